Source: an optimization exercise on an open RTL-to-GDS flow (aim: small area and few clock cycles). Production flows keep margins and buffers that such runs may drop.
RTL that was checked went through simulation tests only; none was proved equivalent to the original.
The runs stand in the order in which they began. Some may have run side by side, so a run need not build on the results above it, and the first need not be the original design.
Some runs may be left out. An edit can pass the tests and still lose a function that they never use.
Only the layout flow was run in runs 2 and 3; the RTL was not checked for function there.
Power and IR drop assume default switching activity.

===== flow/config.mk =====
export PLATFORM = sky130hd
export DESIGN_NAME = image_window_ctrl
export DESIGN_NICKNAME = image_window_ctrl
export VERILOG_FILES = /design/flow/design.v
export SDC_FILE = /design/flow/constraint.sdc
export NUM_CORES = 4
export LEC_CHECK = 0
export CAP_MARGIN = 20
export CORE_MARGIN = 2
export CORE_UTILIZATION = 25
export PLACE_DENSITY = 0.45
export SLEW_MARGIN = 20

===== flow/design.v =====
package image_window_pkg;
  localparam logic [3:0] CMD_WRITE    = 4'd0;
  localparam logic [3:0] CMD_UP       = 4'd1;
  localparam logic [3:0] CMD_DOWN     = 4'd2;
  localparam logic [3:0] CMD_LEFT     = 4'd3;
  localparam logic [3:0] CMD_RIGHT    = 4'd4;
  localparam logic [3:0] CMD_AVG      = 4'd5;
  localparam logic [3:0] CMD_MIRROR_X = 4'd6;
  localparam logic [3:0] CMD_MIRROR_Y = 4'd7;
  localparam logic [3:0] CMD_MAX      = 4'd8;
  localparam logic [3:0] CMD_MIN      = 4'd9;
  localparam logic [3:0] CMD_ROT_CW   = 4'd10;
  localparam logic [3:0] CMD_ROT_CCW  = 4'd11;
  localparam logic [3:0] CMD_ORIGIN   = 4'd12;
  typedef enum logic [1:0] {
    ST_LOAD  = 2'd0,
    ST_IDLE  = 2'd1,
    ST_EXEC  = 2'd2,
    ST_WRITE = 2'd3
  } state_e;
endpackage
import image_window_pkg::*;
module image_window_alu
#(
  parameter int DW = 8
) (
  input  logic [3:0]    op,
  input  logic          flip,    
  input  logic [DW-1:0] v00,
  input  logic [DW-1:0] v01,
  input  logic [DW-1:0] v10,
  input  logic [DW-1:0] v11,
  output logic [DW-1:0] n00,
  output logic [DW-1:0] n01,
  output logic [DW-1:0] n10,
  output logic [DW-1:0] n11
);
  logic [DW+1:0] sum_s;
  logic [DW-1:0] avg_s, mx0_s, mn0_s, mx1_s, mn1_s, max_s, min_s, red_s;
  logic          g0_s, g1_s, cw_s;
  always_comb begin
    sum_s = (DW+2)'(v00) + (DW+2)'(v01) + (DW+2)'(v10) + (DW+2)'(v11);
    avg_s = DW'(sum_s >> 2);
    g0_s  = v00 > v01;
    g1_s  = v10 > v11;
    mx0_s = g0_s ? v00 : v01;
    mn0_s = g0_s ? v01 : v00;
    mx1_s = g1_s ? v10 : v11;
    mn1_s = g1_s ? v11 : v10;
    max_s = (mx0_s > mx1_s) ? mx0_s : mx1_s;
    min_s = (mn0_s < mn1_s) ? mn0_s : mn1_s;
    red_s = (op == CMD_AVG) ? avg_s : (op == CMD_MAX) ? max_s : min_s;
    cw_s  = (op == CMD_ROT_CW) ^ flip;
  end
  always_comb begin
    case (op)
      CMD_MIRROR_X: begin n00 = v10; n01 = v11; n10 = v00; n11 = v01; end
      CMD_MIRROR_Y: begin n00 = v01; n01 = v00; n10 = v11; n11 = v10; end
      CMD_ROT_CW, CMD_ROT_CCW: begin
        n00 = cw_s ? v10 : v01;
        n11 = cw_s ? v01 : v10;
        n01 = cw_s ? v00 : v11;
        n10 = cw_s ? v11 : v00;
      end
      default:      begin n00 = red_s; n01 = red_s; n10 = red_s; n11 = red_s; end
    endcase
  end
endmodule
import image_window_pkg::*;
module image_window_ctrl
#(
  parameter int IMG_W = 8,
  parameter int IMG_H = 8,
  parameter int DW    = 8
) (
  input  logic                          clk,
  input  logic                          reset,
  input  logic [3:0]                    cmd,
  input  logic                          cmd_valid,
  output logic                          busy,
  output logic                          done,
  output logic                          rom_rd,
  output logic [$clog2(IMG_W*IMG_H)-1:0] rom_addr,
  input  logic [DW-1:0]                 rom_data,
  output logic                          ram_we,
  output logic [$clog2(IMG_W*IMG_H)-1:0] ram_addr,
  output logic [DW-1:0]                 ram_wdata
);
  localparam logic [2:0] X_HOME = 3'(IMG_W / 2 - 1);
  localparam logic [2:0] Y_HOME = 3'(IMG_H / 2 - 1);
  localparam logic [2:0] X_MAX  = 3'(IMG_W - 2);
  localparam logic [2:0] Y_MAX  = 3'(IMG_H - 2);
  localparam logic [5:0] S_LAST = 6'd32;    
  logic [5:0]    s_r, s_nxt_s;
  logic          busy_r, done_r, ld_r, cap_r;
  logic [2:0]    x_r, y_r;
  logic [2:0]    vx_s, vy_s;
  logic [1:0]    ri_s [2];
  logic [1:0]    ci_s [2];
  logic [DW-1:0] mem_r [2][2][16];
  logic [DW-1:0] v_s [2][2];
  logic [DW-1:0] n_s [2][2];
  logic          acc_s, op_wr_s, ld_end_s, rd_s, wr_s;
  assign s_nxt_s = {s_r[4:0], s_r[5] ^ s_r[4] ^ (s_r[4:0] == 5'd0)};
  assign acc_s   = cmd_valid && !busy_r;
  assign rd_s    = busy_r && ld_r && !(cap_r && s_r == 6'd0);
  assign ld_end_s = busy_r && ld_r && cap_r && s_r == 6'd0;
  assign wr_s    = busy_r && !ld_r;
  always_comb begin
    case (cmd)
      CMD_AVG, CMD_MIRROR_X, CMD_MIRROR_Y, CMD_MAX, CMD_MIN, CMD_ROT_CW, CMD_ROT_CCW:
               op_wr_s = 1'b1;
      default: op_wr_s = 1'b0;
    endcase
  end
  assign vx_s = busy_r ? s_r[2:0] : x_r;
  assign vy_s = busy_r ? s_r[5:3] : y_r;
  assign ci_s[1] = vx_s[2:1];
  assign ci_s[0] = vx_s[2:1] + 2'(vx_s[0]);
  assign ri_s[1] = vy_s[2:1];
  assign ri_s[0] = vy_s[2:1] + 2'(vy_s[0]);
  for (genvar py = 0; py < 2; py++) begin : g_py
    for (genvar px = 0; px < 2; px++) begin : g_px
      logic          bank_we_s;
      logic [DW-1:0] wd_s;
      assign v_s[py][px] = mem_r[py][px][{ri_s[py], ci_s[px]}];
      assign bank_we_s = busy_r ? (ld_r && cap_r && s_r[3] == 1'(py) && s_r[0] == 1'(px))
                                : (cmd_valid && op_wr_s);
      assign wd_s = busy_r ? rom_data : n_s[py][px];
      always_ff @(posedge clk) begin
        if (bank_we_s) mem_r[py][px][{ri_s[py], ci_s[px]}] <= wd_s;
      end
    end
  end
  image_window_alu #(.DW(DW)) u_alu (
    .op   (cmd),
    .flip (x_r[0] ^ y_r[0]),
    .v00  (v_s[0][0]),
    .v01  (v_s[0][1]),
    .v10  (v_s[1][0]),
    .v11  (v_s[1][1]),
    .n00  (n_s[0][0]),
    .n01  (n_s[0][1]),
    .n10  (n_s[1][0]),
    .n11  (n_s[1][1])
  );
  always_ff @(posedge clk or posedge reset) begin
    if (reset) begin
      s_r    <= 6'd0;
      busy_r <= 1'b1;
      done_r <= 1'b0;
      ld_r   <= 1'b1;
      cap_r  <= 1'b0;
      x_r    <= X_HOME;
      y_r    <= Y_HOME;
    end else begin
      cap_r <= 1'b1;
      if (rd_s || wr_s) s_r <= s_nxt_s;
      if (ld_end_s) begin
        ld_r   <= 1'b0;
        busy_r <= 1'b0;
      end
      if (wr_s && s_r == S_LAST) begin
        busy_r <= 1'b0;
        done_r <= 1'b1;
      end
      if (acc_s) begin
        done_r <= 1'b0;
        case (cmd)
          CMD_WRITE:  busy_r <= 1'b1;
          CMD_UP:     if (y_r != 3'd0) y_r <= y_r - 3'd1;
          CMD_DOWN:   if (y_r < Y_MAX) y_r <= y_r + 3'd1;
          CMD_LEFT:   if (x_r != 3'd0) x_r <= x_r - 3'd1;
          CMD_RIGHT:  if (x_r < X_MAX) x_r <= x_r + 3'd1;
          CMD_ORIGIN: begin x_r <= X_HOME; y_r <= Y_HOME; end
          default:    ;
        endcase
      end
    end
  end
  assign busy      = busy_r;
  assign done      = done_r;
  assign rom_rd    = rd_s;
  assign rom_addr  = s_nxt_s;
  assign ram_we    = wr_s;
  assign ram_addr  = s_r;
  assign ram_wdata = v_s[s_r[3]][s_r[0]];
endmodule

===== flow/run.sh =====
#!/bin/bash
# synth_recipe.tcl (not shown) runs the flow's synth.tcl, then flattens the netlist and writes it again
# the make line also repeats each setting of config.mk as NAME=value (left out here)
make -C /OpenROAD-flow-scripts/flow DESIGN_CONFIG=/design/flow/config.mk WORK_HOME=/design/flow/orfs CLKGATE_MAP_FILE= SYNTH_SCRIPT=/design/flow/synth_recipe.tcl finish

===== flow/constraint.sdc =====
create_clock -name core_clock -period 12.0 [get_ports {clk}]
set_input_delay 2.4000 -clock core_clock [delete_from_list [all_inputs] [get_ports {clk}]]
set_output_delay 2.4000 -clock core_clock [all_outputs]
set_load 0.01 [all_outputs]

==> run_results.csv, run 1 <==
group,metric,value,unit
run_status,status,"complete, no violations",
floorplan,core.rowCount,115,
final_layout,fillerInstances,9916,
cts,cts_setup_buffers,0,
cts,postCtsHoldBufs,0,
yosys,synth_area_leader_cell,"edfxtp_1",
timing,finalCritPeriodShare,80.2,%
yosys,async_reset_ff_share,3.03,%
timing,setup-tns-final,0,ns
setup_path,end_kind,"flop",
drt,post_drt_wl_per_cell,23.8,um
worst_hold_path,hold_class,"reg -> reg",
global_routing,grt.overflow.total,0,
timing,finalHoldViolCount,0,
drt,drt-initial-drc-count,1674,
drt,drcViolationCount,0,
yosys,yosys_warnings,9,
final_layout,drive_gt1_share,11.5,%
cts,htreeDepth,2,
yosys,synth_comb_area_leader,"compound AO/OA/AOI/OAI gates",
yosys,synthXorXnorAreaFrac,0.810,%
yosys,synth-simple-area-share,11.3,%
setup_path,critPathArrivalTime,9.79,ns
global_routing,grt_usage,15.3,%
timing,fmax,104,MHz
cts,cts_inserted_buffers,55,
yosys,netlist_area,0.0247,mm^2
final_layout,ff_latch_area,0.0158,mm^2
drt,firstDrtPassIters,8,
setup_path,slowest_delay,0.99,ns
timing,setup_viol,0,
timing,relSlewSlack,19.1,%
setup_path,crit_path_start_kind,"flop",
yosys,syn_area_per_cell,12.6,um^2
yosys,synthCells,1956,
yosys,synth_top_area_share,62.2,%
timing,worst_pin_slew,1.21,ns
yosys,ys_seq_area_share,63.8,%
yosys,synth_edf_count,512,
drt,routed_wl,79300,um
yosys,ys_ff_latch,528,
cts,clock_sinks,528,
setup_path,critical_path_class,"reg -> reg",
global_routing,grt_pass1_wl,117000,um
cts,clk_latency,0.61,ns
power,leakagePower,9.83,nW
cts,cts-resized-gates,0,
floorplan,io_pins,39,
power,power.total,3.81,mW
floorplan,die_w,318,um
setup_path,path_max_fanout,35,
global_routing,antenna_found_initial,1,
global_routing,grt_pass1_vias,16700,
run,cap_violations,0,
cts,cts_root_buf,"clkbuf_16",
timing,rsz0062_at_grt,"false",
final_layout,area_delta_synth_final,15.9,%
global_routing,grt_max_degree,66,
floorplan,dieArea,0.101,mm^2
floorplan,fp.dieH,318,um
timing,finalClockSkew,0.0330,ns
yosys,ys.flop_type,"edfxtp_1",
drt,num_vias,16900,
yosys,synth_nets,2036,
yosys,ys_top_cells_by_area,"edfxtp_1 (62%), nand2_1 (4.6%), mux4_2 (2.8%)",
yosys,synth_cell_types,83,
final_layout,multi_input_area,0.00838,mm^2
final_layout,nNetsFinal,2085,
floorplan,core,0.0983,mm^2
yosys,synthAdderAreaFrac,3.64,%
placed_design,hpwlAfterDp,51700,um
cts,clock_path_buffers,3,
setup_path,critPathSlowestCell,"dfstp_2",
yosys,synth_compound_area_share,11.9,%
floorplan,start_util,25.2,%
timing,slew_viol_final,0,
drt,via_per_inst,5.07,
setup_path,worstPathRequired,12.16,ns
drt,ant_nets,0,
placed_design,port_buffers,38,
placed_design,routabilityCongestion,0.913,
power,peakVddDrop,0.0941,mV
timing,fin_crit,9.63,ns
cts,cts_tree,"built",
cts,clk_transition_reported_paths,0.06,ns
yosys,synthMuxAreaShare,5.57,%
power,power.density,133,mW/mm^2
==> cell type report <==
class                      instances  area share (%)
clock buffer                      71            5.01
timing repair buffer             109            3.27
inverter                          49           0.642
multi-input combinational       1262            29.3
tap                             1287            5.62
clock inverter                    29            1.14
sequential                       528            55.1
antenna                            1         0.00873
==> cells in the final DEF (no fill, tap or decap), types with 30 or more instances in the layout <==
master and count:
mux4_2 31, buf_4 68, o21ai_0 69, a22oi_1 45, a21oi_1 101, clkdlybuf4s50_1 38, inv_1 46, a31oi_1 33
ha_1 53, nand2_1 304, edfxtp_1 512, clkbuf_16 55, nor2_1 125, nand3_1 79, nor3_1 30, mux2i_1 52
==> sequential cells by signal, summed over array words and instances, names as in the netlist <==
register	cells
cap_r	1
mem_r	512
x_r	3
y_r	3
busy_r	1
ld_r	1
done_r	1
s_r	6
==> power breakdown <==
group	leakage, nW	internal, mW	switching, mW	total [mW]
clock	0.856	0.992	0.714	1.71
sequential	4.76	2.02	0.00119	2.03
combinational	4.22	0.0167	0.0590	0.0757
total	9.83	3.03	0.774	3.81
==> cells in the mapped netlist (8+ instances only) <==
cell type	number
a221oi_1	20
o211ai_1	13
a21o_1	19
buf_4	14
o21ai_0	81
ha_1	55
nand4_1	9
mux2_2	9
fa_1	10
buf_1	14
dfrtp_1	10
mux2i_1	54
nand3_1	79
nor3_1	32
or3_1	9
inv_1	47
a311o_1	8
a31oi_1	33
xor2_1	8
mux4_2	31
a22oi_1	45
clkbuf_1	55
and3_1	21
nor2b_1	15
nand2b_1	12
xnor2_1	13
a211oi_1	11
buf_2	30
nor4_1	8
nand2_1	304
nor2_1	134
edfxtp_1	512
a311oi_1	16
a21oi_1	101
o21ai_1	10
==> stage by stage <==
| stage | area [um^2] | util (%) | instances | hold slack [ns] | worst slack, ns |
|---|---|---|---|---|---|
| floorplan | 24700 | - | 1956 | 0.492 | 3.36 |
| global placement | 26800 | 27.3 | 3233 | 0.514 | 2.61 |
| detailed placement | 26900 | 27.3 | 3234 | 0.516 | 2.61 |
| CTS | 28600 | 29.1 | 3334 | 0.527 | 2.57 |
| global route | 28700 | 29.2 | 3335 | 0.539 | 1.89 |
| finish | 28700 | 29.2 | 3336 | 0.524 | 2.37 |
==> worst max-delay path: cells and delay by family, from the launching register on <==
kind / cells / cell delay (ns)
AO/OA/AOI/OAI: 9 / 2.35
adder cells (fa/ha/maj): 5 / 2.24
AND/OR/NAND/NOR: 10 / 2.13
flip-flops: 1 / 0.99
buffers and inverters: 1 / 0.89
XOR/XNOR: 2 / 0.53
==> metal layers <==
layer / share of wire [%] / global-route usage [%] / up-vias
met1: 45 / 21.3 / 8667
li1: - / - / 7550
met4: 2.5 / 4.23 / 2
met3: 5.4 / 2.31 / 115
met2: 47 / 24.8 / 577
met5: 0.016 / 0 / -
==> cells by family after synthesis <==
logic type	Yosys count
and+or+nand+nor	640
xor gates and xnor gates	22
DFF	528
adders and majority gates	66
AOI/OAI and AO/OA	437
other	1
buffers and inverters	166
muxes	96
==> path summary, 6_finish.rpt <==
kind | cells after the start | endpoint | start | slack (ns)
worst max-delay path | 27 | mem_r[59][5]$_DFFE_PP_ | busy_r$_DFF_PP1_ | 2.37
worst min-delay path | 1 | ld_r$_DFFE_PP1P_ | ld_r$_DFFE_PP1P_ | 0.52
worst max register to register | 27 | mem_r[59][5]$_DFFE_PP_ | busy_r$_DFF_PP1_ | 2.37
worst min register to register | 1 | ld_r$_DFFE_PP1P_ | ld_r$_DFFE_PP1P_ | 0.52
max in group asynchronous | 2 | s_r[1]$_DFFE_PP0P_ | reset | 9.35
min in group asynchronous | 2 | s_r[2]$_DFFE_PP0P_ | reset | 2.20
Testbench counts, summed over its fixed seeds: cycles 3,880.
==> inputs of run 2 (changes only) <==
--- a/flow/design.v
+++ b/flow/design.v
@@ -35,21 +35,21 @@
   output logic [DW-1:0] n10,
   output logic [DW-1:0] n11
 );
+  function automatic logic gt(input logic [DW-1:0] a, input logic [DW-1:0] b);
+    gt = 1'b0;
+    for (int i = 0; i < DW; i++) gt = (a[i] & ~b[i]) | (~(a[i] ^ b[i]) & gt);
+  endfunction
   logic [DW+1:0] sum_s;
-  logic [DW-1:0] avg_s, mx0_s, mn0_s, mx1_s, mn1_s, max_s, min_s, red_s;
-  logic          g0_s, g1_s, cw_s;
+  logic [DW-1:0] avg_s, c0_s, c1_s, ext_s, red_s;
+  logic          mn_s, cw_s;
   always_comb begin
     sum_s = (DW+2)'(v00) + (DW+2)'(v01) + (DW+2)'(v10) + (DW+2)'(v11);
     avg_s = DW'(sum_s >> 2);
-    g0_s  = v00 > v01;
-    g1_s  = v10 > v11;
-    mx0_s = g0_s ? v00 : v01;
-    mn0_s = g0_s ? v01 : v00;
-    mx1_s = g1_s ? v10 : v11;
-    mn1_s = g1_s ? v11 : v10;
-    max_s = (mx0_s > mx1_s) ? mx0_s : mx1_s;
-    min_s = (mn0_s < mn1_s) ? mn0_s : mn1_s;
-    red_s = (op == CMD_AVG) ? avg_s : (op == CMD_MAX) ? max_s : min_s;
+    mn_s  = (op == CMD_MIN);
+    c0_s  = (gt(v00, v01) ^ mn_s) ? v00 : v01;
+    c1_s  = (gt(v10, v11) ^ mn_s) ? v10 : v11;
+    ext_s = (gt(c0_s, c1_s) ^ mn_s) ? c0_s : c1_s;
+    red_s = (op == CMD_AVG) ? avg_s : ext_s;
     cw_s  = (op == CMD_ROT_CW) ^ flip;
   end
   always_comb begin
@@ -97,7 +97,6 @@
   logic [2:0]    vx_s, vy_s;
   logic [1:0]    ri_s [2];
   logic [1:0]    ci_s [2];
-  logic [DW-1:0] mem_r [2][2][16];
   logic [DW-1:0] v_s [2][2];
   logic [DW-1:0] n_s [2][2];
   logic          acc_s, op_wr_s, ld_end_s, rd_s, wr_s;
@@ -123,12 +122,17 @@
     for (genvar px = 0; px < 2; px++) begin : g_px
       logic          bank_we_s;
       logic [DW-1:0] wd_s;
-      assign v_s[py][px] = mem_r[py][px][{ri_s[py], ci_s[px]}];
+      logic [3:0]    idx_s;
+      logic [DW-1:0] mem_r [16];
+      assign idx_s = {ri_s[py], ci_s[px]};
+      assign v_s[py][px] = mem_r[idx_s];
       assign bank_we_s = busy_r ? (ld_r && cap_r && s_r[3] == 1'(py) && s_r[0] == 1'(px))
                                 : (cmd_valid && op_wr_s);
       assign wd_s = busy_r ? rom_data : n_s[py][px];
-      always_ff @(posedge clk) begin
-        if (bank_we_s) mem_r[py][px][{ri_s[py], ci_s[px]}] <= wd_s;
+      for (genvar e = 0; e < 16; e++) begin : g_e
+        always_ff @(posedge clk) begin
+          if (bank_we_s && idx_s == 4'(e)) mem_r[e] <= wd_s;
+        end
       end
     end
   end
--- a/flow/config.mk
+++ b/flow/config.mk
@@ -5,8 +5,11 @@
 export SDC_FILE = /design/flow/constraint.sdc
 export NUM_CORES = 4
 export LEC_CHECK = 0
+export ABC_AREA = 1
 export CAP_MARGIN = 20
 export CORE_MARGIN = 2
-export CORE_UTILIZATION = 25
-export PLACE_DENSITY = 0.45
+export CORE_UTILIZATION = 50
+export CTS_BUF_LIST = sky130_fd_sc_hd__clkbuf_4
+export CTS_CLUSTER_SIZE = 20
+export PLACE_DENSITY = 0.65
 export SLEW_MARGIN = 20
==> run 2 against run 1 <==
  * Area after synthesis decreased by 4.8%
  * Worst setup slack got worse by 0.15 ns
  * Non-clock buffer count shrank 27
  * First-iteration DRC count up 18%
  * Critical path depth is 30 higher
  * Die area decreased by 52%
  * Critical path type unchanged
  * Cell count is 16% lower
  * Highest routed layer is now met4
  * Utilization up 28 points
  * Count of clock-buffer cells in the layout is 129 higher
  * Sequential share of layout area increased by 4.3 points
  * Global-route usage rose by 12 points
==> run_results.csv, run 2 <==
group,metric,value,unit
drt,firstDrtPassIters,6,
setup_path,timing.rr.end,"g_py[1].g_px[1].mem_r[14][1]$_DFFE_PP_",
drt,num_vias,16700,
cts,clock_path_buffers,3,
setup_path,worstPathRequired,12.48,ns
floorplan,die_w,221,um
cts,clk_transition_reported_paths,0.07,ns
cts,clk_latency,0.98,ns
global_routing,antenna_found_initial,3,
cts,cts_inserted_buffers,134,
setup_path,critPathArrivalTime,10.25,ns
cts,cts_tree,"built",
run_status,status,"complete, no violations",
drt,ant_nets,0,
setup_path,critical_path_class,"reg -> reg",
drt,drt-initial-drc-count,1971,
yosys,synth_top_cells_by_count,"edfxtp_1 (512), nand2_1 (407), inv_1 (156), nand3_1 (113), nor2_1 (105)",
cts,postCtsHoldBufs,0,
floorplan,core,0.0465,mm^2
setup_path,end_kind,"flop",
floorplan,start_util,50.7,%
placed_design,routabilityCongestion,1.02,
final_layout,area_delta_synth_final,12.9,%
yosys,synth_edf_count,512,
final_layout,largest_reg_flops,512,
global_routing,grt_pass1_vias,16100,
final_layout,fin_area,0.0266,mm^2
drt,drcViolationCount,0,
final_layout,final_common_cell,"edfxtp_1",
final_layout,final_cell_mix,"edfxtp_1 (512), nand2_1 (407), clkbuf_4 (200), inv_1 (156), nand3_1 (113)",
drt,post_drt_wl_per_cell,23.4,um
timing,finalHoldViolCount,0,
global_routing,grt.overflow.total,0,
cts,cts-resized-gates,0,
yosys,synth_cell_types,51,
final_layout,fillerInstances,3911,
placed_design,hpwlAfterDp,44800,um
timing,rsz0062_at_grt,"false",
yosys,synth_area_leader_cell,"edfxtp_1",
yosys,netlist_area,0.0235,mm^2
yosys,synth_top_area_share,65.3,%
floorplan,dieArea,0.0488,mm^2
setup_path,cp-endpoint,"g_py[1].g_px[1].mem_r[14][1]$_DFFE_PP_",
setup_path,crit_cells,57,
timing,slew_viol_final,0,
drt,via_per_inst,5.96,
yosys,synth_nets,2002,
yosys,yosys_warnings,17,
timing,worst_pin_slew,1.07,ns
placed_design,placed_area,0.0248,mm^2
yosys,ys_seq_area_share,67.1,%
cts,cts_setup_buffers,0,
setup_path,reg2reg_depth,57,
yosys,async_reset_ff_share,3.03,%
yosys,synthCells,1934,
cts,cts_root_buf,"clkbuf_4",
placed_design,port_buffers,38,
global_routing,grt_usage,27.0,%
cts,htreeDepth,4,
floorplan,core.rowCount,79,
global_routing,grt_pass1_wl,98700,um
cts,clock_sinks,528,
timing,setup-tns-final,0,ns
yosys,ys_ff_latch,528,
worst_hold_path,hold_class,"reg -> reg",
setup_path,crit_buf_inv,5,
setup_path,path_max_fanout,42,
yosys,ys.flop_type,"edfxtp_1",
timing,finalCritPeriodShare,81.4,%
timing,relSlewSlack,27.9,%
final_layout,nNetsFinal,2171,
yosys,syn_area_per_cell,12.2,um^2
timing,setup_viol,0,
setup_path,crit_path_start_kind,"flop",
setup_path,timing.critical_path.mode_cell,"nand2_1",
floorplan,io_pins,39,
setup_path,slowest_delay,0.98,ns
drt,routed_wl,65700,um
yosys,synth.most_common_cell,"edfxtp_1",
setup_path,r2r_setup_slack,2.23,ns
timing,fin_crit,9.77,ns
final_layout,drive_gt1_share,16.8,%
global_routing,grt_max_degree,43,
setup_path,setup.worst_path.start,"busy_r$_DFF_PP1_",
timing,fmax,102,MHz
setup_path,critPathTopFamily,"simple AND/OR/NAND/NOR gates",
floorplan,fp.dieH,221,um
timing,finalClockSkew,0.0581,ns
setup_path,r2r_start,"busy_r$_DFF_PP1_",
yosys,ys_top_cells_by_area,"edfxtp_1 (65%), nand2_1 (6.5%), a221oi_1 (2.6%)",
setup_path,critPathSlowestCell,"dfstp_2",
run,cap_violations,0,
-- run 2: cell types whose count changed in the layout (fill, tap and decap cells not counted), sizes merged, moves of 32 or more --
cell,change
a21oi,-71
a221oi,+50
a22oi,-41
a31oi,-32
clkbuf,+129
inv,+128
mux2i,-56
nand2,+135
nand3,+37
nand4,+50
-- run 2: kinds of logic (layout without fill, tap and decap cells) --
kind of cell / after synthesis / count (layout) / share of synthesized area (%)
buffers and inverters: 226 / 490 / 3.93
xor gates and xnor gates: 14 / 14 / 0.601
adders and majority gates: 53 / 53 / 3.17
AOI/OAI and AO/OA: 301 / 301 / 9.07
other: 1 / 5 / 0.0159
DFF: 528 / 528 / 67.1
and+or+nand+nor: 811 / 811 / 16.2
-- run 2: routing by layer --
layer  global-route usage (%)  vias to the layer above  part of all wire [%]
met3                     6.02                      133                   9.1
met4                     11.1                        0                   3.3
met2                     41.0                      870                    46
li1                         -                     7540                     -
met5                        0                        -                     0
met1                     37.8                     8193                    42
-- run 2: worst reg2reg max path, delay by kind of cell, from the launching register on --
family / cells / cell delay, ns
compound gates: 4 / 1.65
fa+ha+maj: 3 / 1.24
buf+inv: 5 / 1.30
flops: 1 / 0.98
simple gates: 45 / 4.12
-- run 2: cell type report --
cell class	instances	area, um^2	area share (%)
diodes	4	10.0	0.0377
clock buffers	200	1500	5.65
clock inverters	31	203	0.763
inverters	177	667	2.51
multi-input cells	1180	6930	26.1
flip-flops and latches	528	15800	59.4
well taps	607	759	2.86
repair buffers	82	711	2.67
-- run 2: how the worst min path moves through the flow --
stage                     startpoint                to  slack (ns)  depth (start not counted)
floorplan           ld_r$_DFFE_PP1P_  ld_r$_DFFE_PP1P_        0.46                          1
global placement    ld_r$_DFFE_PP1P_  ld_r$_DFFE_PP1P_        0.48                          1
detailed placement  ld_r$_DFFE_PP1P_  ld_r$_DFFE_PP1P_        0.48                          1
CTS                 ld_r$_DFFE_PP1P_  ld_r$_DFFE_PP1P_        0.49                          1
global route        ld_r$_DFFE_PP1P_  ld_r$_DFFE_PP1P_        0.52                          1
finish              ld_r$_DFFE_PP1P_  ld_r$_DFFE_PP1P_        0.50                          1
-- run 2: per-stage QoR --
| stage | hold WS (ns) | utilization [%] | cells | setup WS (ns) |
|---|---|---|---|---|
| floorplan | 0.464 | - | 1934 | 4.89 |
| global placement | 0.477 | 53.3 | 2574 | 2.41 |
| detailed placement | 0.478 | 53.4 | 2574 | 2.41 |
| CTS | 0.494 | 57.1 | 2805 | 2.34 |
| global route | 0.516 | 57.2 | 2807 | 1.38 |
| finish | 0.500 | 57.2 | 2809 | 2.23 |
Power of run 2 is not shown: default switching activity piles up to over one toggle a cycle in this logic, so the estimate is an artifact.
==> inputs of run 3 (changes only) <==
--- a/flow/config.mk
+++ b/flow/config.mk
@@ -9,7 +9,7 @@
 export CAP_MARGIN = 20
 export CORE_MARGIN = 2
 export CORE_UTILIZATION = 50
-export CTS_BUF_LIST = sky130_fd_sc_hd__clkbuf_4
-export CTS_CLUSTER_SIZE = 20
+export CTS_BUF_LIST = sky130_fd_sc_hd__clkbuf_8
+export CTS_CLUSTER_SIZE = 30
 export PLACE_DENSITY = 0.65
 export SLEW_MARGIN = 20
==> run 3 against run 2 <==
  * Still clean
  * Die area stayed put
  * Critical path depth decreased by 2
  * Utilization is 0.23 points lower
  * First-iteration DRC count shrank 2.5%
  * Global-route usage down 0.37 points
  * Worst setup slack lost 0.070 ns
  * Design area decreased by 0.41%
  * Register-to-register slack got worse by 0.07 ns
  * Flip-flop and latch count did not move
  * Critical path type unchanged
==> run_results.csv, run 3 <==
group,metric,value,unit
run_status,status,"complete, no violations",
timing,fmax,102,MHz
cts,cts_tree,"built",
yosys,ys_ff_latch,528,
floorplan,core.rowCount,79,
placed_design,pre_cts_slack,2.41,ns
global_routing,grt.overflow.total,0,
floorplan,fp.dieH,221,um
final_layout,n_antenna_cell,0,
drt,routed_wl,65400,um
yosys,yosys_warnings,17,
final_layout,final_cell_mix,"edfxtp_1 (512), nand2_1 (407), inv_1 (184), nand3_1 (113), nor2_1 (105)",
setup_path,end_kind,"flop",
final_layout,final_util,57.0,%
yosys,synthCells,1934,
drt,drt-initial-drc-count,1922,
setup_path,timing.critical_path.mode_cell,"nand2_1",
floorplan,dieArea,0.0488,mm^2
cts,clk_latency,0.69,ns
final_layout,nNetsFinal,2123,
setup_path,critPathTopFamily,"simple AND/OR/NAND/NOR gates",
setup_path,worstPathRequired,12.20,ns
drt,firstDrtPassIters,7,
yosys,synth_edf_count,512,
worst_hold_path,hold_class,"reg -> reg",
setup_path,crit_buf_inv,5,
floorplan,io_pins,39,
setup_path,timing.rr.end,"g_py[0].g_px[0].mem_r[12][7]$_DFFE_PP_",
placed_design,hpwlAfterDp,44800,um
setup_path,slowest_delay,0.99,ns
final_layout,fillerInstances,3846,
setup_path,r2r_start,"busy_r$_DFF_PP1_",
cts,clk_transition_reported_paths,0.06,ns
floorplan,die_w,221,um
setup_path,critPathSlowestCell,"dfstp_2",
setup_path,reg2reg_depth,55,
timing,setup_viol,0,
global_routing,grt_usage,26.6,%
timing,final.setup.worst_slack,2.16,ns
timing,setup-tns-final,0,ns
final_layout,final_common_cell,"edfxtp_1",
final_layout,largest_reg_flops,512,
placed_design,port_buffers,38,
timing,fin_crit,9.84,ns
setup_path,r2r_setup_slack,2.16,ns
worst_hold_path,hp-start,"ld_r$_DFFE_PP1P_",
floorplan,core,0.0465,mm^2
global_routing,grt_pass1_vias,15700,
yosys,syn_area_per_cell,12.2,um^2
yosys,ys_seq_area_share,67.1,%
final_layout,multi_input_area,0.00694,mm^2
timing,slew_viol_final,0,
cts,cts-resized-gates,0,
yosys,netlist_area,0.0235,mm^2
final_layout,ff_latch_area,0.0158,mm^2
worst_hold_path,holdPathStages,1,
setup_path,path_max_fanout,42,
yosys,synth_cell_types,51,
yosys,ys.flop_type,"edfxtp_1",
global_routing,antenna_found_initial,1,
cts,postCtsHoldBufs,0,
floorplan,start_util,50.7,%
drt,via_per_inst,6.00,
yosys,synth_area_leader_cell,"edfxtp_1",
placed_design,routabilityCongestion,1.02,
yosys,synth_nets,2002,
setup_path,critPathArrivalTime,10.04,ns
cts,cts_root_buf,"clkbuf_8",
final_layout,area_delta_synth_final,12.4,%
yosys,synth_top_area_share,65.3,%
drt,ant_nets,0,
cts,clock_sinks,528,
run,cap_violations,0,
timing,rsz0062_at_grt,"false",
cts,htreeDepth,3,
timing,finalClockSkew,0.0475,ns
timing,finalHoldViolCount,0,
drt,drcViolationCount,0,
timing,worst_pin_slew,1.12,ns
cts,cts_setup_buffers,0,
timing,finalCritPeriodShare,82.0,%
global_routing,grt_pass1_wl,97700,um
timing,relSlewSlack,24.7,%
yosys,async_reset_ff_share,3.03,%
worst_hold_path,whs_endpoint,"ld_r$_DFFE_PP1P_",
yosys,synth.most_common_cell,"edfxtp_1",
final_layout,fin_area,0.0265,mm^2
setup_path,crit_path_start_kind,"flop",
drt,num_vias,16300,
drt,post_drt_wl_per_cell,24.0,um
setup_path,critical_path_class,"reg -> reg",
cts,clock_path_buffers,3,
cts,cts_inserted_buffers,86,
yosys,ys_top_cells_by_area,"edfxtp_1 (65%), nand2_1 (6.5%), a221oi_1 (2.6%)",
placed_design,placed_area,0.0248,mm^2
global_routing,grt_max_degree,43,
final_layout,drive_gt1_share,12.5,%
yosys,synth_top_cells_by_count,"edfxtp_1 (512), nand2_1 (407), inv_1 (156), nand3_1 (113), nor2_1 (105)",
run 3: cell counts after synthesis:
Identical to the previous run, type by type.
run 3: cells by family after synthesis:
group,after synthesis,synth area share [%]
other cells,1,0.0159
flops,528,67.1
buf+inv,226,3.93
fa+ha+maj,53,3.17
xor+xnor,14,0.601
compound gates,301,9.07
simple gates,811,16.2
run 3: worst max-delay path by stage:
stage	startpoint	end	depth (start not counted)
finish	busy_r$_DFF_PP1_	g_py[0].g_px[0].mem_r[12][7]$_DFFE_PP_	55
global route	busy_r$_DFF_PP1_	g_py[0].g_px[1].mem_r[3][4]$_DFFE_PP_	52
CTS	busy_r$_DFF_PP1_	g_py[1].g_px[0].mem_r[3][7]$_DFFE_PP_	49
detailed placement	busy_r$_DFF_PP1_	g_py[0].g_px[1].mem_r[8][7]$_DFFE_PP_	49
global placement	busy_r$_DFF_PP1_	g_py[1].g_px[0].mem_r[10][7]$_DFFE_PP_	49
floorplan	busy_r$_DFF_PP1_	g_py[0].g_px[1].mem_r[0][7]$_DFFE_PP_	53
run 3: per-layer routing:
layer	track usage [%]	vias to the layer above	part of all wire, %
met5	0	-	0
li1	-	7355	-
met2	40.8	857	46
met4	10.7	0	3.5
met1	37.8	7989	42
met3	4.89	131	8.9
run 3: final cells by class:
cell class,instances,share of cell area (%)
sequential,528,59.6
multi-input combinational,1180,26.2
clock buffer,89,4.63
tap,607,2.87
timing repair buffer,82,2.69
inverter,177,2.52
clock inverter,59,1.43
run 3: stage by stage:
| stage | cells | hold slack, ns |
|---|---|---|
| 6_report | 2722 | 0.495 |
| 5_1_grt | 2722 | 0.514 |
| 4_1_cts | 2722 | 0.492 |
| 3_3_place_gp | 2574 | 0.477 |
| 2_1_floorplan | 1934 | 0.464 |
| 3_5_place_dp | 2574 | 0.478 |
Power of run 3 is left out for the same reason.
==> inputs of run 4 (changes only) <==
--- a/flow/design.v
+++ b/flow/design.v
@@ -39,11 +39,17 @@
     gt = 1'b0;
     for (int i = 0; i < DW; i++) gt = (a[i] & ~b[i]) | (~(a[i] ^ b[i]) & gt);
   endfunction
-  logic [DW+1:0] sum_s;
+  logic [DW+1:0] sum_s, cs2_s;
+  logic [DW-1:0] ss1_s;
+  logic [DW:0]   cs1_s, ss2_s;
   logic [DW-1:0] avg_s, c0_s, c1_s, ext_s, red_s;
   logic          mn_s, cw_s;
   always_comb begin
-    sum_s = (DW+2)'(v00) + (DW+2)'(v01) + (DW+2)'(v10) + (DW+2)'(v11);
+    ss1_s  = v00 ^ v01 ^ v10;
+    cs1_s  = {(v00 & v01) | (v00 & v10) | (v01 & v10), 1'b0};
+    ss2_s  = {1'b0, ss1_s} ^ cs1_s ^ {1'b0, v11};
+    cs2_s  = {({1'b0, ss1_s} & cs1_s) | ({1'b0, ss1_s} & {1'b0, v11}) | (cs1_s & {1'b0, v11}), 1'b0};
+    sum_s = {1'b0, ss2_s} + cs2_s;
     avg_s = DW'(sum_s >> 2);
     mn_s  = (op == CMD_MIN);
     c0_s  = (gt(v00, v01) ^ mn_s) ? v00 : v01;
==> run 4 against run 3 <==
  * Still clean
  * Worst setup slack got worse by 0.043 ns
  * Hold slack gained 0.0068 ns
  * Utilization decreased by 0.33 points
  * Flip-flop and latch count unchanged
  * Register-to-register slack got worse by 0.04 ns
  * Via count is 0.75% lower
  * Area after synthesis fell by 0.77%
  * Clock skew fell by 0.020 ns
  * Synthesized cell count is 2.5% lower
  * Design area is 0.78% lower
==> run_results.csv, run 4 <==
group,metric,value,unit
timing,relSlewSlack,24.5,%
placed_design,hpwlAfterDp,44000,um
yosys,synth.most_common_cell,"edfxtp_1",
floorplan,fp.dieH,220,um
drt,top_layer_used,"met5",
floorplan,start_util,50.4,%
timing,finalCritPeriodShare,82.4,%
cts,cts_root_buf,"clkbuf_8",
floorplan,io_pins,39,
yosys,yosys_warnings,17,
setup_path,slowest_delay,0.93,ns
setup_path,critPathSlowestCell,"dfstp_2",
timing,slew_viol_final,0,
global_routing,grt_pass1_wl,97600,um
cts,clk_transition_reported_paths,0.06,ns
cts,cts_inserted_buffers,84,
drt,post_drt_wl_per_cell,24.8,um
cts,cts_setup_buffers,0,
cts,clk_latency,0.69,ns
cts,postCtsHoldBufs,0,
cts,clock_path_buffers,3,
yosys,ys_top_cells_by_area,"edfxtp_1 (66%), nand2_1 (6.4%), inv_1 (2.5%)",
yosys,netlist_area,0.0234,mm^2
timing,setup_viol,0,
timing,finalHoldViolCount,0,
final_layout,multi_input_area,0.00691,mm^2
yosys,synth_cell_types,53,
final_layout,area_delta_synth_final,12.4,%
setup_path,timing.rr.end,"g_py[0].g_px[0].mem_r[14][0]$_DFFE_PP_",
floorplan,die_w,220,um
yosys,ys_seq_area_share,67.6,%
timing,finalClockSkew,0.0279,ns
setup_path,end_kind,"flop",
setup_path,critPathArrivalTime,10.28,ns
timing,worst_pin_slew,1.13,ns
drt,drt-met1-wl,27300,um
drt,route.met3.wl,6450,um
worst_hold_path,hold_class,"reg -> reg",
cts,cts-resized-gates,0,
floorplan,core.rowCount,79,
timing,setup-tns-final,0,ns
global_routing,grt_max_degree,44,
floorplan,dieArea,0.0484,mm^2
global_routing,grt_usage,27.9,%
cts,htreeDepth,3,
final_layout,drive_gt1_share,12.5,%
yosys,ys.flop_type,"edfxtp_1",
timing,rsz0062_at_grt,"false",
run_status,status,"complete, no violations",
yosys,synth_top_area_share,65.8,%
final_layout,fin_area,0.0263,mm^2
final_layout,final_common_cell,"edfxtp_1",
timing,fmax,101,MHz
yosys,synth_nets,1958,
drt,num_vias,16200,
yosys,synthCells,1885,
cts,cts_tree,"built",
final_layout,fillerInstances,3800,
drt,firstDrtPassIters,5,
yosys,syn_area_per_cell,12.4,um^2
drt,drcViolationCount,0,
worst_hold_path,whs_endpoint,"done_r$_DFFE_PP0P_",
placed_design,placed_area,0.0247,mm^2
setup_path,path_max_fanout,43,
drt,ant_nets,0,
setup_path,critical_path_class,"reg -> reg",
placed_design,routabilityCongestion,0.969,
drt,via_per_inst,6.07,
final_layout,largest_reg_flops,512,
setup_path,r2r_setup_slack,2.11,ns
timing,fin_crit,9.89,ns
global_routing,grt.overflow.total,0,
final_layout,ff_latch_area,0.0158,mm^2
global_routing,grt_pass1_vias,15700,
run,cap_violations,0,
global_routing,antenna_found_initial,2,
final_layout,nNetsFinal,2066,
yosys,synth_edf_count,512,
yosys,synth_area_leader_cell,"edfxtp_1",
yosys,ys_ff_latch,528,
worst_hold_path,hp-start,"done_r$_DFFE_PP0P_",
drt,drt-initial-drc-count,2097,
final_layout,final_cell_mix,"edfxtp_1 (512), nand2_1 (397), inv_1 (179), nor2_1 (107), nand3_1 (91)",
setup_path,crit_path_start_kind,"flop",
setup_path,r2r_start,"busy_r$_DFF_PP1_",
drt,routed_wl,66200,um
drt,routed-wl-met2,30200,um
yosys,synth_top_cells_by_count,"edfxtp_1 (512), nand2_1 (397), inv_1 (158), nor2_1 (107), nand3_1 (91)",
setup_path,reg2reg_depth,52,
yosys,async_reset_ff_share,3.03,%
setup_path,worstPathRequired,12.39,ns
floorplan,core,0.0464,mm^2
worst_hold_path,holdPathStages,2,
setup_path,timing.critical_path.mode_cell,"nand2_1",
cts,clock_sinks,528,
placed_design,port_buffers,38,
## run 4: changes by cell type after synthesis, moves of 8 or more
cell,change
nand2_1,-10
a22o_1,+8
inv_2,-10
a21oi_1,-9
nand2_4,+9
nand3_1,-22
nor2_4,-8
## run 4: cell type report
cell class	instances	area share, %
sequential	528	60.1
multi-input combinational	1144	26.3
clock buffer	87	4.56
tap	607	2.89
inverter	171	2.48
timing repair buffer	64	2.19
clock inverter	68	1.43
antenna	2	0.0191
## run 4: routing by layer
| metal | vias up | global-route usage [%] |
|---|---|---|
| li1 | 7177 | - |
| met1 | 7956 | 39.2 |
| met2 | 915 | 42.4 |
| met3 | 159 | 6.18 |
| met4 | 2 | 11.2 |
| met5 | - | 1.11 |
## run 4: how the worst max path moves through the flow
stage | startpoint | endpoint | slack [ns] | cells after the start
after floorplan | busy_r$_DFF_PP1_ | g_py[0].g_px[0].mem_r[0][0]$_DFFE_PP_ | 4.96 | 56
after global placement | busy_r$_DFF_PP1_ | g_py[0].g_px[0].mem_r[10][0]$_DFFE_PP_ | 2.69 | 52
after detailed placement | busy_r$_DFF_PP1_ | g_py[0].g_px[0].mem_r[6][0]$_DFFE_PP_ | 2.44 | 53
after CTS | busy_r$_DFF_PP1_ | g_py[0].g_px[0].mem_r[14][0]$_DFFE_PP_ | 2.37 | 53
after global routing | busy_r$_DFF_PP1_ | g_py[0].g_px[0].mem_r[2][0]$_DFFE_PP_ | 1.38 | 53
final | busy_r$_DFF_PP1_ | g_py[0].g_px[0].mem_r[14][0]$_DFFE_PP_ | 2.11 | 52
## run 4: cells by family after synthesis
logic type / after synthesis / synth area share, %
other: 1 / 0.0161
AO/OA/AOI/OAI: 292 / 9.07
flip-flops: 528 / 67.6
AND/OR/NAND/NOR: 784 / 15.4
multiplexers: 2 / 0.139
XOR/XNOR: 7 / 0.295
buffers and inverters: 213 / 3.79
adder cells (fa/ha/maj): 58 / 3.69
## run 4: stage by stage
step                      std cells  hold slack, ns  setup slack, ns  utilization, %
after CTS                      2669           0.503             2.37            56.6
final                          2671           0.502             2.11            56.6
after global routing           2669           0.515             1.38            56.6
after detailed placement       2514           0.488             2.44            53.2
after global placement         2514           0.470             2.69            53.2
after floorplan                1885           0.464             4.96               -
## run 4: critical path: cells and delay by family, from the launching register on
kind | cells | cell delay, ns
simple gates | 38 | 5.08
buf+inv | 7 | 1.28
compound gates | 4 | 1.22
fa+ha+maj | 3 | 1.04
flops | 1 | 0.93
Testbench counts for the RTL of run 4, summed over its fixed seeds: cycles 3,880.
Power of run 4 is left out for the same reason.
==> inputs of run 5 (changes only) <==
==> flow/flow/run.sh (new file) <==
#!/bin/bash
# Own layout flow: the standard ORFS flow (standard.sh) with three changes:
#  - synthesis maps with an area-oriented ABC script (flow/abc_area.script) and without
#    Yosys's full-adder extraction, so ABC sees the adders and comparators as plain logic;
#  - port buffers are the smallest buffer cell;
#  - the clock tree uses larger sink clusters and no dummy loads.
# Registers, their names and cell types are those of the standard synthesis (dfflibmap runs
# before ABC and is unchanged). Each step's output goes to its own log here.
set -euo pipefail
W=$(pwd)
S=$W/scripts_local
rm -rf "$S"
mkdir -p "$S"
cp -r "$FLOW_HOME/scripts/." "$S/"
cp "$W/flow/abc_area.script" "$S/abc_area.script"
VARS=(
  "SCRIPTS_DIR=$S"
  "ADDER_MAP_FILE="
  "BUFFER_PORTS_ARGS=-buffer_cell sky130_fd_sc_hd__buf_1"
  "CTS_ARGS=-sink_clustering_enable -repair_clock_nets -dont_use_dummy_load -sink_clustering_size 25 -sink_clustering_max_diameter 120"
)
bash standard.sh "${VARS[@]}" synth > "$W/log_synth.txt" 2>&1
bash standard.sh "${VARS[@]}" floorplan > "$W/log_floorplan.txt" 2>&1
bash standard.sh "${VARS[@]}" place > "$W/log_place.txt" 2>&1
bash standard.sh "${VARS[@]}" cts > "$W/log_cts.txt" 2>&1
bash standard.sh "${VARS[@]}" finish > "$W/log_finish.txt" 2>&1
test -s "$W/out/final.def"
==> flow/flow/abc_area.script (new file) <==
strash
&get -n
&dch
&nf -R 1000
&put
==> flow/standard.sh (new file) <==
#!/bin/bash
# synth_recipe.tcl (not shown) runs the flow's synth.tcl, then flattens the netlist and writes it again
# the make line also repeats each setting of config.mk as NAME=value (left out here)
make -C /OpenROAD-flow-scripts/flow DESIGN_CONFIG=/design/flow/config.mk WORK_HOME=/design/flow/orfs CLKGATE_MAP_FILE= SYNTH_SCRIPT=/design/flow/synth_recipe.tcl "${@:-finish}"
--- a/flow/config.mk
+++ b/flow/config.mk
@@ -9,7 +9,5 @@
 export CAP_MARGIN = 20
 export CORE_MARGIN = 2
 export CORE_UTILIZATION = 50
-export CTS_BUF_LIST = sky130_fd_sc_hd__clkbuf_8
-export CTS_CLUSTER_SIZE = 30
 export PLACE_DENSITY = 0.65
 export SLEW_MARGIN = 20
removed: flow/run.sh
==> run 5 against run 4 <==
  * Area after synthesis down 7.4%
  * Cell count down 18%
  * Hold slack worse by 0.036 ns
  * Synthesized cell count down 22%
  * Utilization down 0.83 points
  * Highest routed layer is now met4
  * Wire length down 12%
==> run_results.csv, run 5 <==
group,metric,value,unit
cts,clock_path_buffers,3,
setup_path,path_max_fanout,41,
cts,cts_tree,"built",
drt,ant_nets,0,
floorplan,io_pins,39,
cts,clk_latency,0.58,ns
yosys,netlist_area,0.0216,mm^2
yosys,synth.most_common_cell,"edfxtp_1",
setup_path,critical_path_class,"reg -> reg",
yosys,ys_ff_latch,528,
cts,cts_root_buf,"clkbuf_16",
floorplan,fp.dieH,212,um
yosys,syn_area_per_cell,14.8,um^2
drt,num_vias,14200,
global_routing,grt_pass1_vias,13400,
final_layout,ff_latch_area,0.0158,mm^2
yosys,ys_seq_area_share,73.0,%
yosys,yosys_warnings,17,
timing,relSlewSlack,28.7,%
timing,fmax,90.7,MHz
global_routing,grt_max_degree,42,
placed_design,routabilityCongestion,0.921,
timing,slew_viol_final,0,
drt,post_drt_wl_per_cell,26.4,um
drt,drt-initial-drc-count,2021,
timing,finalCritPeriodShare,91.9,%
timing,setup-tns-final,0,ns
global_routing,grt_pass1_wl,86200,um
setup_path,critPathSlowestCell,"dfstp_2",
setup_path,critPathTopFamily,"compound AO/OA/AOI/OAI gates",
placed_design,port_buffers,38,
cts,htreeDepth,1,
yosys,synth_cell_types,47,
yosys,ys_top_cells_by_area,"edfxtp_1 (71%), a22oi_1 (4.5%), a221oi_1 (2.6%)",
yosys,synthCells,1463,
timing,rsz0062_at_grt,"false",
setup_path,slowest_delay,1.06,ns
final_layout,fillerInstances,3444,
run_status,status,"complete, no violations",
cts,clk_transition_reported_paths,0.10,ns
placed_design,hpwlAfterDp,39800,um
timing,finalClockSkew,0.0613,ns
run,cap_violations,0,
yosys,synth_top_area_share,71.1,%
worst_hold_path,hold_class,"reg -> reg",
yosys,synth_area_leader_cell,"edfxtp_1",
final_layout,final_cell_mix,"edfxtp_1 (512), a22oi_1 (129), nor2_1 (127), nand2_1 (102), buf_4 (90)",
setup_path,crit_buf_inv,0,
yosys,synth_edf_count,512,
final_layout,fin_area,0.0239,mm^2
setup_path,timing.critical_path.mode_cell,"maj3_1",
drt,firstDrtPassIters,10,
final_layout,nNetsFinal,1630,
drt,via_per_inst,6.44,
timing,holdWs,0.466,ns
final_layout,n_antenna_cell,0,
final_layout,multi_input_area,0.00588,mm^2
final_layout,final_common_cell,"edfxtp_1",
timing,setup_viol,0,
cts,cts_inserted_buffers,25,
global_routing,grt.overflow.total,0,
yosys,ys.flop_type,"edfxtp_1",
floorplan,start_util,50.4,%
cts,clock_sinks,528,
global_routing,antenna_found_initial,0,
timing,worst_pin_slew,1.07,ns
final_layout,drive_gt1_share,9.73,%
yosys,synth_top_cells_by_count,"edfxtp_1 (512), a22oi_1 (129), nor2_1 (127), nand2_1 (102), o21ai_0 (67)",
drt,drcViolationCount,0,
floorplan,core.rowCount,76,
global_routing,grt_usage,25.9,%
final_layout,area_delta_synth_final,10.6,%
floorplan,core,0.0429,mm^2
setup_path,critPathArrivalTime,11.31,ns
setup_path,crit_path_start_kind,"flop",
floorplan,die_w,212,um
yosys,async_reset_ff_share,3.03,%
floorplan,dieArea,0.0449,mm^2
final_layout,largest_reg_flops,512,
setup_path,worstPathRequired,12.28,ns
setup_path,end_kind,"flop",
placed_design,placed_area,0.0232,mm^2
drt,routed_wl,58000,um
yosys,synth_nets,1478,
timing,finalHoldViolCount,0,
timing,fin_crit,11.03,ns
==> run 5: cell count changes in the layout (fill, tap and decap cells not counted), moves of 40 or more <==
cell | before | now
nand2_1 | 397 | 102
inv_1 | 179 | 0
a22oi_1 | 8 | 129
clkbuf_8 | 87 | 0
buf_4 | 26 | 90
nand3_1 | 91 | 28
a222oi_1 | 0 | 40
ha_1 | 40 | 0
==> run 5: worst paths after layout <==
kind / end / depth (start not counted) / startpoint / slack, ns
min in group asynchronous: done_r$_DFFE_PP0P_ / 2 / reset / 1.78
max in group asynchronous: ld_r$_DFFE_PP1P_ / 2 / reset / 9.86
worst min register to register: ld_r$_DFFE_PP1P_ / 2 / ld_r$_DFFE_PP1P_ / 0.47
worst max-delay path: g_py[1].g_px[0].mem_r[4][7]$_DFFE_PP_ / 35 / busy_r$_DFF_PP1_ / 0.97
worst max register to register: g_py[1].g_px[0].mem_r[4][7]$_DFFE_PP_ / 35 / busy_r$_DFF_PP1_ / 0.97
worst min-delay path: ld_r$_DFFE_PP1P_ / 2 / ld_r$_DFFE_PP1P_ / 0.47
==> run 5: kinds of logic after synthesis <==
kind of cell | Yosys count | share of synthesized area, %
compound gates | 425 | 14.5
xor+xnor | 57 | 2.31
fa+ha+maj | 20 | 0.926
buf+inv | 26 | 0.538
flops | 528 | 73.0
mux | 9 | 0.422
other cells | 1 | 0.0173
simple gates | 397 | 8.34
==> run 5: per-layer routing <==
metal	vias to the layer above	global-route usage [%]	share of wire, %
li1	6307	-	-
met1	7070	37.6	42
met2	696	41.8	47
met3	79	3.34	8.1
met4	0	6.44	2.4
met5	-	0	0
==> run 5: worst min-delay path, delay by kind of cell (launching register included) <==
| kind | cells | cell delay (ns) |
|---|---|---|
| AOI/OAI and AO/OA | 1 | 0.03 |
| buffers and inverters | 1 | 0.04 |
| DFF | 1 | 0.40 |
==> run 5: cell type report <==
type                            count  area share, %
Sequential cell                   528           66.0
Multi-Input combinational cell    909           24.6
Timing Repair Buffer              130           3.47
Tap cell                          585           3.06
Clock buffer                       25           2.61
Inverter                           21          0.329
==> run 5: repair_timing <==
action                     in CTS  in global routing
resized for setup               0                  1
setup endpoints to repair       0                 16
setup buffers                   0                  0
hold buffers                    0                  0
==> run 5: stage by stage <==
| stage | util [%] | setup slack [ns] | instances |
|---|---|---|---|
| floorplan | - | 1.92 | 1463 |
| global placement | 54.0 | 1.22 | 2170 |
| detailed placement | 54.1 | 0.960 | 2172 |
| CTS | 55.6 | 0.868 | 2197 |
| global route | 55.8 | 0.0827 | 2198 |
| finish | 55.8 | 0.974 | 2198 |
Power of run 5 is not shown: the default activity estimate is doubtful for this run.
==> inputs of run 6 (changes only) <==
--- a/flow/design.v
+++ b/flow/design.v
@@ -26,6 +26,8 @@
 ) (
   input  logic [3:0]    op,
   input  logic          flip,    
+  input  logic          ld,      
+  input  logic [DW-1:0] rom,
   input  logic [DW-1:0] v00,
   input  logic [DW-1:0] v01,
   input  logic [DW-1:0] v10,
@@ -43,7 +45,7 @@
   logic [DW-1:0] ss1_s;
   logic [DW:0]   cs1_s, ss2_s;
   logic [DW-1:0] avg_s, c0_s, c1_s, ext_s, red_s;
-  logic          mn_s, cw_s;
+  logic          mn_s, cw_s, nbr_s, vd_s, vo_s;
   always_comb begin
     ss1_s  = v00 ^ v01 ^ v10;
     cs1_s  = {(v00 & v01) | (v00 & v10) | (v01 & v10), 1'b0};
@@ -55,22 +57,16 @@
     c0_s  = (gt(v00, v01) ^ mn_s) ? v00 : v01;
     c1_s  = (gt(v10, v11) ^ mn_s) ? v10 : v11;
     ext_s = (gt(c0_s, c1_s) ^ mn_s) ? c0_s : c1_s;
-    red_s = (op == CMD_AVG) ? avg_s : ext_s;
+    red_s = ld ? rom : (op == CMD_AVG) ? avg_s : ext_s;
     cw_s  = (op == CMD_ROT_CW) ^ flip;
+    nbr_s = !ld && (op == CMD_MIRROR_X || op == CMD_MIRROR_Y || op == CMD_ROT_CW || op == CMD_ROT_CCW);
+    vd_s  = (op == CMD_MIRROR_X) || (op[3] && cw_s);
+    vo_s  = (op == CMD_MIRROR_X) || (op[3] && !cw_s);
   end
-  always_comb begin
-    case (op)
-      CMD_MIRROR_X: begin n00 = v10; n01 = v11; n10 = v00; n11 = v01; end
-      CMD_MIRROR_Y: begin n00 = v01; n01 = v00; n10 = v11; n11 = v10; end
-      CMD_ROT_CW, CMD_ROT_CCW: begin
-        n00 = cw_s ? v10 : v01;
-        n11 = cw_s ? v01 : v10;
-        n01 = cw_s ? v00 : v11;
-        n10 = cw_s ? v11 : v00;
-      end
-      default:      begin n00 = red_s; n01 = red_s; n10 = red_s; n11 = red_s; end
-    endcase
-  end
+  assign n00 = !nbr_s ? red_s : vd_s ? v10 : v01;
+  assign n11 = !nbr_s ? red_s : vd_s ? v01 : v10;
+  assign n01 = !nbr_s ? red_s : vo_s ? v11 : v00;
+  assign n10 = !nbr_s ? red_s : vo_s ? v00 : v11;
 endmodule
 import image_window_pkg::*;
 module image_window_ctrl
@@ -127,17 +123,15 @@
   for (genvar py = 0; py < 2; py++) begin : g_py
     for (genvar px = 0; px < 2; px++) begin : g_px
       logic          bank_we_s;
-      logic [DW-1:0] wd_s;
       logic [3:0]    idx_s;
       logic [DW-1:0] mem_r [16];
       assign idx_s = {ri_s[py], ci_s[px]};
       assign v_s[py][px] = mem_r[idx_s];
       assign bank_we_s = busy_r ? (ld_r && cap_r && s_r[3] == 1'(py) && s_r[0] == 1'(px))
                                 : (cmd_valid && op_wr_s);
-      assign wd_s = busy_r ? rom_data : n_s[py][px];
       for (genvar e = 0; e < 16; e++) begin : g_e
         always_ff @(posedge clk) begin
-          if (bank_we_s && idx_s == 4'(e)) mem_r[e] <= wd_s;
+          if (bank_we_s && idx_s == 4'(e)) mem_r[e] <= n_s[py][px];
         end
       end
     end
@@ -145,6 +139,8 @@
   image_window_alu #(.DW(DW)) u_alu (
     .op   (cmd),
     .flip (x_r[0] ^ y_r[0]),
+    .ld   (busy_r),
+    .rom  (rom_data),
     .v00  (v_s[0][0]),
     .v01  (v_s[0][1]),
     .v10  (v_s[1][0]),
==> run 6 against run 5 <==
  * Design area rose by 0.50%
  * Utilization rose by 0.28 points
  * Cell count rose by 1.1%
  * Critical path depth fell by 2
  * Synthesized cell count rose by 0.41%
  * Flip-flop and latch count did not move
  * Clock skew fell by 0.00051 ns
  * Register-to-register slack got worse by 0.19 ns
  * Worst setup slack got worse by 0.19 ns
  * Sequential share of layout area fell by 0.33 points
==> run_results.csv, run 6 <==
group,metric,value,unit
power,power.share.clock,30.1,%
final_layout,largest_reg_flops,512,
timing,holdWs,0.485,ns
yosys,syn_area_per_cell,14.7,um^2
global_routing,grt_pass1_wl,84900,um
yosys,synth.most_common_cell,"edfxtp_1",
global_routing,grt_pass1_vias,13300,
drt,ant_nets,0,
power,switchingPower,0.572,mW
placed_design,dp.cells,2198,
floorplan,io_pins,39,
power,switching_share,19.2,%
timing,finalClockSkew,0.0608,ns
run_status,status,"complete, no violations",
power,intPower,2.40,mW
global_routing,antenna_found_initial,1,
drt,drcViolationCount,0,
timing,fin_crit,11.21,ns
drt,drt-met1-wl,24200,um
placed_design,routabilityCongestion,0.915,
timing,finalHoldViolCount,0,
timing,slew_viol_final,0,
timing,setup-tns-final,0,ns
timing,fmax,89.2,MHz
cts,cts-resized-gates,0,
placed_design,port_buffers,38,
drt,routed-wl-met2,27100,um
power,power.density,124,mW/mm^2
setup_path,timing.critical_path.mode_cell,"maj3_1",
setup_path,end_kind,"flop",
cts,cts_tree,"built",
yosys,synthCells,1469,
yosys,synth_cell_types,46,
power,leakagePower,7.56,nW
placed_design,hpwlAfterDp,38600,um
yosys,async_reset_ff_share,3.03,%
yosys,synthAdderAreaFrac,1.30,%
global_routing,grt.overflow.total,0,
drt,top_layer_used,"met5",
cts,clk_transition_reported_paths,0.10,ns
yosys,synth_top_area_share,71.2,%
drt,num_vias,14100,
power,peakVddDrop,0.103,mV
yosys,ys.flop_type,"edfxtp_1",
setup_path,crit_path_start_kind,"flop",
yosys,synthMuxAreaShare,1.59,%
cts,clock_sinks,528,
timing,worst_pin_slew,1.03,ns
cts,cts_inserted_buffers,25,
drt,firstDrtPassIters,9,
yosys,yosys_warnings,17,
worst_hold_path,hold_class,"reg -> reg",
setup_path,critical_path_class,"reg -> reg",
yosys,ys_ff_latch,528,
floorplan,fp.dieH,212,um
yosys,synth_area_leader_cell,"edfxtp_1",
final_layout,nNetsFinal,1655,
global_routing,grt_max_degree,41,
floorplan,core.rowCount,76,
yosys,synth_edf_count,512,
floorplan,start_util,50.4,%
final_layout,final_common_cell,"edfxtp_1",
drt,via_per_inst,6.34,
final_layout,drive_gt1_share,10.8,%
drt,route.met3.wl,3720,um
cts,cts_root_buf,"clkbuf_16",
cts,cts_setup_buffers,0,
floorplan,die_w,212,um
yosys,ys_top_cells_by_area,"edfxtp_1 (71%), a22oi_1 (3.9%), a222oi_1 (2.3%)",
final_layout,area_delta_synth_final,11.4,%
power,p_seq_share,67.8,%
drt,post_drt_wl_per_cell,25.5,um
yosys,synthXorXnorAreaFrac,2.23,%
timing,relSlewSlack,30.5,%
setup_path,critPathSlowestCell,"dfstp_2",
global_routing,grt_usage,25.4,%
drt,drt-initial-drc-count,1750,
setup_path,slowest_delay,0.77,ns
timing,setup_viol,0,
cts,htreeDepth,1,
floorplan,dieArea,0.0449,mm^2
drt,routed_wl,56700,um
setup_path,critPathArrivalTime,11.36,ns
setup_path,path_max_fanout,21,
floorplan,core,0.0429,mm^2
yosys,synth-simple-area-share,8.71,%
cts,clock_path_buffers,3,
yosys,netlist_area,0.0216,mm^2
run,cap_violations,0,
yosys,ys_seq_area_share,73.1,%
cts,postCtsHoldBufs,0,
power,combPwrFrac,2.1,%
yosys,synth_compound_area_share,12.4,%
yosys,synth_nets,1484,
final_layout,final_cell_mix,"edfxtp_1 (512), nor2_1 (125), nand2_1 (119), a22oi_1 (113), buf_4 (111)",
cts,clk_latency,0.59,ns
timing,finalCritPeriodShare,93.5,%
yosys,synth_top_cells_by_count,"edfxtp_1 (512), nor2_1 (126), nand2_1 (119), a22oi_1 (113), nor3_1 (70)",
timing,rsz0062_at_grt,"false",
yosys,synth_comb_area_leader,"compound AO/OA/AOI/OAI gates",
setup_path,worstPathRequired,12.15,ns
final_layout,fin_cells,2223,
final_layout,n_antenna_cell,0,
## run 6: final timing paths
kind                                  start                                endpoint  slack (ns)  cells after the start
max in group asynchronous             reset                        busy_r$_DFF_PP1_        9.90                      2
hold reg to reg            ld_r$_DFFE_PP1P_                        ld_r$_DFFE_PP1P_        0.49                      2
setup / recovery           busy_r$_DFF_PP1_  g_py[1].g_px[1].mem_r[15][7]$_DFFE_PP_        0.79                     33
hold / removal             ld_r$_DFFE_PP1P_                        ld_r$_DFFE_PP1P_        0.49                      2
min in group asynchronous             reset                      s_r[3]$_DFFE_PP0P_        1.77                      2
setup reg to reg           busy_r$_DFF_PP1_  g_py[1].g_px[1].mem_r[15][7]$_DFFE_PP_        0.79                     33
## run 6: per-layer routing
metal  vias to the layer above  GRT usage (%)
met5                         -              0
met4                         2           7.19
met3                        83           2.82
met2                       541           41.4
met1                      7179           36.7
li1                       6282              -
## run 6: stage by stage
stage,power [mW],util [%],worst slack [ns],instance area (um^2)
2_1_floorplan,2.09,-,2.19,21600
3_3_place_gp,2.12,54.3,0.663,23300
3_5_place_dp,2.12,54.4,0.536,23300
4_1_cts,2.99,55.9,0.484,24000
5_1_grt,3.06,56.1,0.275,24100
6_report,2.98,56.1,0.785,24100
## run 6: power by group through the flow
stage          Sequential [mW]  Combinational [mW]  Clock, mW
6_report                  2.02              0.0627      0.895
3_5_place_dp              2.06              0.0613          0
4_1_cts                   2.02              0.0614      0.911
5_1_grt                   2.02              0.0681      0.972
3_3_place_gp              2.06              0.0596          0
2_1_floorplan             2.06              0.0304          0
## run 6: final cells by class
class                           instances  area (um^2)
Inverter                               28          105
Clock buffer                           25          626
Timing Repair Buffer                  149          976
Tap cell                              585          732
Fill cell                            3431        18800
Sequential cell                       528        15800
Multi-Input combinational cell        908         5830
## run 6: critical path, delay by kind of cell (launching register included)
kind | cells | cell delay (ns)
flops | 1 | 0.77
fa+ha+maj | 6 | 2.26
compound gates | 14 | 3.44
xor+xnor | 3 | 1.10
mux | 1 | 0.40
buf+inv | 1 | 0.18
simple gates | 8 | 2.61
## run 6: cells by family (layout without fill, tap and decap cells)
kind of cell	count (synthesis)	in the layout
xor+xnor	55	55
fa+ha+maj	28	28
other cells	1	1
mux	34	34
buf+inv	33	202
flops	528	528
compound gates	372	372
simple gates	418	418
Testbench counts for the RTL of run 6, summed over its fixed seeds: cycles 3,880.
==> inputs of run 7 (changes only) <==
--- a/flow/flow/run.sh
+++ b/flow/flow/run.sh
@@ -17,7 +17,7 @@
   "SCRIPTS_DIR=$S"
   "ADDER_MAP_FILE="
   "BUFFER_PORTS_ARGS=-buffer_cell sky130_fd_sc_hd__buf_1"
-  "CTS_ARGS=-sink_clustering_enable -repair_clock_nets -dont_use_dummy_load -sink_clustering_size 25 -sink_clustering_max_diameter 120"
+  "CTS_ARGS=-sink_clustering_enable -repair_clock_nets -dont_use_dummy_load -sink_clustering_size 25 -sink_clustering_max_diameter 120 -root_buf sky130_fd_sc_hd__clkbuf_4 -tree_buf sky130_fd_sc_hd__clkbuf_4"
 )
 bash standard.sh "${VARS[@]}" synth > "$W/log_synth.txt" 2>&1
 bash standard.sh "${VARS[@]}" floorplan > "$W/log_floorplan.txt" 2>&1
--- a/flow/config.mk
+++ b/flow/config.mk
@@ -6,8 +6,8 @@
 export NUM_CORES = 4
 export LEC_CHECK = 0
 export ABC_AREA = 1
-export CAP_MARGIN = 20
+export CAP_MARGIN = 5
 export CORE_MARGIN = 2
 export CORE_UTILIZATION = 50
 export PLACE_DENSITY = 0.65
-export SLEW_MARGIN = 20
+export SLEW_MARGIN = 5
==> run 7 against run 6 <==
  * Combinational power shrank 1%
  * Via count decreased by 0.25%
  * Register-to-register slack improved by 0.04 ns
  * Count of clock-buffer cells in the layout is the same
  * Wire length down 0.15%
  * Highest routed layer unchanged
  * Total power decreased by 1.4%
  * Clock skew is 0.0067 ns higher
  * Utilization is 0.34 points lower
==> run_results.csv, run 7 <==
group,metric,value,unit
cts,clock_path_buffers,3,
drt,firstDrtPassIters,7,
worst_hold_path,hold_class,"reg -> reg",
floorplan,die_w,212,um
yosys,ys_seq_area_share,73.1,%
yosys,synth_cell_types,46,
setup_path,critPathArrivalTime,11.63,ns
timing,setup_viol,0,
global_routing,grt_pass1_vias,13300,
placed_design,routabilityCongestion,0.915,
run,cap_violations,0,
worst_hold_path,whs_endpoint,"ld_r$_DFFE_PP1P_",
timing,fmax,89.5,MHz
floorplan,dieArea,0.0449,mm^2
drt,ant_nets,0,
setup_path,timing.rr.end,"g_py[1].g_px[1].mem_r[15][7]$_DFFE_PP_",
setup_path,worstPathRequired,12.45,ns
yosys,synth_top_area_share,71.2,%
run_status,status,"complete, no violations",
cts,clk_transition_reported_paths,0.11,ns
global_routing,grt_max_degree,41,
placed_design,port_buffers,38,
timing,finalCritPeriodShare,93.1,%
power,peakVddDrop,0.118,mV
drt,num_vias,14100,
yosys,ys_ff_latch,528,
yosys,async_reset_ff_share,3.03,%
setup_path,slowest_delay,0.76,ns
setup_path,critPathSlowestCell,"dfstp_2",
power,leakagePower,7.53,nW
timing,worst_pin_slew,1.24,ns
yosys,ys_top_cells_by_area,"edfxtp_1 (71%), a22oi_1 (3.9%), a222oi_1 (2.3%)",
cts,htreeDepth,1,
final_layout,final_cell_mix,"edfxtp_1 (512), nor2_1 (125), nand2_1 (119), a22oi_1 (113), buf_4 (112)",
cts,cts_inserted_buffers,25,
cts,clk_latency,0.90,ns
timing,fin_crit,11.17,ns
floorplan,io_pins,39,
floorplan,core.rowCount,76,
yosys,syn_area_per_cell,14.7,um^2
timing,rsz0062_at_grt,"false",
floorplan,fp.dieH,212,um
yosys,synth.most_common_cell,"edfxtp_1",
global_routing,antenna_found_initial,2,
placed_design,hpwlAfterDp,38500,um
yosys,yosys_warnings,17,
yosys,netlist_area,0.0216,mm^2
timing,setup-tns-final,0,ns
setup_path,end_kind,"flop",
cts,cts_tree,"built",
setup_path,timing.critical_path.mode_cell,"maj3_1",
timing,finalHoldViolCount,0,
global_routing,grt.overflow.total,0,
global_routing,grt_pass1_wl,84400,um
yosys,synth_edf_count,512,
worst_hold_path,holdPathStages,2,
final_layout,area_delta_synth_final,10.7,%
cts,cts_root_buf,"clkbuf_4",
setup_path,r2r_setup_slack,0.83,ns
yosys,synth_nets,1484,
final_layout,final_common_cell,"edfxtp_1",
worst_hold_path,hp-start,"ld_r$_DFFE_PP1P_",
cts,clock_sinks,528,
final_layout,drive_gt1_share,9.40,%
timing,finalClockSkew,0.0675,ns
yosys,synth_top_cells_by_count,"edfxtp_1 (512), nor2_1 (126), nand2_1 (119), a22oi_1 (113), nor3_1 (70)",
setup_path,reg2reg_depth,33,
power,power.density,123,mW/mm^2
setup_path,path_max_fanout,21,
final_layout,nNetsFinal,1656,
drt,drcViolationCount,0,
setup_path,critical_path_class,"reg -> reg",
drt,post_drt_wl_per_cell,25.4,um
timing,holdWs,0.488,ns
setup_path,crit_path_start_kind,"flop",
floorplan,core,0.0429,mm^2
yosys,synthCells,1469,
global_routing,grt_usage,25.3,%
drt,routed_wl,56600,um
drt,drt-initial-drc-count,1835,
final_layout,largest_reg_flops,512,
yosys,synth_area_leader_cell,"edfxtp_1",
setup_path,r2r_start,"busy_r$_DFF_PP1_",
cts,cts_setup_buffers,0,
timing,slew_viol_final,0,
timing,relSlewSlack,16.8,%
floorplan,start_util,50.4,%
setup_path,setup.worst_path.start,"busy_r$_DFF_PP1_",
cts,postCtsHoldBufs,0,
yosys,ys.flop_type,"edfxtp_1",
drt,via_per_inst,6.31,
## run 7: cell counts after synthesis
No cell type changed its count.
## run 7: final cells by class
class | count | area, um^2
diodes | 2 | 5.00
clock buffers | 25 | 573
fillers | 3456 | 19000
inverters | 28 | 105
multi-input cells | 908 | 5720
flip-flops and latches | 528 | 15800
well taps | 585 | 732
repair buffers | 150 | 983
## run 7: worst max-delay path, delay by kind of cell, from the launching register on
| family | cells | cell delay, ns |
|---|---|---|
| flip-flops | 1 | 0.76 |
| AND/OR/NAND/NOR | 8 | 2.63 |
| AO/OA/AOI/OAI | 14 | 3.39 |
| multiplexers | 1 | 0.40 |
| adder cells (fa/ha/maj) | 6 | 2.24 |
| XOR/XNOR | 3 | 1.10 |
| buffers and inverters | 1 | 0.18 |
## run 7: worst max-delay path by stage
stage / to / slack (ns) / depth (start not counted)
floorplan: g_py[0].g_px[0].mem_r[0][7]$_DFFE_PP_ / 2.19 / 31
global placement: g_py[1].g_px[0].mem_r[5][7]$_DFFE_PP_ / 0.66 / 32
detailed placement: g_py[1].g_px[0].mem_r[7][7]$_DFFE_PP_ / 0.60 / 32
CTS: g_py[1].g_px[0].mem_r[10][2]$_DFFE_PP_ / 0.55 / 32
global route: g_py[1].g_px[0].mem_r[10][7]$_DFFE_PP_ / 0.26 / 32
finish: g_py[1].g_px[1].mem_r[15][7]$_DFFE_PP_ / 0.83 / 33
## run 7: power by group
part / total [mW] / internal [mW] / switching (mW)
Clock: 0.852 / 0.332 / 0.521
Combinational: 0.0621 / 0.0135 / 0.0485
Sequential: 2.02 / 2.02 / 0.000202
## run 7: logic make-up (layout without fill, tap and decap cells)
family,Yosys count,in the layout,synth area share [%]
other cells,1,3,0.0174
fa+ha+maj,28,28,1.30
mux,34,34,1.59
simple gates,418,418,8.71
buf+inv,33,203,0.661
xor+xnor,55,55,2.23
flops,528,528,73.1
compound gates,372,372,12.4
## run 7: through the flow
| step | worst slack [ns] | area, um^2 | std cells | utilization (%) | total power, mW |
|---|---|---|---|---|---|
| 2_1_floorplan | 2.19 | 21600 | 1469 | - | 2.09 |
| 3_3_place_gp | 0.663 | 23300 | 2198 | 54.3 | 2.12 |
| 3_5_place_dp | 0.600 | 23300 | 2198 | 54.3 | 2.12 |
| 4_1_cts | 0.553 | 23800 | 2223 | 55.6 | 2.95 |
| 5_1_grt | 0.261 | 23900 | 2225 | 55.7 | 3.01 |
| 6_report | 0.825 | 23900 | 2226 | 55.7 | 2.93 |
## run 7: repair_timing
action | CTS | global route
endpoints found under the setup margin | 0 | 240
endpoints found under the hold margin | 0 | 0
gates resized for setup | 0 | 5
## run 7: metal layers
metal | global-route usage, % | routed length [um]
met1 | 36.5 | 23900
met2 | 41.0 | 27100
met3 | 2.73 | 3930
met5 | 0 | 11
met4 | 7.38 | 1620
==> inputs of run 8 (changes only) <==
--- a/flow/config.mk
+++ b/flow/config.mk
@@ -8,6 +8,6 @@
 export ABC_AREA = 1
 export CAP_MARGIN = 5
 export CORE_MARGIN = 2
-export CORE_UTILIZATION = 50
-export PLACE_DENSITY = 0.65
+export CORE_UTILIZATION = 65
+export PLACE_DENSITY = 0.8
 export SLEW_MARGIN = 5
==> run 8 against run 7 <==
  * Critical path depth is 1 lower
  * Register-to-register slack worse by 0.10 ns
  * Clock power shrank 1%
  * Sequential power about the same
  * Largest power group unchanged
  * Area after synthesis unchanged
  * Still clean
  * Utilization is 16 points higher
  * Non-clock buffer count down 40
  * Flip-flop and latch count unchanged
==> run_results.csv, run 8 <==
group,metric,value,unit
yosys,synthCells,1469,
final_layout,nNetsFinal,1616,
global_routing,antenna_found_initial,2,
yosys,synth_top_cells_by_count,"edfxtp_1 (512), nor2_1 (126), nand2_1 (119), a22oi_1 (113), nor3_1 (70)",
yosys,syn_area_per_cell,14.7,um^2
timing,finalClockSkew,0.0805,ns
drt,drcViolationCount,0,
power,power.share.clock,28.8,%
cts,clk_latency,0.88,ns
drt,num_vias,14300,
power,power.total,2.92,mW
cts,clock_sinks,528,
setup_path,path_max_fanout,21,
final_layout,final_cell_mix,"edfxtp_1 (512), nor2_1 (126), nand2_1 (119), a22oi_1 (113), buf_4 (72)",
global_routing,grt_pass1_wl,82900,um
yosys,synth_top_area_share,71.2,%
timing,relSlewSlack,6.06,%
floorplan,die_w,186,um
timing,final.setup.worst_slack,0.724,ns
floorplan,start_util,66.2,%
timing,setup-tns-final,0,ns
cts,cts_inserted_buffers,25,
drt,drt-initial-drc-count,2036,
global_routing,grt.overflow.total,0,
power,intPower,2.36,mW
final_layout,drive_gt1_share,7.00,%
power,power.density,125,mW/mm^2
setup_path,crit_path_start_kind,"flop",
setup_path,end_kind,"flop",
run_status,status,"complete, no violations",
yosys,ys_top_cells_by_area,"edfxtp_1 (71%), a22oi_1 (3.9%), a222oi_1 (2.3%)",
floorplan,fp.dieH,186,um
yosys,netlist_area,0.0216,mm^2
timing,fmax,88.7,MHz
final_layout,area_delta_synth_final,8.43,%
yosys,synth_area_leader_cell,"edfxtp_1",
yosys,ys_ff_latch,528,
timing,finalHoldViolCount,0,
timing,holdWs,0.482,ns
final_layout,largest_reg_flops,512,
setup_path,critPathSlowestCell,"nor2_1",
drt,firstDrtPassIters,6,
timing,setup_viol,0,
setup_path,critical_path_class,"reg -> reg",
cts,cts_tree,"built",
timing,slew_viol_final,0,
drt,routed_wl,55800,um
yosys,synth.most_common_cell,"edfxtp_1",
cts,cts_setup_buffers,0,
timing,worst_pin_slew,1.41,ns
setup_path,slowest_delay,0.88,ns
setup_path,worstPathRequired,12.45,ns
timing,finalCritPeriodShare,94.0,%
power,leakagePower,7.33,nW
power,combPwrFrac,2.1,%
floorplan,io_pins,39,
yosys,synth_edf_count,512,
placed_design,hpwlAfterDp,37400,um
drt,ant_nets,0,
drt,via_per_inst,7.01,
worst_hold_path,hold_class,"reg -> reg",
cts,clock_path_buffers,3,
timing,fin_crit,11.28,ns
timing,rsz0062_at_grt,"false",
power,peakVddDrop,0.137,mV
cts,cts-resized-gates,0,
cts,cts_root_buf,"clkbuf_4",
floorplan,core,0.0326,mm^2
global_routing,grt_max_degree,41,
floorplan,dieArea,0.0347,mm^2
drt,post_drt_wl_per_cell,27.3,um
power,switching_share,19.1,%
yosys,synth_cell_types,46,
run,cap_violations,0,
yosys,yosys_warnings,17,
global_routing,grt_pass1_vias,13400,
placed_design,routabilityCongestion,0.994,
yosys,async_reset_ff_share,3.03,%
yosys,ys_seq_area_share,73.1,%
global_routing,grt_usage,32.5,%
cts,htreeDepth,1,
final_layout,final_common_cell,"edfxtp_1",
floorplan,core.rowCount,66,
yosys,ys.flop_type,"edfxtp_1",
cts,postCtsHoldBufs,0,
yosys,synth_nets,1484,
power,switchingPower,0.559,mW
cts,clk_transition_reported_paths,0.11,ns
setup_path,critPathArrivalTime,11.72,ns
placed_design,port_buffers,38,
power,p_seq_share,69.1,%
placed_design,pre_cts_slack,0.839,ns
run 8: cell counts after synthesis:
Identical to the previous run, type by type.
run 8: worst paths after layout:
| path | start | slack (ns) | cells past startpoint | end |
|---|---|---|---|---|
| min in group asynchronous | reset | 1.47 | 2 | done_r$_DFFE_PP0P_ |
| worst max register to register | busy_r$_DFF_PP1_ | 0.72 | 32 | g_py[1].g_px[0].mem_r[2][7]$_DFFE_PP_ |
| max in group asynchronous | reset | 10.20 | 2 | x_r[1]$_DFFE_PP1P_ |
| worst min-delay path | ld_r$_DFFE_PP1P_ | 0.48 | 2 | ld_r$_DFFE_PP1P_ |
| worst min register to register | ld_r$_DFFE_PP1P_ | 0.48 | 2 | ld_r$_DFFE_PP1P_ |
| worst max-delay path | busy_r$_DFF_PP1_ | 0.72 | 32 | g_py[1].g_px[0].mem_r[2][7]$_DFFE_PP_ |
run 8: final cells by class:
type	instances	area (um^2)
Antenna cell	1	2.50
Clock buffer	25	573
Fill cell	2135	9210
Inverter	28	105
Multi-Input combinational cell	908	5710
Sequential cell	528	15800
Tap cell	442	553
Timing Repair Buffer	110	683
run 8: layer usage:
metal | wire, um | track usage [%]
met5 | 0 | 0
met4 | 1610 | 9.42
met3 | 5060 | 3.87
met2 | 27000 | 52.5
met1 | 22200 | 47.5
run 8: logic make-up after synthesis:
| kind of cell | Yosys count | share of synthesized area, % |
|---|---|---|
| AOI/OAI and AO/OA | 372 | 12.4 |
| xor gates and xnor gates | 55 | 2.23 |
| adders and majority gates | 28 | 1.30 |
| buffers and inverters | 33 | 0.661 |
| DFF | 528 | 73.1 |
| muxes | 34 | 1.59 |
| other | 1 | 0.0174 |
| and+or+nand+nor | 418 | 8.71 |
run 8: worst max-delay path, delay by kind of cell (launching register included):
kind | cells | cell delay [ns]
flip-flops | 1 | 0.76
adder cells (fa/ha/maj) | 6 | 2.23
AO/OA/AOI/OAI | 15 | 3.55
buffers and inverters | 1 | 0.17
AND/OR/NAND/NOR | 7 | 2.66
XOR/XNOR | 3 | 1.45
run 8: power groups by stage:
stage          Combinational, mW  Sequential [mW]  Clock (mW)
4_1_cts                   0.0583             2.02       0.847
2_1_floorplan             0.0304             2.06           0
3_5_place_dp              0.0583             2.06           0
6_report                  0.0601             2.02       0.841
5_1_grt                   0.0639             2.02       0.903
3_3_place_gp              0.0566             2.06           0
run 8: stage by stage:
stage	util (%)	instance area [um^2]	std cells
4_1_cts	71.7	23400	2041
5_1_grt	71.8	23400	2042
3_5_place_dp	69.9	22800	2016
3_3_place_gp	69.9	22800	2016
6_report	71.8	23400	2042
2_1_floorplan	-	21600	1469
==> inputs of run 9 (changes only) <==
==> flow/flow/abc_area.script (replaced) <==
strash
&get -n
&dch
&nf -R 1000
&put
topo
stime -c
upsize -c
dnsize -c
--- a/flow/config.mk
+++ b/flow/config.mk
@@ -8,6 +8,6 @@
 export ABC_AREA = 1
 export CAP_MARGIN = 5
 export CORE_MARGIN = 2
-export CORE_UTILIZATION = 65
-export PLACE_DENSITY = 0.8
+export CORE_UTILIZATION = 50
+export PLACE_DENSITY = 0.65
 export SLEW_MARGIN = 5
==> run 9 against run 8 <==
  * Still clean on timing, DRC and antenna
  * Worst setup slack better by 1.4 ns
  * Area after synthesis is 0.86% higher
  * Combinational power up 2%
  * Global-route usage decreased by 7.1 points
  * Sequential power barely moved
  * Utilization down 16 points
  * Flip-flop and latch count unchanged
  * Register-to-register slack improved by 1.4 ns
  * Cell count is 7.3% higher
  * Sequential share of layout area shrank 1.2 points
==> run_results.csv, run 9 <==
group,metric,value,unit
yosys,synth_top_cells_by_count,"edfxtp_1 (512), nor2_1 (124), a22oi_1 (113), nand2_1 (111), nor3_1 (70)",
setup_path,slowest_delay,0.78,ns
yosys,synth_area_leader_cell,"edfxtp_1",
timing,relSlewSlack,9.90,%
cts,cts_root_buf,"clkbuf_4",
cts,htreeDepth,1,
yosys,synthCells,1469,
power,peakVddDrop,0.170,mV
final_layout,final_util,55.3,%
drt,ant_nets,0,
setup_path,r2r_start,"busy_r$_DFF_PP1_",
global_routing,grt_usage,25.3,%
global_routing,grt_max_degree,41,
setup_path,end_kind,"flop",
cts,postCtsHoldBufs,0,
floorplan,dieArea,0.0452,mm^2
timing,fmax,102,MHz
setup_path,crit_path_start_kind,"flop",
run_status,status,"complete, no violations",
yosys,synth.most_common_cell,"edfxtp_1",
placed_design,hpwlAfterDp,38100,um
yosys,ys_seq_area_share,72.5,%
worst_hold_path,hold_class,"reg -> reg",
timing,slew_viol_final,0,
final_layout,final_cell_mix,"edfxtp_1 (512), nor2_1 (124), a22oi_1 (113), nand2_1 (111), buf_4 (78)",
cts,cts_setup_buffers,0,
timing,final.setup.worst_slack,2.15,ns
yosys,ys.flop_type,"edfxtp_1",
power,leakagePower,7.45,nW
worst_hold_path,whs_endpoint,"ld_r$_DFFE_PP1P_",
setup_path,critPathSlowestCell,"dfstp_2",
run,cap_violations,0,
floorplan,start_util,50.6,%
cts,cts_tree,"built",
drt,post_drt_wl_per_cell,25.8,um
placed_design,routabilityCongestion,0.928,
timing,worst_pin_slew,1.34,ns
power,power.density,123,mW/mm^2
floorplan,core.rowCount,76,
floorplan,fp.dieH,213,um
drt,num_vias,13800,
yosys,synth_edf_count,512,
setup_path,worstPathRequired,12.40,ns
floorplan,io_pins,39,
yosys,syn_area_per_cell,14.8,um^2
cts,clock_sinks,528,
setup_path,reg2reg_depth,30,
drt,via_per_inst,6.29,
yosys,synth_cell_types,63,
setup_path,timing.rr.end,"g_py[0].g_px[0].mem_r[9][5]$_DFFE_PP_",
global_routing,antenna_found_initial,1,
floorplan,core,0.0431,mm^2
setup_path,path_max_fanout,24,
final_layout,drive_gt1_share,9.91,%
setup_path,critPathArrivalTime,10.25,ns
worst_hold_path,hp-start,"ld_r$_DFFE_PP1P_",
timing,finalHoldViolCount,0,
timing,fin_crit,9.85,ns
setup_path,timing.critical_path.mode_cell,"maj3_2",
drt,firstDrtPassIters,6,
cts,cts-resized-gates,0,
drt,drcViolationCount,0,
timing,setup_viol,0,
drt,drt-initial-drc-count,1738,
yosys,synth_nets,1484,
cts,clk_latency,0.93,ns
yosys,async_reset_ff_share,3.03,%
worst_hold_path,holdPathStages,2,
timing,rsz0062_at_grt,"false",
cts,cts_inserted_buffers,25,
cts,clock_path_buffers,3,
final_layout,nNetsFinal,1622,
yosys,synth_top_area_share,70.6,%
setup_path,r2r_setup_slack,2.15,ns
yosys,yosys_warnings,17,
timing,finalClockSkew,0.0956,ns
final_layout,area_delta_synth_final,9.38,%
final_layout,largest_reg_flops,512,
timing,setup-tns-final,0,ns
placed_design,port_buffers,38,
global_routing,grt.overflow.total,0,
yosys,netlist_area,0.0218,mm^2
drt,routed_wl,56600,um
global_routing,grt_pass1_wl,84300,um
cts,clk_transition_reported_paths,0.11,ns
floorplan,die_w,213,um
yosys,ys_ff_latch,528,
global_routing,grt_pass1_vias,13400,
yosys,ys_top_cells_by_area,"edfxtp_1 (71%), a22oi_1 (3.9%), a222oi_1 (2.3%)",
final_layout,final_common_cell,"edfxtp_1",
placed_design,pre_cts_slack,2.45,ns
setup_path,critical_path_class,"reg -> reg",
timing,finalCritPeriodShare,82.1,%
==> run 9: changes by cell type after synthesis, moves of 3 or more <==
| cell | delta |
|---|---|
| a21boi_2 | +3 |
| maj3_2 | +12 |
| o21ai_0 | -20 |
| nand2_1 | -8 |
| a21boi_0 | -5 |
| nand2_2 | +6 |
| o21ai_1 | +18 |
| maj3_1 | -12 |
==> run 9: worst max path at each step <==
| stage | start | to | slack [ns] | cells past startpoint |
|---|---|---|---|---|
| global route | busy_r$_DFF_PP1_ | g_py[0].g_px[0].mem_r[9][5]$_DFFE_PP_ | 1.48 | 31 |
| floorplan | busy_r$_DFF_PP1_ | g_py[1].g_px[0].mem_r[0][0]$_DFFE_PP_ | 4.13 | 31 |
| detailed placement | busy_r$_DFF_PP1_ | g_py[1].g_px[1].mem_r[15][6]$_DFFE_PP_ | 2.45 | 31 |
| global placement | busy_r$_DFF_PP1_ | g_py[1].g_px[1].mem_r[15][6]$_DFFE_PP_ | 2.60 | 31 |
| finish | busy_r$_DFF_PP1_ | g_py[0].g_px[0].mem_r[9][5]$_DFFE_PP_ | 2.15 | 30 |
| CTS | busy_r$_DFF_PP1_ | g_py[0].g_px[0].mem_r[9][5]$_DFFE_PP_ | 2.29 | 30 |
==> run 9: logic make-up (layout without fill, tap and decap cells) <==
group	Yosys count	count (layout)	share of synthesized area [%]
flip-flops	528	528	72.5
AND/OR/NAND/NOR	418	418	8.89
AO/OA/AOI/OAI	372	372	12.6
XOR/XNOR	55	55	2.38
multiplexers	34	34	1.57
buffers and inverters	33	169	0.718
adder cells (fa/ha/maj)	28	28	1.36
other	1	2	0.0172
==> run 9: layer usage <==
| layer | global-route usage (%) | vias to the layer above | share of wire, % |
|---|---|---|---|
| met5 | 0 | - | 0 |
| met4 | 6.10 | 0 | 2.2 |
| met3 | 3.47 | 80 | 7.4 |
| met2 | 41.9 | 573 | 48 |
| met1 | 36.0 | 6930 | 42 |
| li1 | - | 6204 | - |
==> run 9: final cells by class <==
| type | count | area, um^2 |
|---|---|---|
| diodes | 1 | 2.50 |
| clock buffers | 25 | 573 |
| fillers | 3491 | 19300 |
| inverters | 28 | 119 |
| multi-input cells | 908 | 5880 |
| flip-flops and latches | 528 | 15800 |
| well taps | 585 | 732 |
| repair buffers | 116 | 728 |
==> run 9: stage by stage <==
step,total power [mW],hold WS [ns],area [um^2],cells
3_5_place_dp,2.12,0.483,23200,2162
2_1_floorplan,2.09,0.436,21800,1469
6_report,2.94,0.502,23800,2191
3_3_place_gp,2.12,0.471,23200,2161
5_1_grt,3.01,0.521,23800,2191
4_1_cts,2.95,0.499,23800,2187
==> run 9: worst max-delay path: cells and delay by family (launching register included) <==
family | cells | cell delay (ns)
XOR/XNOR | 4 | 1.40
AND/OR/NAND/NOR | 4 | 1.34
adder cells (fa/ha/maj) | 6 | 1.87
buffers and inverters | 2 | 0.40
multiplexers | 1 | 0.43
flip-flops | 1 | 0.78
AO/OA/AOI/OAI | 13 | 3.07
==> run 9: where the power goes <==
part / internal (mW) / switching, mW
Combinational: 0.0126 / 0.0487
Sequential: 2.02 / 0.000239
Clock: 0.332 / 0.527
Total: 2.36 / 0.576
==> inputs of run 10 (changes only) <==
--- a/flow/config.mk
+++ b/flow/config.mk
@@ -8,6 +8,6 @@
 export ABC_AREA = 1
 export CAP_MARGIN = 5
 export CORE_MARGIN = 2
-export CORE_UTILIZATION = 50
-export PLACE_DENSITY = 0.65
+export CORE_UTILIZATION = 80
+export PLACE_DENSITY = 0.9
 export SLEW_MARGIN = 5
==> run 10 against run 9 <==
  * Still clean
  * Combinational power decreased by 0.8%
  * Via count grew 13%
  * Clock skew increased by 0.016 ns
  * Global-route usage is 18 points higher
  * Die area fell by 37%
  * Non-clock buffer count shrank 30
  * Register-to-register slack worse by 0.16 ns
  * First-iteration DRC count is 120% higher
  * Largest cell class unchanged
  * Largest power group unchanged
==> run_results.csv, run 10 <==
group,metric,value,unit
power,leakagePower,7.31,nW
global_routing,grt.overflow.total,0,
cts,htreeDepth,1,
setup_path,timing.critical_path.mode_cell,"maj3_2",
cts,clk_transition_reported_paths,0.11,ns
yosys,ys.flop_type,"edfxtp_1",
floorplan,die_w,169,um
yosys,synth_edf_count,512,
timing,relSlewSlack,7.21,%
setup_path,critPathSlowestCell,"dfrtp_1",
setup_path,critPathArrivalTime,10.43,ns
floorplan,start_util,81.0,%
timing,finalClockSkew,0.111,ns
timing,setup_viol,0,
power,power.density,126,mW/mm^2
setup_path,crit_buf_inv,0,
floorplan,core,0.0269,mm^2
yosys,ys_ff_latch,528,
yosys,syn_area_per_cell,14.8,um^2
global_routing,antenna_found_initial,2,
setup_path,r2r_setup_slack,1.99,ns
cts,cts_root_buf,"clkbuf_4",
yosys,synth.most_common_cell,"edfxtp_1",
global_routing,grt_pass1_wl,90100,um
setup_path,critical_path_class,"reg -> reg",
drt,ant_nets,0,
timing,finalHoldViolCount,0,
setup_path,worstPathRequired,12.42,ns
floorplan,io_pins,39,
yosys,yosys_warnings,17,
placed_design,routabilityCongestion,0.971,
yosys,ys_seq_area_share,72.5,%
worst_hold_path,holdPathStages,1,
drt,drcViolationCount,0,
yosys,synth_top_cells_by_count,"edfxtp_1 (512), nor2_1 (124), a22oi_1 (113), nand2_1 (111), nor3_1 (70)",
final_layout,nNetsFinal,1592,
setup_path,r2r_start,"s_r[0]$_DFFE_PP0P_",
setup_path,reg2reg_depth,31,
setup_path,critPathTopFamily,"compound AO/OA/AOI/OAI gates",
floorplan,dieArea,0.0286,mm^2
timing,holdWs,0.458,ns
timing,fin_crit,10.01,ns
timing,worst_pin_slew,1.38,ns
cts,cts-resized-gates,0,
cts,cts_tree,"built",
final_layout,final_common_cell,"edfxtp_1",
yosys,synth_cell_types,63,
timing,fmax,99.9,MHz
cts,clock_sinks,528,
placed_design,port_buffers,38,
setup_path,timing.rr.end,"g_py[0].g_px[0].mem_r[11][5]$_DFFE_PP_",
final_layout,drive_gt1_share,8.83,%
drt,via_per_inst,8.09,
timing,setup-tns-final,0,ns
drt,firstDrtPassIters,13,
yosys,ys_top_cells_by_area,"edfxtp_1 (71%), a22oi_1 (3.9%), a222oi_1 (2.3%)",
placed_design,hpwlAfterDp,38400,um
cts,postCtsHoldBufs,0,
setup_path,crit_path_start_kind,"flop",
final_layout,fillerInstances,1158,
drt,routed_wl,61500,um
global_routing,grt_usage,42.9,%
final_layout,area_delta_synth_final,7.11,%
worst_hold_path,hold_class,"reg -> reg",
setup_path,path_max_fanout,19,
setup_path,end_kind,"flop",
global_routing,grt_max_degree,41,
drt,drt-initial-drc-count,3784,
yosys,async_reset_ff_share,3.03,%
timing,slew_viol_final,0,
run_status,status,"complete, no violations",
power,peakVddDrop,0.152,mV
power,power.total,2.94,mW
drt,num_vias,15500,
floorplan,core.rowCount,60,
timing,rsz0062_at_grt,"false",
drt,post_drt_wl_per_cell,32.1,um
floorplan,fp.dieH,169,um
worst_hold_path,whs_endpoint,"ld_r$_DFFE_PP1P_",
worst_hold_path,hp-start,"cap_r$_DFF_PP0_",
run,cap_violations,0,
setup_path,slowest_delay,0.83,ns
yosys,synthCells,1469,
cts,clock_path_buffers,3,
timing,finalCritPeriodShare,83.4,%
global_routing,grt_pass1_vias,14600,
yosys,synth_nets,1484,
final_layout,final_cell_mix,"edfxtp_1 (512), nor2_1 (124), a22oi_1 (113), nand2_1 (111), nor3_1 (58)",
yosys,synth_area_leader_cell,"edfxtp_1",
cts,cts_setup_buffers,0,
cts,cts_inserted_buffers,25,
final_layout,largest_reg_flops,512,
yosys,netlist_area,0.0218,mm^2
yosys,synth_top_area_share,70.6,%
cts,clk_latency,0.90,ns
==> run 10: through the flow <==
step | instances | util (%) | setup WS [ns] | cell area [um^2]
after floorplan | 1469 | - | 4.13 | 21800
after global placement | 1883 | 84.3 | 2.68 | 22700
after detailed placement | 1883 | 84.3 | 2.41 | 22700
after CTS | 1908 | 86.5 | 2.34 | 23200
after global routing | 1917 | 86.8 | 1.64 | 23300
final | 1917 | 86.8 | 1.99 | 23300
==> run 10: area by class of cell <==
| cell class | count | area (um^2) | area share (%) |
|---|---|---|---|
| Sequential cell | 528 | 15800 | 67.7 |
| Multi-Input combinational cell | 908 | 5930 | 25.4 |
| Clock buffer | 25 | 573 | 2.46 |
| Timing Repair Buffer | 86 | 493 | 2.11 |
| Tap cell | 341 | 427 | 1.83 |
| Inverter | 28 | 119 | 0.510 |
| Antenna cell | 1 | 2.50 | 0.0107 |
==> run 10: cells by family (layout without fill, tap and decap cells) <==
kind of cell / count (synthesis) / count (layout) / synth area share (%)
DFF: 528 / 528 / 72.5
and+or+nand+nor: 418 / 418 / 8.89
AOI/OAI and AO/OA: 372 / 372 / 12.6
xor gates and xnor gates: 55 / 55 / 2.38
muxes: 34 / 34 / 1.57
buffers and inverters: 33 / 139 / 0.718
adders and majority gates: 28 / 28 / 1.36
other: 1 / 2 / 0.0172
==> run 10: worst max path at each step <==
stage                  startpoint                                     end  slack, ns  cells past startpoint
2_1_floorplan    busy_r$_DFF_PP1_   g_py[1].g_px[0].mem_r[0][0]$_DFFE_PP_       4.13                     31
3_3_place_gp     busy_r$_DFF_PP1_  g_py[1].g_px[1].mem_r[10][4]$_DFFE_PP_       2.68                     33
3_5_place_dp     busy_r$_DFF_PP1_   g_py[0].g_px[1].mem_r[7][7]$_DFFE_PP_       2.41                     33
4_1_cts          busy_r$_DFF_PP1_  g_py[0].g_px[0].mem_r[11][7]$_DFFE_PP_       2.34                     33
5_1_grt        s_r[0]$_DFFE_PP0P_  g_py[0].g_px[0].mem_r[11][5]$_DFFE_PP_       1.64                     31
6_report       s_r[0]$_DFFE_PP0P_  g_py[0].g_px[0].mem_r[11][5]$_DFFE_PP_       1.99                     31
==> run 10: layer usage <==
metal / wire length (um) / global-route usage (%) / up-vias / share of wire [%]
li1: - / - / 6151 / -
met1: 19200 / 59.0 / 7278 / 31
met2: 29100 / 69.3 / 1752 / 47
met3: 9620 / 8.53 / 332 / 16
met4: 3490 / 17.3 / 2 / 5.7
met5: 13 / 0 / - / 0.021
==> run 10: power by group <==
part | internal [mW] | switching (mW)
logic | 0.0113 | 0.0495
registers | 2.02 | 0.000177
clock network | 0.332 | 0.526
==> inputs of run 11 (changes only) <==
==> flow/flow/abc_area.script (replaced) <==
strash
&get -n
&dc2
&dch -f
&nf -R 1000
&put
topo
stime -c
upsize -c
dnsize -c
--- a/flow/config.mk
+++ b/flow/config.mk
@@ -6,8 +6,8 @@
 export NUM_CORES = 4
 export LEC_CHECK = 0
 export ABC_AREA = 1
-export CAP_MARGIN = 5
+export CAP_MARGIN = 15
 export CORE_MARGIN = 2
-export CORE_UTILIZATION = 80
-export PLACE_DENSITY = 0.9
-export SLEW_MARGIN = 5
+export CORE_UTILIZATION = 65
+export PLACE_DENSITY = 0.8
+export SLEW_MARGIN = 10
==> run 11 against run 10 <==
  * Critical path type unchanged
  * Count of clock-buffer cells in the layout unchanged
  * Fmax up 4.5%
  * Design area up 0.56%
  * Critical path depth stayed put
  * Non-clock buffer count grew 19
  * Critical endpoint is now g_py[0].g_px[0].mem_r[9][4]$_DFFE_PP_
  * Utilization is 15 points lower
  * Global-route usage shrank 8.6 points
  * Synthesized cell count decreased by 0.27%
==> run_results.csv, run 11 <==
group,metric,value,unit
run_status,status,"complete, no violations",
final_layout,final_common_cell,"edfxtp_1",
timing,fin_crit,9.58,ns
cts,cts_root_buf,"clkbuf_4",
placed_design,port_buffers,38,
drt,firstDrtPassIters,8,
floorplan,core.rowCount,66,
setup_path,path_max_fanout,16,
final_layout,drive_gt1_share,10.0,%
yosys,ys.flop_type,"edfxtp_1",
yosys,synth_area_leader_cell,"edfxtp_1",
timing,rsz0062_at_grt,"false",
final_layout,area_delta_synth_final,8.75,%
global_routing,grt.overflow.total,0,
yosys,synth.most_common_cell,"edfxtp_1",
power,power.density,125,mW/mm^2
floorplan,core,0.0326,mm^2
global_routing,grt_usage,34.3,%
timing,slew_viol_final,0,
yosys,netlist_area,0.0216,mm^2
cts,clk_transition_reported_paths,0.09,ns
cts,htreeDepth,1,
setup_path,timing.critical_path.mode_cell,"maj3_2",
placed_design,routabilityCongestion,1.00,
timing,fmax,104,MHz
setup_path,end_kind,"flop",
cts,cts-resized-gates,0,
run,cap_violations,0,
cts,cts_setup_buffers,0,
drt,post_drt_wl_per_cell,28.7,um
yosys,async_reset_ff_share,3.03,%
setup_path,crit_path_start_kind,"flop",
drt,via_per_inst,7.22,
setup_path,worstPathRequired,12.47,ns
yosys,syn_area_per_cell,14.7,um^2
setup_path,critPathSlowestCell,"nor2_1",
drt,ant_nets,0,
yosys,yosys_warnings,17,
cts,cts_inserted_buffers,25,
cts,postCtsHoldBufs,0,
timing,finalCritPeriodShare,79.8,%
final_layout,largest_reg_flops,512,
global_routing,antenna_found_initial,1,
yosys,synth_top_area_share,71.3,%
timing,setup_viol,0,
yosys,ys_top_cells_by_area,"edfxtp_1 (71%), a222oi_1 (2.8%), nor2_1 (2.7%)",
floorplan,die_w,186,um
global_routing,grt_max_degree,41,
yosys,ys_seq_area_share,73.2,%
placed_design,hpwlAfterDp,38400,um
setup_path,critical_path_class,"reg -> reg",
final_layout,fin_area,0.0235,mm^2
timing,worst_pin_slew,1.16,ns
yosys,synthCells,1465,
timing,setup-tns-final,0,ns
drt,drt-initial-drc-count,2864,
drt,num_vias,14700,
cts,clock_path_buffers,3,
floorplan,dieArea,0.0347,mm^2
setup_path,critPathArrivalTime,10.05,ns
timing,finalClockSkew,0.0377,ns
yosys,synth_top_cells_by_count,"edfxtp_1 (512), nor2_1 (153), nand2_1 (103), nor3_1 (71), a22oi_1 (69)",
drt,routed_wl,58400,um
placed_design,placed_area,0.0228,mm^2
setup_path,slowest_delay,0.76,ns
drt,drcViolationCount,0,
cts,cts_tree,"built",
power,leakagePower,7.24,nW
placed_design,pre_cts_slack,2.78,ns
yosys,synth_edf_count,512,
global_routing,grt_pass1_vias,13900,
yosys,synth_cell_types,60,
yosys,ys_ff_latch,528,
worst_hold_path,hold_class,"reg -> reg",
final_layout,nNetsFinal,1607,
yosys,synth_nets,1480,
floorplan,start_util,66.1,%
global_routing,grt_pass1_wl,86400,um
cts,clk_latency,0.87,ns
timing,final.setup.worst_slack,2.42,ns
power,peakVddDrop,0.158,mV
floorplan,fp.dieH,186,um
cts,clock_sinks,528,
final_layout,final_cell_mix,"edfxtp_1 (512), nor2_1 (153), nand2_1 (103), a22oi_1 (69), buf_4 (64)",
timing,finalHoldViolCount,0,
floorplan,io_pins,39,
timing,relSlewSlack,22.0,%
## run 11: cell types whose count changed in the layout (fill, tap and decap cells not counted), sizes merged, moves of 8 or more
cell,previous run,this run
a22oi,113,69
a221oi,16,55
nor2,126,155
buf,85,104
mux2i,32,15
maj3,28,14
nand4,35,23
o22ai,2,14
a222oi,50,60
a31oi,5,15
clkinv,26,18
nand2,119,111
## run 11: cell type report
class | count | area (um^2)
multi-input combinational | 912 | 5830
clock buffer | 25 | 573
fill | 2087 | 9160
tap | 442 | 553
sequential | 528 | 15800
timing repair buffer | 105 | 638
inverter | 20 | 77.6
antenna | 2 | 5.00
## run 11: report_power, final
| part | switching (mW) | internal (mW) |
|---|---|---|
| registers | 0.00133 | 2.02 |
| clock network | 0.517 | 0.332 |
| logic | 0.0506 | 0.0136 |
| total | 0.569 | 2.36 |
## run 11: worst paths after layout
path	startpoint	endpoint	slack, ns	cells after the start
setup / recovery	s_r[0]$_DFFE_PP0P_	g_py[0].g_px[0].mem_r[9][4]$_DFFE_PP_	2.42	31
hold / removal	ld_r$_DFFE_PP1P_	ld_r$_DFFE_PP1P_	0.51	1
setup reg to reg	s_r[0]$_DFFE_PP0P_	g_py[0].g_px[0].mem_r[9][4]$_DFFE_PP_	2.42	31
hold reg to reg	ld_r$_DFFE_PP1P_	ld_r$_DFFE_PP1P_	0.51	1
max in group asynchronous	reset	ld_r$_DFFE_PP1P_	10.18	2
min in group asynchronous	reset	x_r[2]$_DFFE_PP0P_	1.48	2
## run 11: per-stage QoR
step | hold WS (ns) | util [%] | cells | total power, mW
global placement | 0.480 | 70.0 | 2002 | 2.12
detailed placement | 0.494 | 70.0 | 2002 | 2.12
CTS | 0.509 | 71.8 | 2027 | 2.93
floorplan | 0.460 | - | 1465 | 2.10
finish | 0.508 | 71.9 | 2034 | 2.93
global route | 0.529 | 71.9 | 2033 | 2.99
## run 11: cells by family (layout without fill, tap and decap cells)
group | count (synthesis) | in the layout | synth area share, %
simple gates | 421 | 421 | 8.74
buf+inv | 25 | 150 | 0.534
compound gates | 415 | 415 | 14.1
flops | 528 | 528 | 73.2
xor+xnor | 46 | 46 | 2.06
other cells | 1 | 3 | 0.0174
fa+ha+maj | 14 | 14 | 0.684
mux | 15 | 15 | 0.696
## run 11: worst max-delay path: cells and delay by family (launching register included)
| kind | cells | cell delay [ns] |
|---|---|---|
| flops | 1 | 0.50 |
| xor+xnor | 4 | 1.45 |
| simple gates | 6 | 1.87 |
| fa+ha+maj | 6 | 1.90 |
| buf+inv | 1 | 0.47 |
| compound gates | 14 | 2.97 |
## run 11: metal layers
metal / GRT usage (%) / wire length, um / share of wire, %
met1: 49.8 / 21500 / 37
met2: 53.8 / 27200 / 46
met3: 4.50 / 7020 / 12
met4: 13.7 / 2740 / 4.7
met5: 0 / 0 / 0
==> inputs of run 12 (changes only) <==
--- a/flow/flow/run.sh
+++ b/flow/flow/run.sh
@@ -3,7 +3,8 @@
 #  - synthesis maps with an area-oriented ABC script (flow/abc_area.script) and without
 #    Yosys's full-adder extraction, so ABC sees the adders and comparators as plain logic;
 #  - port buffers are the smallest buffer cell;
-#  - the clock tree uses larger sink clusters and no dummy loads.
+#  - the clock tree uses small clock buffers, sink clusters of up to 15 registers and no
+#    dummy loads.
 # Registers, their names and cell types are those of the standard synthesis (dfflibmap runs
 # before ABC and is unchanged). Each step's output goes to its own log here.
 set -euo pipefail
@@ -17,7 +18,7 @@
   "SCRIPTS_DIR=$S"
   "ADDER_MAP_FILE="
   "BUFFER_PORTS_ARGS=-buffer_cell sky130_fd_sc_hd__buf_1"
-  "CTS_ARGS=-sink_clustering_enable -repair_clock_nets -dont_use_dummy_load -sink_clustering_size 25 -sink_clustering_max_diameter 120 -root_buf sky130_fd_sc_hd__clkbuf_4 -tree_buf sky130_fd_sc_hd__clkbuf_4"
+  "CTS_ARGS=-sink_clustering_enable -repair_clock_nets -dont_use_dummy_load -buf_list sky130_fd_sc_hd__clkbuf_8 -sink_clustering_size 15 -sink_clustering_max_diameter 80 -root_buf sky130_fd_sc_hd__clkbuf_4 -tree_buf sky130_fd_sc_hd__clkbuf_4"
 )
 bash standard.sh "${VARS[@]}" synth > "$W/log_synth.txt" 2>&1
 bash standard.sh "${VARS[@]}" floorplan > "$W/log_floorplan.txt" 2>&1
==> flow/flow/abc_area.script (replaced) <==
strash
&get -n
&dch
&nf -R 1000
&put
--- a/flow/config.mk
+++ b/flow/config.mk
@@ -6,8 +6,8 @@
 export NUM_CORES = 4
 export LEC_CHECK = 0
 export ABC_AREA = 1
-export CAP_MARGIN = 15
+export CAP_MARGIN = 10
 export CORE_MARGIN = 2
 export CORE_UTILIZATION = 65
 export PLACE_DENSITY = 0.8
-export SLEW_MARGIN = 10
+export SLEW_MARGIN = 5
==> run 12 against run 11 <==
  * Still clean on timing, DRC and antenna
  * Count of clock-buffer cells in the layout is 16 higher
  * Critical path depth increased by 1
  * Utilization about the same
  * Global-route usage fell by 1.5 points
  * Sequential power is essentially flat
  * First-iteration DRC count fell by 27%
  * Register-to-register slack worse by 1.8 ns
  * Design area is essentially flat
  * Clock skew is 0.034 ns higher
==> run_results.csv, run 12 <==
group,metric,value,unit
run_status,status,"complete, no violations",
setup_path,reg2reg_depth,32,
cts,clk_latency,0.78,ns
cts,htreeDepth,2,
final_layout,drive_gt1_share,8.66,%
final_layout,area_delta_synth_final,8.67,%
drt,drt-initial-drc-count,2087,
placed_design,dp.cells,2017,
power,peakVddDrop,0.145,mV
setup_path,r2r_start,"busy_r$_DFF_PP1_",
worst_hold_path,hold_class,"reg -> reg",
final_layout,nNetsFinal,1646,
yosys,synth_area_leader_cell,"edfxtp_1",
yosys,synth_nets,1484,
setup_path,crit_path_start_kind,"flop",
floorplan,io_pins,39,
drt,num_vias,14400,
setup_path,end_kind,"flop",
cts,cts_setup_buffers,0,
global_routing,antenna_found_initial,3,
setup_path,slowest_delay,0.88,ns
floorplan,die_w,186,um
floorplan,start_util,66.2,%
power,leakagePower,7.40,nW
worst_hold_path,hp-start,"ld_r$_DFFE_PP1P_",
global_routing,grt_pass1_vias,13600,
placed_design,port_buffers,38,
setup_path,worstPathRequired,12.29,ns
final_layout,final_util,71.9,%
yosys,ys.flop_type,"edfxtp_1",
yosys,synthCells,1469,
timing,fin_crit,11.36,ns
drt,ant_nets,0,
drt,via_per_inst,6.94,
yosys,synth_top_area_share,71.2,%
global_routing,grt_max_degree,41,
yosys,synth_top_cells_by_count,"edfxtp_1 (512), nor2_1 (126), nand2_1 (119), a22oi_1 (113), nor3_1 (70)",
drt,drcViolationCount,0,
drt,routed_wl,56100,um
placed_design,hpwlAfterDp,37500,um
yosys,synth.most_common_cell,"edfxtp_1",
timing,fmax,88.0,MHz
cts,cts_inserted_buffers,41,
power,power.density,123,mW/mm^2
yosys,synth_cell_types,46,
cts,clock_path_buffers,3,
floorplan,core.rowCount,66,
global_routing,grt_pass1_wl,82800,um
yosys,async_reset_ff_share,3.03,%
setup_path,critical_path_class,"reg -> reg",
setup_path,timing.rr.end,"g_py[1].g_px[0].mem_r[13][7]$_DFFE_PP_",
final_layout,fin_cells,2073,
timing,holdWs,0.480,ns
floorplan,core,0.0326,mm^2
setup_path,r2r_setup_slack,0.64,ns
placed_design,routabilityCongestion,0.994,
run,cap_violations,0,
drt,firstDrtPassIters,9,
timing,setup_viol,0,
worst_hold_path,holdPathStages,2,
timing,relSlewSlack,19.4,%
timing,setup-tns-final,0,ns
cts,clk_transition_reported_paths,0.11,ns
cts,cts_tree,"built",
yosys,syn_area_per_cell,14.7,um^2
floorplan,dieArea,0.0347,mm^2
timing,finalHoldViolCount,0,
yosys,yosys_warnings,17,
timing,finalClockSkew,0.0715,ns
final_layout,final_cell_mix,"edfxtp_1 (512), nor2_1 (126), nand2_1 (119), a22oi_1 (113), buf_4 (78)",
cts,clock_sinks,528,
yosys,ys_ff_latch,528,
drt,post_drt_wl_per_cell,27.1,um
worst_hold_path,whs_endpoint,"ld_r$_DFFE_PP1P_",
yosys,netlist_area,0.0216,mm^2
timing,finalCritPeriodShare,94.6,%
timing,worst_pin_slew,1.20,ns
yosys,ys_seq_area_share,73.1,%
final_layout,fillerInstances,2091,
final_layout,largest_reg_flops,512,
floorplan,fp.dieH,186,um
global_routing,grt.overflow.total,0,
final_layout,final_common_cell,"edfxtp_1",
timing,slew_viol_final,0,
yosys,synth_edf_count,512,
setup_path,critPathSlowestCell,"nor2_1",
setup_path,path_max_fanout,21,
timing,rsz0062_at_grt,"false",
global_routing,grt_usage,32.8,%
setup_path,critPathArrivalTime,11.65,ns
yosys,ys_top_cells_by_area,"edfxtp_1 (71%), a22oi_1 (3.9%), a222oi_1 (2.3%)",
cts,cts_root_buf,"clkbuf_4",
## run 12: cell types whose count changed after synthesis, moves of 12 or more
cell,delta
nand2_1,+16
nor2_1,-27
nand4_1,+12
maj3_1,+20
o22ai_1,-12
a221oi_1,-39
mux2i_1,+17
o21ai_0,+31
o21ai_1,-34
a22oi_1,+44
## run 12: area by class of cell
| cell class | instances | area, um^2 | share of cell area (%) |
|---|---|---|---|
| flip-flops and latches | 528 | 15800 | 67.3 |
| multi-input cells | 908 | 5710 | 24.3 |
| repair buffers | 124 | 779 | 3.32 |
| well taps | 442 | 553 | 2.36 |
| clock buffers | 41 | 533 | 2.27 |
| inverters | 28 | 105 | 0.448 |
| diodes | 2 | 5.00 | 0.0213 |
## run 12: per-stage QoR
stage | cell area (um^2) | power, mW | setup slack, ns
global route | 23500 | 2.95 | 0.0661
CTS | 23300 | 2.89 | 0.723
floorplan | 21600 | 2.09 | 2.19
global placement | 22800 | 2.12 | 0.698
detailed placement | 22800 | 2.12 | 0.768
finish | 23500 | 2.89 | 0.642
## run 12: worst max-delay path by stage
stage	from	endpoint	slack (ns)
2_1_floorplan	busy_r$_DFF_PP1_	g_py[0].g_px[0].mem_r[0][7]$_DFFE_PP_	2.19
6_report	busy_r$_DFF_PP1_	g_py[1].g_px[0].mem_r[13][7]$_DFFE_PP_	0.64
3_5_place_dp	busy_r$_DFF_PP1_	g_py[1].g_px[1].mem_r[10][0]$_DFFE_PP_	0.77
3_3_place_gp	busy_r$_DFF_PP1_	g_py[1].g_px[1].mem_r[15][7]$_DFFE_PP_	0.70
5_1_grt	busy_r$_DFF_PP1_	g_py[0].g_px[0].mem_r[12][0]$_DFFE_PP_	0.07
4_1_cts	busy_r$_DFF_PP1_	g_py[1].g_px[1].mem_r[13][0]$_DFFE_PP_	0.72
## run 12: repair_timing
action,4_1_cts,5_1_grt
gates resized for setup,0,1
setup endpoints to repair,0,216
hold buffers,0,0
## run 12: worst max-delay path: cells and delay by family, from the launching register on
| family | cells | cell delay, ns |
|---|---|---|
| AND/OR/NAND/NOR | 7 | 2.70 |
| buffers and inverters | 1 | 0.16 |
| adder cells (fa/ha/maj) | 6 | 2.20 |
| AO/OA/AOI/OAI | 15 | 3.59 |
| flip-flops | 1 | 0.77 |
| XOR/XNOR | 3 | 1.47 |
## run 12: cells by family after synthesis
family / count (synthesis) / share of synthesized area [%]
adder cells (fa/ha/maj): 28 / 1.30
AO/OA/AOI/OAI: 372 / 12.4
multiplexers: 34 / 1.59
buffers and inverters: 33 / 0.661
AND/OR/NAND/NOR: 418 / 8.71
other: 1 / 0.0174
XOR/XNOR: 55 / 2.23
flip-flops: 528 / 73.1
## run 12: per-layer routing
metal  GRT usage (%)  up-vias  routed length [um]
li1                -     6255                   -
met1            47.0     7078               21500
met2            52.0      921               27000
met3            4.73      125                5670
met4            12.3        0                1940
met5               0        -                   0
## run 12: where the power goes
part	internal, mW	total [mW]	switching (mW)
registers	2.02	2.02	0.000169
clock network	0.285	0.808	0.524
logic	0.0131	0.0612	0.0481
==> inputs of run 13 (changes only) <==
--- a/flow/config.mk
+++ b/flow/config.mk
@@ -9,5 +9,6 @@
 export CAP_MARGIN = 10
 export CORE_MARGIN = 2
 export CORE_UTILIZATION = 65
+export GPL_TIMING_DRIVEN = 0
 export PLACE_DENSITY = 0.8
 export SLEW_MARGIN = 5
==> run 13 against run 12 <==
  * Register-to-register slack got worse by 0.18 ns
  * Synthesized cell count is the same
  * Critical path type unchanged
  * Global-route usage shrank 2.8 points
  * Design area down 0.66%
  * Wire length shrank 8.4%
  * Clock skew decreased by 0.014 ns
  * Worst setup slack lost 0.18 ns
  * First-iteration DRC count about the same
  * Count of clock-buffer cells in the layout did not move
  * Non-clock buffer count down 25
  * Total power is essentially flat
==> run_results.csv, run 13 <==
group,metric,value,unit
run_status,status,"complete, no violations",
run,cap_violations,0,
setup_path,worstPathRequired,12.45,ns
cts,htreeDepth,2,
cts,cts_root_buf,"clkbuf_4",
floorplan,core,0.0326,mm^2
yosys,synth.most_common_cell,"edfxtp_1",
floorplan,fp.dieH,186,um
floorplan,die_w,186,um
setup_path,crit_path_start_kind,"flop",
global_routing,grt_usage,30.0,%
final_layout,fin_cells,2047,
cts,clock_path_buffers,3,
placed_design,routabilityCongestion,0.959,
power,power.density,124,mW/mm^2
placed_design,hpwlAfterDp,35500,um
power,leakagePower,7.28,nW
setup_path,path_max_fanout,24,
drt,post_drt_wl_per_cell,25.1,um
final_layout,area_delta_synth_final,7.96,%
drt,num_vias,14100,
floorplan,dieArea,0.0347,mm^2
global_routing,antenna_found_initial,1,
timing,final.setup.worst_slack,0.461,ns
yosys,synth_nets,1484,
yosys,synth_top_area_share,71.2,%
setup_path,timing.critical_path.mode_cell,"maj3_1",
setup_path,end_kind,"flop",
cts,clk_transition_reported_paths,0.10,ns
final_layout,drive_gt1_share,7.98,%
setup_path,cp-endpoint,"g_py[1].g_px[1].mem_r[11][7]$_DFFE_PP_",
final_layout,fillerInstances,2152,
power,peakVddDrop,0.0935,mV
floorplan,io_pins,39,
yosys,synth_area_leader_cell,"edfxtp_1",
final_layout,fin_area,0.0233,mm^2
drt,drt-initial-drc-count,2088,
yosys,netlist_area,0.0216,mm^2
floorplan,core.rowCount,66,
final_layout,largest_reg_flops,512,
placed_design,port_buffers,38,
timing,worst_pin_slew,1.25,ns
placed_design,dp.cells,1985,
yosys,ys_top_cells_by_area,"edfxtp_1 (71%), a22oi_1 (3.9%), a222oi_1 (2.3%)",
yosys,synth_cell_types,46,
yosys,ys_ff_latch,528,
placed_design,pre_cts_slack,-1.26,ns
drt,ant_nets,0,
timing,rsz0062_at_grt,"false",
final_layout,final_util,71.5,%
timing,setup-tns-final,0,ns
yosys,synth_top_cells_by_count,"edfxtp_1 (512), nor2_1 (126), nand2_1 (119), a22oi_1 (113), nor3_1 (70)",
global_routing,grt.overflow.total,0,
timing,finalClockSkew,0.0579,ns
timing,finalHoldViolCount,0,
final_layout,nNetsFinal,1621,
yosys,yosys_warnings,17,
drt,firstDrtPassIters,8,
final_layout,final_cell_mix,"edfxtp_1 (512), nor2_1 (124), nand2_1 (117), a22oi_1 (113), nor3_1 (63)",
yosys,async_reset_ff_share,3.03,%
cts,cts_tree,"built",
drt,routed_wl,51400,um
yosys,synth_edf_count,512,
global_routing,grt_pass1_wl,77100,um
yosys,ys_seq_area_share,73.1,%
setup_path,timing.rr.end,"g_py[1].g_px[1].mem_r[11][7]$_DFFE_PP_",
setup_path,reg2reg_depth,31,
setup_path,r2r_setup_slack,0.46,ns
timing,setup_viol,0,
timing,relSlewSlack,15.8,%
placed_design,placed_area,0.0226,mm^2
setup_path,slowest_delay,0.82,ns
cts,cts_inserted_buffers,41,
setup_path,setup.worst_path.start,"busy_r$_DFF_PP1_",
timing,finalCritPeriodShare,96.2,%
setup_path,critPathArrivalTime,11.99,ns
yosys,syn_area_per_cell,14.7,um^2
timing,fin_crit,11.54,ns
worst_hold_path,hold_class,"reg -> reg",
floorplan,start_util,66.2,%
final_layout,final_common_cell,"edfxtp_1",
timing,slew_viol_final,0,
cts,clk_latency,0.73,ns
cts,clock_sinks,528,
global_routing,grt_pass1_vias,13200,
setup_path,r2r_start,"busy_r$_DFF_PP1_",
timing,fmax,86.7,MHz
setup_path,critical_path_class,"reg -> reg",
global_routing,grt_max_degree,41,
yosys,synthCells,1469,
drt,drcViolationCount,0,
yosys,ys.flop_type,"edfxtp_1",
drt,via_per_inst,6.88,
setup_path,critPathSlowestCell,"dfstp_2",
==> run 13: cell types whose count changed in the layout (fill, tap and decap cells not counted), moves of 4 or more <==
cell / change
buf_4: -43
buf_2: +7
clkbuf_2: +5
buf_6: +4
==> run 13: critical path, delay by kind of cell (launching register included) <==
kind,cells,cell delay [ns]
DFF,1,0.82
adders and majority gates,6,2.23
muxes,1,0.37
AOI/OAI and AO/OA,13,3.71
xor gates and xnor gates,3,1.31
and+or+nand+nor,6,2.12
buffers and inverters,2,0.72
==> run 13: worst min path at each step <==
stage	start	endpoint	slack [ns]	cells past startpoint
2_1_floorplan	cap_r$_DFF_PP0_	ld_r$_DFFE_PP1P_	0.44	1
3_3_place_gp	cap_r$_DFF_PP0_	ld_r$_DFFE_PP1P_	0.45	1
3_5_place_dp	ld_r$_DFFE_PP1P_	ld_r$_DFFE_PP1P_	0.47	2
4_1_cts	ld_r$_DFFE_PP1P_	ld_r$_DFFE_PP1P_	0.49	2
5_1_grt	ld_r$_DFFE_PP1P_	ld_r$_DFFE_PP1P_	0.51	2
6_report	cap_r$_DFF_PP0_	ld_r$_DFFE_PP1P_	0.49	1
==> run 13: through the flow <==
stage	hold slack [ns]	power, mW
detailed placement	0.473	2.12
floorplan	0.436	2.09
finish	0.490	2.89
global route	0.514	2.96
global placement	0.451	2.12
CTS	0.487	2.89
==> run 13: kinds of logic after synthesis <==
group,Yosys count,share of synthesized area [%]
other,1,0.0174
buffers and inverters,33,0.661
DFF,528,73.1
AOI/OAI and AO/OA,372,12.4
xor gates and xnor gates,55,2.23
and+or+nand+nor,418,8.71
adders and majority gates,28,1.30
muxes,34,1.59
==> run 13: report_power, final <==
group / internal, mW / switching [mW] / total (mW)
clock network: 0.285 / 0.517 / 0.801
logic: 0.0173 / 0.0495 / 0.0667
registers: 2.02 / 0.000163 / 2.02
total: 2.32 / 0.567 / 2.89
==> run 13: layer usage <==
metal	vias to the layer above	routed length (um)	track usage (%)
met3	143	4900	4.40
li1	6202	-	-
met5	-	0	0
met2	853	24700	48.0
met4	0	1880	10.9
met1	6882	19900	42.7
==> run 13: repair_timing <==
item	in CTS	in global routing
hold buffers	0	0
gates resized for setup	5	7
gates cloned	0	0
setup endpoints to repair	512	512
setup buffers	0	0
==> run 13: area by class of cell <==
cell class                      count  area [um^2]  share of cell area [%]
Sequential cell                   528        15800                    67.7
Multi-Input combinational cell    908         5750                    24.7
Tap cell                          442          553                    2.37
Timing Repair Buffer               94          547                    2.35
Clock buffer                       41          533                    2.29
Inverter                           28          106                   0.456
Buffer                              5         37.5                   0.161
Antenna cell                        1         2.50                  0.0107
==> inputs of run 14 (changes only) <==
--- a/flow/design.v
+++ b/flow/design.v
@@ -63,10 +63,16 @@
     vd_s  = (op == CMD_MIRROR_X) || (op[3] && cw_s);
     vo_s  = (op == CMD_MIRROR_X) || (op[3] && !cw_s);
   end
-  assign n00 = !nbr_s ? red_s : vd_s ? v10 : v01;
-  assign n11 = !nbr_s ? red_s : vd_s ? v01 : v10;
-  assign n01 = !nbr_s ? red_s : vo_s ? v11 : v00;
-  assign n10 = !nbr_s ? red_s : vo_s ? v00 : v11;
+  logic sr_s, sdv_s, sdh_s, sov_s, soh_s;
+  assign sr_s  = !nbr_s;
+  assign sdv_s = nbr_s && vd_s;
+  assign sdh_s = nbr_s && !vd_s;
+  assign sov_s = nbr_s && vo_s;
+  assign soh_s = nbr_s && !vo_s;
+  assign n00 = ({DW{sr_s}} & red_s) | ({DW{sdv_s}} & v10) | ({DW{sdh_s}} & v01);
+  assign n11 = ({DW{sr_s}} & red_s) | ({DW{sdv_s}} & v01) | ({DW{sdh_s}} & v10);
+  assign n01 = ({DW{sr_s}} & red_s) | ({DW{sov_s}} & v11) | ({DW{soh_s}} & v00);
+  assign n10 = ({DW{sr_s}} & red_s) | ({DW{sov_s}} & v00) | ({DW{soh_s}} & v11);
 endmodule
 import image_window_pkg::*;
 module image_window_ctrl
==> run 14 against run 13 <==
  * Count of clock-buffer cells in the layout is the same
  * Largest power group unchanged
  * Total power shrank 0.46%
  * Combinational power shrank 17%
  * Clock skew grew 0.034 ns
  * Fmax grew 2.2%
  * Cell count shrank 1.1%
  * Via count grew 0.27%
  * Critical path depth grew 4
  * Non-clock buffer count shrank 21
  * Register-to-register slack gained 0.24 ns
  * Worst setup slack gained 0.24 ns
==> run_results.csv, run 14 <==
group,metric,value,unit
yosys,synth_top_area_share,71.4,%
timing,rsz0062_at_grt,"false",
timing,setup_viol,0,
setup_path,timing.critical_path.mode_cell,"maj3_1",
floorplan,die_w,186,um
final_layout,drive_gt1_share,6.76,%
final_layout,fillerInstances,2126,
yosys,synth.most_common_cell,"edfxtp_1",
timing,slew_viol_final,0,
timing,fmax,88.5,MHz
timing,final.setup.worst_slack,0.705,ns
drt,via_per_inst,6.97,
yosys,ys.flop_type,"edfxtp_1",
placed_design,hpwlAfterDp,34000,um
placed_design,port_buffers,38,
final_layout,area_delta_synth_final,7.27,%
setup_path,crit_path_start_kind,"flop",
run,cap_violations,0,
setup_path,critPathTopFamily,"compound AO/OA/AOI/OAI gates",
final_layout,final_cell_mix,"edfxtp_1 (512), a22oi_1 (150), nor2_1 (146), nand2_1 (132), nor3_1 (68)",
timing,finalHoldViolCount,0,
drt,ant_nets,0,
run_status,status,"complete, no violations",
global_routing,antenna_found_initial,1,
power,leakagePower,7.10,nW
cts,clock_path_buffers,3,
yosys,synth_edf_count,512,
cts,clk_latency,0.76,ns
power,peakVddDrop,0.124,mV
floorplan,core,0.0326,mm^2
setup_path,r2r_setup_slack,0.71,ns
yosys,ys_ff_latch,528,
setup_path,critPathSlowestCell,"dfstp_2",
drt,routed_wl,51300,um
global_routing,grt_max_degree,27,
timing,finalClockSkew,0.0915,ns
cts,clock_sinks,528,
yosys,ys_top_cells_by_area,"edfxtp_1 (71%), a22oi_1 (5.2%), nor2_1 (2.5%)",
yosys,yosys_warnings,17,
floorplan,fp.dieH,186,um
cts,clk_transition_reported_paths,0.10,ns
timing,finalCritPeriodShare,94.1,%
floorplan,io_pins,39,
setup_path,r2r_start,"busy_r$_DFF_PP1_",
floorplan,core.rowCount,66,
setup_path,worstPathRequired,12.30,ns
cts,cts_root_buf,"clkbuf_4",
setup_path,reg2reg_depth,35,
cts,cts_inserted_buffers,41,
setup_path,cp-endpoint,"g_py[1].g_px[0].mem_r[8][7]$_DFFE_PP_",
setup_path,critical_path_class,"reg -> reg",
setup_path,crit_buf_inv,1,
timing,fin_crit,11.29,ns
timing,holdWs,0.482,ns
drt,num_vias,14100,
drt,drcViolationCount,0,
final_layout,final_common_cell,"edfxtp_1",
final_layout,nNetsFinal,1599,
power,power.density,124,mW/mm^2
setup_path,setup.worst_path.start,"busy_r$_DFF_PP1_",
global_routing,grt_pass1_vias,13300,
setup_path,slowest_delay,0.87,ns
yosys,synth_area_leader_cell,"edfxtp_1",
cts,htreeDepth,2,
drt,firstDrtPassIters,6,
yosys,netlist_area,0.0215,mm^2
cts,postCtsHoldBufs,0,
timing,worst_pin_slew,1.27,ns
cts,cts_tree,"built",
setup_path,timing.rr.end,"g_py[1].g_px[0].mem_r[8][7]$_DFFE_PP_",
floorplan,dieArea,0.0346,mm^2
yosys,synth_top_cells_by_count,"edfxtp_1 (512), a22oi_1 (150), nor2_1 (146), nand2_1 (140), nor3_1 (69)",
global_routing,grt_usage,29.9,%
yosys,synth_cell_types,47,
placed_design,pre_cts_slack,-1.12,ns
global_routing,grt.overflow.total,0,
yosys,synth_nets,1483,
placed_design,routabilityCongestion,0.916,
setup_path,critPathArrivalTime,11.59,ns
setup_path,end_kind,"flop",
setup_path,path_max_fanout,26,
final_layout,largest_reg_flops,512,
yosys,ys_seq_area_share,73.3,%
drt,post_drt_wl_per_cell,25.3,um
yosys,syn_area_per_cell,14.7,um^2
worst_hold_path,hold_class,"reg -> reg",
setup_path,crit_cells,35,
floorplan,start_util,66.0,%
timing,relSlewSlack,14.6,%
yosys,synthCells,1468,
drt,drt-initial-drc-count,2254,
global_routing,grt_pass1_wl,76600,um
yosys,async_reset_ff_share,3.03,%
==> run 14: metrics by stage <==
| step | setup TNS (ns) | util, % | std cells | total power, mW | instance area, um^2 |
|---|---|---|---|---|---|
| after floorplan | 0 | - | 1468 | 2.09 | 21500 |
| after CTS | 0 | 70.2 | 1998 | 2.88 | 22900 |
| after detailed placement | -416.26 | 68.5 | 1957 | 2.11 | 22300 |
| final | 0 | 70.8 | 2025 | 2.87 | 23100 |
| after global placement | -348.36 | 68.2 | 1948 | 2.11 | 22200 |
| after global routing | 0 | 70.8 | 2025 | 2.95 | 23100 |
==> run 14: worst min path at each step <==
| stage | from | end | slack (ns) | depth (start not counted) |
|---|---|---|---|---|
| 6_report | ld_r$_DFFE_PP1P_ | ld_r$_DFFE_PP1P_ | 0.48 | 2 |
| 5_1_grt | ld_r$_DFFE_PP1P_ | ld_r$_DFFE_PP1P_ | 0.50 | 2 |
| 4_1_cts | ld_r$_DFFE_PP1P_ | ld_r$_DFFE_PP1P_ | 0.48 | 2 |
| 3_3_place_gp | ld_r$_DFFE_PP1P_ | ld_r$_DFFE_PP1P_ | 0.45 | 2 |
| 3_5_place_dp | ld_r$_DFFE_PP1P_ | ld_r$_DFFE_PP1P_ | 0.46 | 2 |
| 2_1_floorplan | cap_r$_DFF_PP0_ | ld_r$_DFFE_PP1P_ | 0.44 | 1 |
==> run 14: layout make-up <==
class                           count  area (um^2)  share of cell area [%]
Buffer                              5         37.5                   0.162
Clock buffer                       41          533                    2.31
Multi-Input combinational cell    907         5720                    24.8
Tap cell                          442          553                    2.39
Inverter                           28          106                   0.460
Antenna cell                        1         2.50                  0.0108
Sequential cell                   528        15800                    68.3
Timing Repair Buffer               73          365                    1.58
==> run 14: tightest hold or removal path: stages (launching register included) <==
cell and delay [ns]:
dfstp_2 0.39, clkinv_1 0.05, a31oi_1 0.04
==> run 14: logic make-up (layout without fill, tap and decap cells) <==
| logic type | Yosys count | in the layout | share of synthesized area (%) |
|---|---|---|---|
| DFF | 528 | 528 | 73.3 |
| buffers and inverters | 33 | 147 | 0.662 |
| muxes | 8 | 8 | 0.383 |
| AOI/OAI and AO/OA | 362 | 362 | 12.8 |
| other | 1 | 2 | 0.0174 |
| and+or+nand+nor | 448 | 448 | 9.10 |
| adders and majority gates | 30 | 30 | 1.39 |
| xor gates and xnor gates | 58 | 58 | 2.36 |
==> run 14: routing by layer <==
metal	up-vias	routed length, um	track usage [%]	part of all wire [%]
met3	114	5050	3.35	9.8
met2	912	24500	47.9	48
met4	0	1790	10.6	3.5
met5	-	0	0	0
li1	6153	-	-	-
met1	6939	19900	43.2	39
==> run 14: what timing repair did <==
| item | CTS | global route |
|---|---|---|
| endpoints found under the setup margin | 512 | 512 |
| setup buffers | 0 | 5 |
| gates resized for setup | 8 | 9 |
| gates cloned | 0 | 0 |
==> run 14: power breakdown <==
part | switching, mW | leakage (nW) | internal [mW]
clock | 0.514 | 0.282 | 0.285
combinational | 0.0462 | 2.04 | 0.00896
sequential | 0.000152 | 4.78 | 2.02
Testbench counts for the RTL of run 14, summed over its fixed seeds: cycles 3,880.
==> inputs of run 15 (changes only) <==
==> flow/flow/abc_area.script (replaced) <==
strash
dc2
&get -n
&dch -f
&nf -R 1000
&put
==> run 15 against run 14 <==
  * Flip-flop and latch count unchanged
  * Critical endpoint is now g_py[0].g_px[0].mem_r[4][5]$_DFFE_PP_
  * Sequential share of layout area up 0.19 points
  * Combinational power about the same
  * Largest power group unchanged
  * Highest routed layer is now met5
  * Still clean on timing, DRC and antenna
==> run_results.csv, run 15 <==
group,metric,value,unit
floorplan,core,0.0325,mm^2
yosys,synth_top_area_share,71.8,%
setup_path,worstPathRequired,12.27,ns
setup_path,critical_path_class,"reg -> reg",
final_layout,fin_area,0.0230,mm^2
final_layout,largest_reg_flops,512,
final_layout,nNetsFinal,1561,
yosys,synth_cell_types,46,
final_layout,fin_cells,1987,
yosys,ys_top_cells_by_area,"edfxtp_1 (72%), a222oi_1 (3.9%), nor2_1 (2.6%)",
timing,finalClockSkew,0.0662,ns
worst_hold_path,hp-start,"ld_r$_DFFE_PP1P_",
final_layout,drive_gt1_share,8.10,%
yosys,synth_compound_area_share,13.7,%
yosys,ys_ff_latch,528,
yosys,synth-simple-area-share,8.41,%
floorplan,fp.dieH,185,um
yosys,synth_edf_count,512,
floorplan,io_pins,39,
drt,ant_nets,0,
cts,cts_root_buf,"clkbuf_4",
worst_hold_path,hold_class,"reg -> reg",
yosys,synth_top_cells_by_count,"edfxtp_1 (512), nor2_1 (146), nand2_1 (118), a222oi_1 (83), nor3_1 (69)",
run_status,status,"complete, no violations",
drt,drcViolationCount,0,
yosys,async_reset_ff_share,3.03,%
setup_path,critPathArrivalTime,11.84,ns
floorplan,start_util,66.0,%
final_layout,final_util,71.0,%
timing,fin_crit,11.57,ns
power,power.density,125,mW/mm^2
yosys,synth_comb_area_leader,"compound AO/OA/AOI/OAI gates",
power,leakagePower,7.05,nW
run,cap_violations,0,
timing,worst_pin_slew,1.22,ns
drt,via_per_inst,7.21,
setup_path,crit_buf_inv,1,
setup_path,critPathTopFamily,"compound AO/OA/AOI/OAI gates",
setup_path,path_max_fanout,26,
setup_path,r2r_start,"busy_r$_DFF_PP1_",
setup_path,timing.critical_path.mode_cell,"maj3_1",
placed_design,placed_area,0.0223,mm^2
placed_design,hpwlAfterDp,37100,um
yosys,synthXorXnorAreaFrac,2.17,%
yosys,yosys_warnings,17,
final_layout,fillerInstances,2151,
global_routing,grt_pass1_wl,81300,um
timing,setup_viol,0,
setup_path,critPathSlowestCell,"dfstp_2",
floorplan,core.rowCount,66,
drt,drt-initial-drc-count,2711,
timing,finalCritPeriodShare,96.4,%
final_layout,final_cell_mix,"edfxtp_1 (512), nor2_1 (139), nand2_1 (118), a222oi_1 (83), a22oi_1 (60)",
cts,cts_inserted_buffers,41,
drt,num_vias,14300,
final_layout,area_delta_synth_final,7.60,%
timing,fmax,86.4,MHz
setup_path,setup.worst_path.start,"busy_r$_DFF_PP1_",
global_routing,grt_max_degree,27,
floorplan,die_w,185,um
setup_path,end_kind,"flop",
cts,clk_latency,0.72,ns
global_routing,grt_pass1_vias,13400,
floorplan,dieArea,0.0344,mm^2
setup_path,slowest_delay,0.92,ns
yosys,netlist_area,0.0214,mm^2
cts,htreeDepth,2,
yosys,synthCells,1430,
yosys,synthMuxAreaShare,0.333,%
worst_hold_path,holdPathStages,1,
setup_path,crit_path_start_kind,"flop",
yosys,ys.flop_type,"edfxtp_1",
power,peakVddDrop,0.110,mV
placed_design,dp.cells,1930,
cts,cts_setup_buffers,0,
placed_design,port_buffers,38,
global_routing,antenna_found_initial,2,
setup_path,reg2reg_depth,32,
setup_path,crit_cells,32,
cts,clk_transition_reported_paths,0.09,ns
power,power.total,2.87,mW
final_layout,final_common_cell,"edfxtp_1",
yosys,synthAdderAreaFrac,1.03,%
placed_design,routabilityCongestion,0.970,
yosys,synth.most_common_cell,"edfxtp_1",
drt,firstDrtPassIters,8,
timing,finalHoldViolCount,0,
cts,clock_sinks,528,
yosys,synth_nets,1445,
cts,cts_tree,"built",
cts,clock_path_buffers,3,
yosys,ys_seq_area_share,73.7,%
global_routing,grt.overflow.total,0,
global_routing,grt_usage,32.2,%
drt,post_drt_wl_per_cell,27.8,um
timing,slew_viol_final,0,
drt,routed_wl,55200,um
yosys,synth_area_leader_cell,"edfxtp_1",
yosys,syn_area_per_cell,15.0,um^2
timing,relSlewSlack,18.2,%
[run 15: cell count changes after synthesis, sizes merged, moves of 6 or more]
cell and delta:
maj3 -8, a22oi -90, o21ai +19, nand3 -11
a221oi +7, a222oi +42, nand2 -22, a21oi +16
nand4 -10, xnor2 -6, a221o +16
[run 15: per-layer routing]
layer / track usage [%] / vias up / wire length (um)
li1: - / 6114 / -
met1: 45.2 / 6957 / 20100
met2: 52.6 / 1087 / 26400
met3: 4.87 / 175 / 6450
met4: 11.0 / 2 / 2310
met5: 0 / - / 14
[run 15: worst paths after layout]
| path | to | slack (ns) |
|---|---|---|
| min reg2reg | ld_r$_DFFE_PP1P_ | 0.48 |
| min | ld_r$_DFFE_PP1P_ | 0.48 |
| max in group asynchronous | ld_r$_DFFE_PP1P_ | 10.05 |
| max reg2reg | g_py[0].g_px[0].mem_r[4][5]$_DFFE_PP_ | 0.43 |
| min in group asynchronous | s_r[1]$_DFFE_PP0P_ | 1.63 |
| max | g_py[0].g_px[0].mem_r[4][5]$_DFFE_PP_ | 0.43 |
[run 15: worst reg2reg max path, delay by kind of cell, from the launching register on]
kind	cells	cell delay [ns]
adders and majority gates	6	2.28
DFF	1	0.92
and+or+nand+nor	8	2.37
muxes	1	0.23
AOI/OAI and AO/OA	14	3.86
buffers and inverters	1	0.56
xor gates and xnor gates	2	0.90
[run 15: cell type report]
cell class	instances	area [um^2]	area share [%]
Clock buffer	41	533	2.31
Buffer	5	37.5	0.163
Tap cell	442	553	2.40
Multi-Input combinational cell	869	5660	24.6
Antenna cell	1	2.50	0.0109
Sequential cell	528	15800	68.5
Inverter	28	109	0.473
Timing Repair Buffer	73	358	1.55
[run 15: repair_timing]
item	CTS	global route
hold buffers	0	0
endpoints found under the setup margin	487	512
resized for setup	2	11
[run 15: cell families after synthesis]
kind of cell | after synthesis
xor+xnor | 53
other cells | 1
compound gates | 375
simple gates | 411
fa+ha+maj | 22
flops | 528
mux | 7
buf+inv | 33
[run 15: power breakdown]
| group | internal (mW) | total, mW | switching (mW) |
|---|---|---|---|
| clock network | 0.285 | 0.799 | 0.515 |
| logic | 0.0101 | 0.0554 | 0.0453 |
| registers | 2.02 | 2.02 | 0.000773 |
| total | 2.31 | 2.87 | 0.561 |
[run 15: through the flow]
step	hold slack [ns]	worst slack (ns)	TNS, ns
floorplan	0.453	2.65	0
global placement	0.465	-0.554	-31.32
detailed placement	0.467	-0.393	-88.80
CTS	0.481	0.179	0
global route	0.496	-0.00129	-0.00342
finish	0.484	0.429	0

[re-timing with driven ports]
Ports are ideal in the flow. The routed layouts listed here were re-timed in OpenROAD. Step 1: set_driving_cell puts a clkbuf_16 on clk and a buf_2 on each other input, an assumption about the parent block. Step 2, shift: input delay + t, output delay - t, t = (earliest + latest rising clock arrival at the registers) / 2. This alone moves slack from input paths to output paths. a / b / c = ideal ports / drivers / drivers and shift; a / b = the first two.
run | t (ns) | setup WS [ns] | worst hold slack (ns) | worst setup path after step 2 | slew at the worst register clock pin (ns)
run 1 | 0.661 | 2.372 / 2.372 / 2.372 | 0.524 / 0.524 / 0.524 | register to register | 0.07 / 0.07
run 2 | 0.997 | 2.226 / 2.226 / 2.226 | 0.500 / 0.500 / 0.500 | register to register | 0.07 / 0.07
run 3 | 0.716 | 2.156 / 2.156 / 2.156 | 0.495 / 0.495 / 0.495 | register to register | 0.07 / 0.07
run 4 | 0.729 | 2.113 / 2.113 / 2.113 | 0.502 / 0.502 / 0.502 | register to register | 0.07 / 0.07
run 5 | 0.610 | 0.974 / 0.974 / 0.974 | 0.466 / 0.466 / 0.466 | register to register | 0.11 / 0.11
run 6 | 0.615 | 0.785 / 0.785 / 0.785 | 0.485 / 0.485 / 0.485 | register to register | 0.10 / 0.10
run 7 | 0.918 | 0.825 / 0.825 / 0.825 | 0.488 / 0.488 / 0.488 | register to register | 0.11 / 0.11
run 8 | 0.891 | 0.724 / 0.724 / 0.724 | 0.482 / 0.482 / 0.482 | register to register | 0.11 / 0.11
run 9 | 0.932 | 2.152 / 2.152 / 2.152 | 0.502 / 0.502 / 0.502 | register to register | 0.11 / 0.11
run 10 | 0.888 | 1.992 / 1.992 / 1.992 | 0.458 / 0.458 / 0.458 | register to register | 0.12 / 0.12
run 11 | 0.891 | 2.423 / 2.423 / 2.423 | 0.508 / 0.508 / 0.508 | register to register | 0.10 / 0.10
run 12 | 0.787 | 0.642 / 0.642 / 0.642 | 0.480 / 0.480 / 0.480 | register to register | 0.11 / 0.11
run 13 | 0.746 | 0.461 / 0.461 / 0.461 | 0.490 / 0.490 / 0.490 | register to register | 0.11 / 0.11
run 14 | 0.764 | 0.705 / 0.705 / 0.705 | 0.482 / 0.482 / 0.482 | register to register | 0.10 / 0.10
run 15 | 0.740 | 0.429 / 0.429 / 0.429 | 0.484 / 0.484 / 0.484 | register to register | 0.10 / 0.10
After both steps setup and hold are still met in every run listed.
